Source: an optimization exercise on an open RTL-to-GDS flow (aim: small area). Production flows keep margins and buffers that such runs may drop.
Function was checked by simulation only, so behaviour that the tests miss may differ from the original.
The runs stand in the order in which they began. Some may have run side by side, so a run need not build on the results above it, and the first need not be the original design.
Not every run is shown, and edits may drop behaviour that the tests do not exercise.
No activity file was given, so power comes from the tool's default toggle rates.

==> flow/design.v <==
module regfile_sb #(
  parameter int unsigned DATA_W = 32,
  parameter int unsigned ADDR_W = 5,
  parameter int unsigned BYPASS = 1
) (
  input  logic                Clk,
  input  logic                Rst_n,
  input  logic                WE,
  input  logic [ADDR_W-1:0]   Rw,
  input  logic [DATA_W/8-1:0] WBE,
  input  logic [DATA_W-1:0]   busW,
  input  logic [ADDR_W-1:0]   Ra,
  input  logic [ADDR_W-1:0]   Rb,
  output logic [DATA_W-1:0]   busA,
  output logic [DATA_W-1:0]   busB,
  output logic                RdyA,
  output logic                RdyB,
  input  logic                Issue,
  input  logic [ADDR_W-1:0]   Rd,
  output logic [ADDR_W:0]     PendCnt
);
  localparam int unsigned DEPTH = 1 << ADDR_W;
  localparam int unsigned NLANE = DATA_W / 8;
  localparam logic        BYP   = (BYPASS != 0);
  logic [DATA_W-1:0] regs [DEPTH];
  logic [DEPTH-1:0]  pend;
  logic [DEPTH-1:0]  pendNext;
  logic [ADDR_W:0]   pendCntNext;
  logic [DATA_W-1:0] laneMask;
  logic              wrEn;
  logic              bypA;
  logic              bypB;
  for (genvar g = 0; g < NLANE; g++) begin : gLane
    assign laneMask[8*g +: 8] = {8{WBE[g]}};
  end
  assign wrEn = WE && (Rw != '0);
  always_comb begin
    pendNext = pend;
    if (wrEn) pendNext[Rw] = 1'b0;
    if (Issue && (Rd != '0)) pendNext[Rd] = 1'b1;
    pendNext[0] = 1'b0;
    pendCntNext = '0;
    for (int unsigned i = 0; i < DEPTH; i++) begin
      pendCntNext = pendCntNext + {{ADDR_W{1'b0}}, pendNext[i[ADDR_W-1:0]]};
    end
  end
  always_ff @(posedge Clk) begin
    if (!Rst_n) begin
      for (int unsigned i = 0; i < DEPTH; i++) begin
        regs[i[ADDR_W-1:0]] <= '0;
      end
      pend    <= '0;
      PendCnt <= '0;
    end else begin
      if (wrEn) regs[Rw] <= (busW & laneMask) | (regs[Rw] & ~laneMask);
      pend    <= pendNext;
      PendCnt <= pendCntNext;
    end
  end
  always_comb begin
    bypA = BYP && Rst_n && wrEn && (Rw == Ra);
    bypB = BYP && Rst_n && wrEn && (Rw == Rb);
    busA = '0;
    busB = '0;
    if (Ra != '0) busA = bypA ? ((busW & laneMask) | (regs[Ra] & ~laneMask)) : regs[Ra];
    if (Rb != '0) busB = bypB ? ((busW & laneMask) | (regs[Rb] & ~laneMask)) : regs[Rb];
    RdyA = bypA || !pend[Ra];
    RdyB = bypB || !pend[Rb];
  end
endmodule
==> flow/run.sh <==
#!/bin/bash
# synth_recipe.tcl (not shown) runs the flow's synth.tcl, then flattens the netlist and writes it again
# the make line also repeats each setting of config.mk as NAME=value (left out here)
make -C /OpenROAD-flow-scripts/flow DESIGN_CONFIG=/design/flow/config.mk WORK_HOME=/design/flow/orfs CLKGATE_MAP_FILE= SYNTH_SCRIPT=/design/flow/synth_recipe.tcl finish
==> flow/config.mk <==
export PLATFORM = sky130hd
export DESIGN_NAME = regfile_sb
export DESIGN_NICKNAME = regfile_sb
export VERILOG_FILES = /design/flow/design.v
export SDC_FILE = /design/flow/constraint.sdc
export NUM_CORES = 4
export LEC_CHECK = 0
export CAP_MARGIN = 20
export CORE_MARGIN = 2
export CORE_UTILIZATION = 40
export SLEW_MARGIN = 20
==> flow/constraint.sdc <==
create_clock -name core_clock -period 8.0 [get_ports {Clk}]
set_input_delay 1.6000 -clock core_clock [delete_from_list [all_inputs] [get_ports {Clk}]]
set_output_delay 1.6000 -clock core_clock [all_outputs]
set_load 0.01 [all_outputs]
==> results_dict.tcl, run 1 <==
set metrics [dict create \
    die_h_um 407 \
    io-pin-count 132 \
    reg2reg_slack_ps 2660 \
    routedWlPerCell_um 42.8 \
    synth_flop_cell "edfxtp_1" \
    syn-num-nets 4884 \
    nets 4880 \
    avgSynthCellArea_um2 13.6 \
    cts_setup_buffers 0 \
    start_util 0.403 \
    via_per_inst 7.49 \
    cts.reportedPaths.clkPinSlew_ps 50 \
    wl_met1_mm 96.5 \
    cts_tree "built" \
    skew_ps 59.0 \
    relSlewSlack 0.150 \
    dr_wl_met3_mm 55.6 \
    dr_total_vias 52900 \
    numCtsBuffers 119 \
    final_area_um2 73200 \
    vdd_drop_max_uv 203 \
    cts_resized 0 \
    critPathArrivalTime_ps 8160 \
    setup-tns-final_ps 0 \
    cp.required_ps 8650 \
    worst_slew_pin_slew_ps 1270 \
    syn2layout_area_growth_pct 12.9 \
    async_flop_share 0 \
    route.antenna.remaining_nets 0 \
    yosys.area.top_type "edfxtp_1" \
    yosys_warnings 1 \
    r2r_end "PendCnt[4]" \
    synth_commonest_cells "edfxtp_1 (1024), mux4_2 (755), nor2_1 (650)" \
    finalHoldViolCount 0 \
    ys_ff_latch 1061 \
    worstSetupPathType "primary input to flop" \
    yosysTopAreaCellShare 0.474 \
    wl_met2_mm 124 \
    rsz0062_at_grt "no" \
    gp_congestion 0.972 \
    synth_edf_count 1024 \
    worstHoldStart "pend[25]" \
    finalSetupViolations 0 \
    syn_inst 4784 \
    grt_pass1_wl_mm 406 \
    cap_violations 0 \
    synth-seq-area-share 0.485 \
    r2r_cells 18 \
    cts-root-buf "clkbuf_16" \
    mappedNetlistArea_um2 64900 \
    critical_path.endpoint_type "flop" \
    min_to "pend[25]" \
    dieArea_um2 166000 \
    p_leak_uw 0.0249 \
    antenna_found_initial 22 \
    rows 147 \
    setup.worst_path.start_class "primary input" \
    cp_max_fo 3 \
    grt_util_all_layers 0.361 \
    clock-sinks 1061 \
    routed_wl_mm 302 \
    synth_area_leaders "edfxtp_1 (47%), mux4_2 (26%), nor2_1 (3.8%)" \
    clkLatencyLatePin_ps 810 \
    drt_iter0_drc 11800 \
    hpwl_mm 174 \
    worstReg2RegStart "pend[6]" \
    drc_errors 0 \
    die_w_um 407 \
    p_per_area_nw_per_um2 199 \
    grt_pass1_vias 49900 \
    hold_class "flop to flop" \
    clk_path_buf_depth 3 \
    core-area_um2 161000 \
    fmax_mhz 133 \
    status "finished clean" \
    h-tree-depth 3 \
    min_path_cells 2 \
    maxUsedRoutingLayer "met5" \
    grt-ovfl-total 0 \
    firstDrtPassIters 9 \
    port_buffers 131 \
    fin_crit_sh 0.938 \
    grt_start_max_net_pins 77 \
    synth.distinct_cells 73 \
    post-synth-top-count-cell "edfxtp_1" \
    drive_above_1_share 0.286 \
    postPlaceCellArea_um2 69300 \
    hold_buffers 0 \
    final_max_slew_viol_count 0 \
    layout_min_cycle_time_ps 7500 \
]
[cell type report]
class                           count  area [um2]
Inverter                           44         165
Fill cell                       14300       87700
Multi-Input combinational cell   3125       31200
Timing Repair Buffer              429        3800
Antenna cell                       15        37.5
Sequential cell                  1061       31500
Clock inverter                     71         688
Tap cell                         2160        2700
Clock buffer                      152        3160
[sequential cells by signal (all words and copies together) (netlist names)]
signal   cells
pend        31
PendCnt      6
regs      1024
[worst max-delay path, cell delays in order]
cell,delay (ps)
clkdlybuf4s50_1,430
inv_1,100
ha_1,170
nor3b_1,220
ha_1,290
or3b_2,480
nor2_1,220
a22oi_1,180
fa_1,540
fa_1,570
fa_1,440
fa_1,560
fa_1,430
fa_1,490
inv_1,50
fa_1,410
fa_2,400
a21o_1,180
a21oi_1,160
xnor2_1,70
and2_1,140
[metal layers]
| metal | global-route usage | vias to the layer above |
|---|---|---|
| li1 | - | 19200 |
| met1 | 0.442 | 26400 |
| met2 | 0.504 | 5878 |
| met3 | 0.172 | 1428 |
| met4 | 0.240 | 24 |
| met5 | 0.0146 | - |
[cells in the final DEF, fill, tap and decap left out, types with 15 or more instances in the layout]
cell type / synthesis / layout
mux4_2: 755 / 755
nand4_1: 21 / 21
nor3_1: 482 / 480
clkbuf_16: 0 / 121
nand2_1: 191 / 126
nor2b_1: 50 / 37
clkinv_1: 4 / 27
nand2_2: 0 / 48
ha_1: 17 / 16
mux2i_1: 119 / 119
buf_4: 25 / 278
diode_2: 0 / 15
nand2_4: 0 / 17
dfxtp_1: 37 / 37
a21oi_1: 60 / 54
clkdlybuf4s50_1: 0 / 113
clkbuf_1: 303 / 29
buf_12: 0 / 19
and2_1: 26 / 26
a22o_1: 27 / 27
nand3_1: 126 / 126
edfxtp_1: 1024 / 1024
a22oi_1: 226 / 226
and3_1: 22 / 21
o21ai_0: 81 / 81
inv_1: 39 / 37
clkinv_2: 0 / 29
a221oi_1: 17 / 17
fa_1: 23 / 22
nor2_1: 650 / 641
[power breakdown]
| part | internal, uW | total, uW | switching (uW) | leakage [uW] |
|---|---|---|---|---|
| logic | 929 | 2520 | 1590 | 0.0121 |
| registers | 6300 | 6440 | 144 | 0.0109 |
| clock network | 3160 | 5610 | 2440 | 0.00190 |
| total | 10400 | 14600 | 4180 | 0.0249 |
[per-stage QoR]
step                setup slack (ps)  total power (uW)  hold slack [ps]   util  std cells
finish                           499             14600              686  0.455       7057
global route                     191             14800              724  0.455       7044
CTS                              529             14400              691  0.454       7036
detailed placement              -243              8940              665  0.430       6813
global placement                -299              8910              668  0.430       6812
floorplan                       34.4              7940              522      -       4784
[logic make-up after synthesis]
group                    after synthesis  share of synthesized area
AO/OA/AOI/OAI                        551                     0.0643
XOR/XNOR                              19                    0.00256
adder cells (fa/ha/maj)               40                     0.0104
buffers and inverters                598                     0.0413
flip-flops                          1061                      0.485
multiplexers                         880                      0.281
AND/OR/NAND/NOR                     1635                      0.115
[how the worst max path moves through the flow]
stage,cells past startpoint,slack (ps),endpoint,startpoint
after floorplan,27,30,PendCnt[4],Rw[0]
after global placement,22,-300,PendCnt[4],Rd[0]
after detailed placement,21,-240,PendCnt[4],Rd[1]
after CTS,21,530,PendCnt[4],Rd[1]
after global routing,21,190,PendCnt[4],Rd[1]
final,21,500,PendCnt[4],Rd[1]
==> run 2: changes to the inputs <==
==> flow/design.v (replaced) <==
module rf_aoi222 (
  input  logic a0, b0, a1, b1, a2, b2,
  output logic y
);
  assign y = ~((a0 & b0) | (a1 & b1) | (a2 & b2));
endmodule
module rf_nand4 (
  input  logic a, b, c, d,
  output logic y
);
  assign y = ~(a & b & c & d);
endmodule
module rf_nand3 (
  input  logic a, b, c,
  output logic y
);
  assign y = ~(a & b & c);
endmodule
module rf_nand2 (
  input  logic a, b,
  output logic y
);
  assign y = ~(a & b);
endmodule
module rf_nor3 (
  input  logic a, b, c,
  output logic y
);
  assign y = ~(a | b | c);
endmodule
module rf_oai22 (
  input  logic a0, a1, b0, b1,
  output logic y
);
  assign y = ~((a0 | a1) & (b0 | b1));
endmodule
module rf_ao22 (
  input  logic a0, a1, b0, b1,
  output logic y
);
  assign y = (a0 & a1) | (b0 & b1);
endmodule
module rf_rdbit (
  input  logic [30:0] d,
  input  logic [30:0] s,
  input  logic        byp,
  input  logic        bypn,
  input  logic        wn,
  output logic        y
);
  logic [10:0] z;
  logic [2:0]  p;
  logic        rn;
  for (genvar k = 0; k < 10; k++) begin : gAoi
    rf_aoi222 uA (.a0(d[3*k]), .b0(s[3*k]), .a1(d[3*k+1]), .b1(s[3*k+1]),
                  .a2(d[3*k+2]), .b2(s[3*k+2]), .y(z[k]));
  end
  rf_nand2 uN2 (.a(d[30]), .b(s[30]), .y(z[10]));
  rf_nand4 uP0 (.a(z[0]), .b(z[1]), .c(z[2]), .d(z[3]), .y(p[0]));
  rf_nand4 uP1 (.a(z[4]), .b(z[5]), .c(z[6]), .d(z[7]), .y(p[1]));
  rf_nand3 uP2 (.a(z[8]), .b(z[9]), .c(z[10]), .y(p[2]));
  rf_nor3  uR  (.a(p[0]), .b(p[1]), .c(p[2]), .y(rn));
  rf_oai22 uY  (.a0(rn), .a1(byp), .b0(wn), .b1(bypn), .y(y));
endmodule
module regfile_sb #(
  parameter int unsigned DATA_W = 32,
  parameter int unsigned ADDR_W = 5,
  parameter int unsigned BYPASS = 1
) (
  input  logic                Clk,
  input  logic                Rst_n,
  input  logic                WE,
  input  logic [ADDR_W-1:0]   Rw,
  input  logic [DATA_W/8-1:0] WBE,
  input  logic [DATA_W-1:0]   busW,
  input  logic [ADDR_W-1:0]   Ra,
  input  logic [ADDR_W-1:0]   Rb,
  output logic [DATA_W-1:0]   busA,
  output logic [DATA_W-1:0]   busB,
  output logic                RdyA,
  output logic                RdyB,
  input  logic                Issue,
  input  logic [ADDR_W-1:0]   Rd,
  output logic [ADDR_W:0]     PendCnt
);
  localparam int unsigned DEPTH = 1 << ADDR_W;
  localparam int unsigned NLANE = DATA_W / 8;
  localparam logic        BYP   = (BYPASS != 0);
  logic [DATA_W-1:0] regs [1:DEPTH-1];
  logic [DATA_W-1:0] regsNext [1:DEPTH-1];
  logic [DEPTH-1:1]  pend;
  logic [DEPTH-1:1]  wsel, wselR, dsel, selA, selB;
  logic [NLANE-1:0]  wbeR;
  logic [DATA_W-1:0] wdata, wn;
  logic [NLANE-1:0]  lnA, lnB, lnAn, lnBn;
  logic              wrEn, isEn;
  logic              bypA, bypB;
  logic              pendA, pendB, pendRw, pendRd;
  logic              incr, decr;
  assign wrEn  = WE && (Rw != '0);
  assign isEn  = Issue && (Rd != '0);
  assign wdata = busW & {DATA_W{Rst_n}};
  assign wn    = ~busW;
  for (genvar i = 1; i < DEPTH; i++) begin : gDec
    assign wsel[i]  = wrEn && (Rw == ADDR_W'(i));
    assign wselR[i] = wsel[i] || !Rst_n;
    assign dsel[i]  = isEn && (Rd == ADDR_W'(i));
    assign selA[i]  = (Ra == ADDR_W'(i));
    assign selB[i]  = (Rb == ADDR_W'(i));
  end
  for (genvar l = 0; l < NLANE; l++) begin : gWbe
    assign wbeR[l] = WBE[l] || !Rst_n;
  end
  for (genvar i = 1; i < DEPTH; i++) begin : gReg
    for (genvar l = 0; l < NLANE; l++) begin : gLane
      logic en, enN;
      assign en  = wselR[i] && wbeR[l];
      assign enN = !(wselR[i] && wbeR[l]);
      for (genvar b = 8*l; b < 8*l+8; b++) begin : gBit
        rf_ao22 uH (.a0(en), .a1(wdata[b]), .b0(enN), .b1(regs[i][b]),
                    .y(regsNext[i][b]));
      end
    end
    always_ff @(posedge Clk) regs[i] <= regsNext[i];
    always_ff @(posedge Clk) begin
      pend[i] <= Rst_n && (dsel[i] || (pend[i] && !wsel[i]));
    end
  end
  assign bypA = BYP && Rst_n && wrEn && (Rw == Ra);
  assign bypB = BYP && Rst_n && wrEn && (Rw == Rb);
  for (genvar l = 0; l < NLANE; l++) begin : gLn
    assign lnA[l]  = bypA && WBE[l];
    assign lnB[l]  = bypB && WBE[l];
    assign lnAn[l] = !(bypA && WBE[l]);
    assign lnBn[l] = !(bypB && WBE[l]);
  end
  for (genvar b = 0; b < DATA_W; b++) begin : gRd
    logic [30:0] col;
    for (genvar i = 1; i < DEPTH; i++) begin : gCol
      assign col[i-1] = regs[i][b];
    end
    rf_rdbit uA (.d(col), .s(selA), .byp(lnA[b/8]), .bypn(lnAn[b/8]), .wn(wn[b]),
                 .y(busA[b]));
    rf_rdbit uB (.d(col), .s(selB), .byp(lnB[b/8]), .bypn(lnBn[b/8]), .wn(wn[b]),
                 .y(busB[b]));
  end
  always_comb begin
    pendA = 1'b0;
    pendB = 1'b0;
    pendRw = 1'b0;
    pendRd = 1'b0;
    for (int i = 1; i < DEPTH; i++) begin
      pendA  = pendA | (pend[i] & selA[i]);
      pendB  = pendB | (pend[i] & selB[i]);
      pendRw = pendRw | (pend[i] & wsel[i]);
      pendRd = pendRd | (pend[i] & dsel[i]);
    end
  end
  assign RdyA = bypA || !pendA;
  assign RdyB = bypB || !pendB;
  assign incr = isEn && !pendRd;
  assign decr = wrEn && pendRw && !(isEn && (Rd == Rw));
  always_ff @(posedge Clk) begin
    if (!Rst_n)             PendCnt <= '0;
    else if (incr && !decr) PendCnt <= PendCnt + 1'b1;
    else if (decr && !incr) PendCnt <= PendCnt - 1'b1;
  end
endmodule
--- a/flow/config.mk
+++ b/flow/config.mk
@@ -8,4 +8,8 @@
 export CAP_MARGIN = 20
 export CORE_MARGIN = 2
-export CORE_UTILIZATION = 40
+export CORE_UTILIZATION = 60
+export CTS_CLUSTER_DIAMETER = 80
+export CTS_CLUSTER_SIZE = 30
+export PLACE_DENSITY = 0.72
 export SLEW_MARGIN = 20
+export SYNTH_HIERARCHICAL = 1
==> run 2 against run 1 <==
Critical path depth is 12 lower. Largest cell class is now multi-input combinational cells. Utilization grew 22 points. Non-clock buffer count decreased by 156.
==> results_dict.tcl, run 2 <==
set metrics [dict create \
    grt_start_max_net_pins 58 \
    h-tree-depth 2 \
    vdd_drop_max_uv 232 \
    dieArea_um2 73700 \
    skew_ps 25.7 \
    min_path_cells 2 \
    drc_errors 0 \
    p_per_area_nw_per_um2 222 \
    drt_iter0_drc 10200 \
    r2r_end "PendCnt[4]" \
    cp.required_ps 6400 \
    cp_max_fo 17 \
    critPathArrivalTime_ps 5430 \
    grt-ovfl-total 0 \
    worstReg2RegStart "pend[13]" \
    reg2reg_slack_ps 4610 \
    avgSynthCellArea_um2 10.9 \
    cts-root-buf "clkbuf_16" \
    clkLatencyLatePin_ps 660 \
    hold_class "flop to flop" \
    synth_edf_count 0 \
    port_buffers 131 \
    setup.worst_path.start_class "primary input" \
    largest_reg_flops 992 \
    routed_wl_mm 176 \
    grt_pass1_vias 38600 \
    final_cell_mix "dfxtp_1 (1029), a22o_1 (1000), a222oi_1 (640)" \
    top_regs "regs (992), pend (31), PendCnt (6)" \
    gp_congestion 1.05 \
    start_util 0.603 \
    num-fill-cells 5674 \
    worst_slack_ps 969 \
    cts_tree "built" \
    mappedNetlistArea_um2 42900 \
    finalHoldViolCount 0 \
    fin_crit_sh 0.879 \
    syn-num-nets 4018 \
    nets 4263 \
    die_w_um 271 \
    hpwl_mm 120 \
    hold_buffers 0 \
    fmax_mhz 142 \
    firstDrtPassIters 17 \
    numCtsBuffers 45 \
    antenna_found_initial 7 \
    grt_pass1_wl_mm 255 \
    status "finished clean" \
    clk_path_buf_depth 3 \
    cts_resized 0 \
    route.antenna.remaining_nets 0 \
    core-area_um2 71100 \
    synth_area_leaders "dfxtp_1 (48%), a22o_1 (20%), a222oi_1 (15%)" \
    via_per_inst 8.21 \
    seqCellArea_um2 20600 \
    syn2layout_area_growth_pct 12.0 \
    final_max_slew_viol_count 0 \
    worstSetupPathType "primary input to output pin" \
    post-synth-top-count-cell "dfxtp_1" \
    mostFrequentLayoutCell "dfxtp_1" \
    cts.reportedPaths.clkPinSlew_ps 110 \
    min_to "PendCnt[5]" \
    async_flop_share 0 \
    place_ws_ps 1180 \
    worstHoldStart "PendCnt[5]" \
    worst_slew_pin_slew_ps 1240 \
    syn_inst 3952 \
    rows 98 \
    yosys.area.top_type "dfxtp_1" \
    layout_min_cycle_time_ps 7030 \
    rsz0062_at_grt "no" \
    cap_violations 0 \
    synth-seq-area-share 0.480 \
    synth_flop_cell "dfxtp_1" \
    yosys_warnings 10 \
    setup-tns-final_ps 0 \
    multi_input_area_um2 21800 \
    synth_commonest_cells "dfxtp_1 (1029), a22o_1 (1000), a222oi_1 (640)" \
    r2r_cells 13 \
    io-pin-count 132 \
    regMostFlops "regs" \
    synth.distinct_cells 76 \
    grt_util_all_layers 0.454 \
    ys_ff_latch 1029 \
    critical_path.endpoint_type "output pin" \
    yosysTopAreaCellShare 0.480 \
    dr_total_vias 42600 \
    relSlewSlack 0.169 \
    clock-sinks 1029 \
    cts_setup_buffers 0 \
    p_leak_uw 0.0187 \
    drive_above_1_share 0.0848 \
    routedWlPerCell_um 34.0 \
    die_h_um 271 \
    finalSetupViolations 0 \
]
==> run 2: changes by cell type in the layout (fill, tap and decap cells not counted), moves of 603 or more <==
cell / previous run / this run
nor2_1: 641 / 38
edfxtp_1: 1024 / 0
mux4_2: 755 / 0
a222oi_1: 0 / 640
dfxtp_1: 37 / 1029
a22o_1: 27 / 1000
==> run 2: critical path: stages <==
cell and delay (ps):
clkdlybuf4s50_1 570, nand2b_1 630, nor2_2 370, buf_4 320, a222oi_1 700, nand4_1 280, nor3_2 280, o22ai_1 130
clkdlybuf4s50_1 520
==> run 2: routing by layer <==
layer	global-route usage	part of all wire	vias to the layer above
met3	0.177	0.16	687
li1	-	-	17800
met1	0.590	0.37	20400
met4	0.254	0.065	10
met5	0.00385	0.00060	-
met2	0.642	0.40	3680
==> run 2: stage by stage <==
step / instance area, um2 / total power [uW] / util / hold slack [ps] / std cells
2_1_floorplan: 42900 / 7080 / - / 461 / 3952
3_3_place_gp: 46600 / 7740 / 0.655 / 457 / 5099
3_5_place_dp: 46600 / 7780 / 0.655 / 464 / 5099
4_1_cts: 48000 / 10600 / 0.675 / 486 / 5169
5_1_grt: 48000 / 11000 / 0.675 / 515 / 5170
6_report: 48100 / 10700 / 0.676 / 479 / 5183
==> run 2: worst max path at each step <==
stage | from | to | slack [ps] | cells after the start
6_report | Ra[2] | busA[1] | 970 | 9
2_1_floorplan | Rb[3] | busB[0] | 1360 | 8
3_3_place_gp | Rw[0] | busA[6] | 1150 | 9
3_5_place_dp | Rw[0] | busA[6] | 1180 | 9
4_1_cts | Rw[0] | busA[2] | 1180 | 9
5_1_grt | Rb[1] | busB[8] | 990 | 10
==> run 2: per-module statistics from Yosys (local to each module, per instance), a selection <==
| module | area (um2) | flops+latches | copies in the design |
|---|---|---|---|
| rf_ao22 | 8.76 | 0 | 992 |
| rf_nand4 | 6.26 | 0 | 128 |
| regfile_sb | 25400 | 1029 | 1 |
| rf_aoi222 | 10.0 | 0 | 640 |
| rf_nand2 | 3.75 | 0 | 64 |
| rf_nor3 | 10.0 | 0 | 64 |
| rf_oai22 | 6.26 | 0 | 64 |
| rf_nand3 | 5.00 | 0 | 64 |
==> run 2: cell families (layout without fill, tap and decap cells) <==
kind of cell / count (synthesis) / count (layout) / synth area share
flip-flops: 1029 / 1029 / 0.480
adder cells (fa/ha/maj): 6 / 6 / 0.00192
multiplexers: 22 / 22 / 0.00531
buffers and inverters: 230 / 498 / 0.0208
AO/OA/AOI/OAI: 1859 / 1859 / 0.387
XOR/XNOR: 18 / 18 / 0.00367
AND/OR/NAND/NOR: 788 / 788 / 0.101
other: 0 / 13 / 0
==> run 2: final cells by class <==
cell class / instances / share of cell area
sequential: 1029 / 0.429
timing repair buffer: 273 / 0.0501
clock inverter: 19 / 0.00463
inverter: 155 / 0.0121
antenna: 13 / 0.000677
clock buffer: 51 / 0.0254
tap: 950 / 0.0247
multi-input combinational: 2693 / 0.454
==> run 2: where the power goes <==
part,switching [uW],internal (uW)
clock,1770,1150
sequential,464,5660
combinational,946,696
==> run 3: changes to the inputs <==
==> flow/design.v (replaced) <==
module rf_aoi222 (
  input  logic a0, b0, a1, b1, a2, b2,
  output logic y
);
  assign y = ~((a0 & b0) | (a1 & b1) | (a2 & b2));
endmodule
module rf_nand4 (
  input  logic a, b, c, d,
  output logic y
);
  assign y = ~(a & b & c & d);
endmodule
module rf_nand3 (
  input  logic a, b, c,
  output logic y
);
  assign y = ~(a & b & c);
endmodule
module rf_nand2 (
  input  logic a, b,
  output logic y
);
  assign y = ~(a & b);
endmodule
module rf_rdout (
  input  logic p0, p1, p2,
  input  logic byp, bypn, wn,
  output logic y
);
  logic rn;
  assign rn = ~(p0 | p1 | p2);
  assign y  = ~((rn | byp) & (wn | bypn));
endmodule
module rf_oai31 (
  input  logic p0, p1, p2, bn,
  output logic y
);
  assign y = ~((p0 | p1 | p2) & bn);
endmodule
module rf_or3 (
  input  logic p0, p1, p2,
  output logic y
);
  assign y = p0 | p1 | p2;
endmodule
module rf_and2 (
  input  logic a, b,
  output logic y
);
  assign y = a & b;
endmodule
module rf_ao22 (
  input  logic a0, a1, b0, b1,
  output logic y
);
  assign y = (a0 & a1) | (b0 & b1);
endmodule
module rf_sel31 (
  input  logic [30:0] d,
  input  logic [30:0] s,
  output logic [2:0]  p
);
  logic [10:0] z;
  for (genvar k = 0; k < 10; k++) begin : gAoi
    rf_aoi222 uA (.a0(d[3*k]), .b0(s[3*k]), .a1(d[3*k+1]), .b1(s[3*k+1]),
                  .a2(d[3*k+2]), .b2(s[3*k+2]), .y(z[k]));
  end
  rf_nand2 uN2 (.a(d[30]), .b(s[30]), .y(z[10]));
  rf_nand4 uP0 (.a(z[0]), .b(z[1]), .c(z[2]), .d(z[3]), .y(p[0]));
  rf_nand4 uP1 (.a(z[4]), .b(z[5]), .c(z[6]), .d(z[7]), .y(p[1]));
  rf_nand3 uP2 (.a(z[8]), .b(z[9]), .c(z[10]), .y(p[2]));
endmodule
module rf_rdbit (
  input  logic [30:0] d,
  input  logic [30:0] s,
  input  logic        byp,
  input  logic        bypn,
  input  logic        wn,
  output logic        y
);
  logic [2:0] p;
  rf_sel31 uS (.d(d), .s(s), .p(p));
  rf_rdout uY (.p0(p[0]), .p1(p[1]), .p2(p[2]), .byp(byp), .bypn(bypn), .wn(wn), .y(y));
endmodule
module rf_dec5 (
  input  logic [4:0]  a,
  input  logic        en,
  output logic [31:1] y
);
  logic [3:0] lo;
  logic [7:0] hi;
  for (genvar j = 0; j < 4; j++) begin : gLo
    assign lo[j] = en && (a[1:0] == 2'(j));
  end
  for (genvar j = 0; j < 8; j++) begin : gHi
    assign hi[j] = (a[4:2] == 3'(j));
  end
  for (genvar i = 1; i < 32; i++) begin : gY
    assign y[i] = lo[i % 4] && hi[i / 4];
  end
endmodule
module rf_dec5n (
  input  logic [4:0]  a,
  input  logic        en,
  output logic [31:1] yn
);
  logic [3:0] lo;
  logic [7:0] hi;
  for (genvar j = 0; j < 4; j++) begin : gLo
    assign lo[j] = en && (a[1:0] == 2'(j));
  end
  for (genvar j = 0; j < 8; j++) begin : gHi
    assign hi[j] = (a[4:2] == 3'(j));
  end
  for (genvar i = 1; i < 32; i++) begin : gY
    assign yn[i] = !(lo[i % 4] && hi[i / 4]);
  end
endmodule
module rf_dec5r (
  input  logic [4:0]  a,
  output logic [31:1] y
);
  logic [3:0] lo;
  logic [7:0] hi;
  for (genvar j = 0; j < 4; j++) begin : gLo
    assign lo[j] = (a[1:0] == 2'(j));
  end
  for (genvar j = 0; j < 8; j++) begin : gHi
    assign hi[j] = (a[4:2] == 3'(j));
  end
  for (genvar i = 1; i < 32; i++) begin : gY
    assign y[i] = lo[i % 4] && hi[i / 4];
  end
endmodule
module regfile_sb #(
  parameter int unsigned DATA_W = 32,
  parameter int unsigned ADDR_W = 5,
  parameter int unsigned BYPASS = 1
) (
  input  logic                Clk,
  input  logic                Rst_n,
  input  logic                WE,
  input  logic [ADDR_W-1:0]   Rw,
  input  logic [DATA_W/8-1:0] WBE,
  input  logic [DATA_W-1:0]   busW,
  input  logic [ADDR_W-1:0]   Ra,
  input  logic [ADDR_W-1:0]   Rb,
  output logic [DATA_W-1:0]   busA,
  output logic [DATA_W-1:0]   busB,
  output logic                RdyA,
  output logic                RdyB,
  input  logic                Issue,
  input  logic [ADDR_W-1:0]   Rd,
  output logic [ADDR_W:0]     PendCnt
);
  localparam int unsigned DEPTH = 1 << ADDR_W;
  localparam int unsigned NLANE = DATA_W / 8;
  localparam logic        BYP   = (BYPASS != 0);
  logic [DATA_W-1:0] regs [1:DEPTH-1];
  logic [DATA_W-1:0] regsNext [1:DEPTH-1];
  logic [DEPTH-1:1]  pend;
  logic [DEPTH-1:1]  wselN, wselR0, dsel, selA0, selA1, selB0, selB1;
  logic [NLANE-1:0]  wbeR, wbeW;
  logic [DATA_W-1:0] wbit0, wbit1, wn;
  logic [NLANE-1:0]  lnA, lnB, lnAn, lnBn;
  logic              wrEn, isEn;
  logic              bypA, bypB, bypAn, bypBn;
  logic [2:0]        pA, pB, pRw, pRd;
  logic              pendRw, pendRd;
  logic              incr, decr;
  assign wrEn = WE && (Rw != '0);
  assign isEn = Issue && (Rd != '0);
  rf_dec5n uDecW  (.a(Rw), .en(WE),    .yn(wselN));
  rf_dec5  uDecD  (.a(Rd), .en(Issue), .y(dsel));
  rf_dec5r uDecA0 (.a(Ra), .y(selA0));
  rf_dec5r uDecA1 (.a(Ra), .y(selA1));
  rf_dec5r uDecB0 (.a(Rb), .y(selB0));
  rf_dec5r uDecB1 (.a(Rb), .y(selB1));
  for (genvar l = 0; l < NLANE; l++) begin : gWbe
    assign wbeR[l] = WBE[l] || !Rst_n;
    assign wbeW[l] = WBE[l] && Rst_n;
  end
  for (genvar b = 0; b < DATA_W; b++) begin : gWb
    rf_and2 uW0 (.a(busW[b]), .b(wbeW[b/8]), .y(wbit0[b]));
    rf_and2 uW1 (.a(busW[b]), .b(wbeW[b/8]), .y(wbit1[b]));
    assign wn[b] = !busW[b];
  end
  for (genvar i = 1; i < DEPTH; i++) begin : gReg
    logic [1:0] wselR;
    rf_nand2 uS0 (.a(wselN[i]), .b(Rst_n), .y(wselR[0]));
    rf_nand2 uS1 (.a(wselN[i]), .b(Rst_n), .y(wselR[1]));
    assign wselR0[i] = wselR[0];
    for (genvar l = 0; l < NLANE; l++) begin : gLane
      logic holdN;
      rf_nand2 uHn (.a(wselR[l/2]), .b(wbeR[l]), .y(holdN));
      for (genvar b = 8*l; b < 8*l+8; b++) begin : gBit
        rf_ao22 uH (.a0(wselR[l/2]), .a1(i < 16 ? wbit0[b] : wbit1[b]), .b0(holdN),
                    .b1(regs[i][b]), .y(regsNext[i][b]));
      end
    end
    always_ff @(posedge Clk) regs[i] <= regsNext[i];
    always_ff @(posedge Clk) begin
      pend[i] <= (Rst_n && dsel[i]) || (pend[i] && !wselR[0]);
    end
  end
  assign bypA  = BYP && Rst_n && wrEn && (Rw == Ra);
  assign bypB  = BYP && Rst_n && wrEn && (Rw == Rb);
  assign bypAn = !bypA;
  assign bypBn = !bypB;
  for (genvar l = 0; l < NLANE; l++) begin : gLn
    assign lnA[l]  = bypA && WBE[l];
    assign lnB[l]  = bypB && WBE[l];
    assign lnAn[l] = !(bypA && WBE[l]);
    assign lnBn[l] = !(bypB && WBE[l]);
  end
  for (genvar b = 0; b < DATA_W; b++) begin : gRd
    logic [30:0] col;
    for (genvar i = 1; i < DEPTH; i++) begin : gCol
      assign col[i-1] = regs[i][b];
    end
    rf_rdbit uA (.d(col), .s(b < 16 ? selA0 : selA1), .byp(lnA[b/8]), .bypn(lnAn[b/8]),
                 .wn(wn[b]), .y(busA[b]));
    rf_rdbit uB (.d(col), .s(b < 16 ? selB0 : selB1), .byp(lnB[b/8]), .bypn(lnBn[b/8]),
                 .wn(wn[b]), .y(busB[b]));
  end
  rf_sel31 uPA  (.d(pend), .s(selA0), .p(pA));
  rf_sel31 uPB  (.d(pend), .s(selB1), .p(pB));
  rf_sel31 uPRw (.d(pend), .s(wselR0), .p(pRw));
  rf_sel31 uPRd (.d(pend), .s(dsel), .p(pRd));
  rf_oai31 uRA  (.p0(pA[0]), .p1(pA[1]), .p2(pA[2]), .bn(bypAn), .y(RdyA));
  rf_oai31 uRB  (.p0(pB[0]), .p1(pB[1]), .p2(pB[2]), .bn(bypBn), .y(RdyB));
  rf_or3   uORw (.p0(pRw[0]), .p1(pRw[1]), .p2(pRw[2]), .y(pendRw));
  rf_or3   uORd (.p0(pRd[0]), .p1(pRd[1]), .p2(pRd[2]), .y(pendRd));
  assign incr = isEn && !pendRd;
  assign decr = wrEn && pendRw && !(isEn && (Rd == Rw));
  always_ff @(posedge Clk) begin
    if (!Rst_n)             PendCnt <= '0;
    else if (incr && !decr) PendCnt <= PendCnt + 1'b1;
    else if (decr && !incr) PendCnt <= PendCnt - 1'b1;
  end
endmodule
==> flow/flow/run.sh (new file) <==
#!/bin/bash
set -euo pipefail
export BUFFER_PORTS_ARGS="-buffer_cell sky130_fd_sc_hd__buf_1"
bash standard.sh > standard.log 2>&1
==> flow/standard.sh (new file) <==
#!/bin/bash
# synth_recipe.tcl (not shown) runs the flow's synth.tcl, then flattens the netlist and writes it again
# the make line also repeats each setting of config.mk as NAME=value (left out here)
make -C /OpenROAD-flow-scripts/flow DESIGN_CONFIG=/design/flow/config.mk WORK_HOME=/design/flow/orfs CLKGATE_MAP_FILE= SYNTH_SCRIPT=/design/flow/synth_recipe.tcl "${@:-finish}"
--- a/flow/config.mk
+++ b/flow/config.mk
@@ -8,8 +8,7 @@
 export CAP_MARGIN = 20
 export CORE_MARGIN = 2
-export CORE_UTILIZATION = 60
-export CTS_CLUSTER_DIAMETER = 80
+export CORE_UTILIZATION = 55
+export CTS_CLUSTER_DIAMETER = 70
 export CTS_CLUSTER_SIZE = 30
-export PLACE_DENSITY = 0.72
 export SLEW_MARGIN = 20
 export SYNTH_HIERARCHICAL = 1
removed: flow/run.sh
==> run 3 against run 2 <==
Area after synthesis shrank 2.1%. Global-route usage fell by 2.9 points. Die area rose by 6.7%. Total power fell by 1.8%. Synthesized cell count is 2.4% lower. Wire length is essentially flat. Combinational power decreased by about 20%. Flip-flop and latch count stayed put. First-iteration DRC count up 11%. Count of clock-buffer cells in the layout is 4 higher.
==> results_dict.tcl, run 3 <==
set metrics [dict create \
    status "finished clean" \
    fin_crit_sh 0.823 \
    grt_start_max_net_pins 64 \
    layout_min_cycle_time_ps 6590 \
    worst_slew_pin_slew_ps 1200 \
    place_inst 5099 \
    cts_resized 0 \
    largest_reg_flops 992 \
    hpwl_mm 122 \
    h-tree-depth 2 \
    setup.worst_path.start_class "primary input" \
    final_cells 5188 \
    dieArea_um2 78600 \
    io-pin-count 132 \
    reg2reg_slack_ps 4150 \
    top_regs "regs (992), pend (31), PendCnt (6)" \
    numCtsBuffers 50 \
    nets 4240 \
    relSlewSlack 0.200 \
    routedWlPerCell_um 34.0 \
    cap_violations 0 \
    async_flop_share 0 \
    fmax_mhz 152 \
    p_leak_uw 0.0177 \
    yosys_warnings 10 \
    syn-num-nets 3925 \
    final_max_slew_viol_count 0 \
    avgSynthCellArea_um2 10.9 \
    seqCellArea_um2 20600 \
    synth_area_leaders "dfxtp_1 (49%), a22o_1 (21%), a222oi_1 (16%)" \
    grt-ovfl-total 0 \
    dr_total_vias 43100 \
    mappedNetlistArea_um2 42000 \
    routed_wl_mm 176 \
    syn_inst 3859 \
    critPathArrivalTime_ps 4990 \
    drt_iter0_drc 11400 \
    route.antenna.remaining_nets 0 \
    place_ws_ps 1640 \
    skew_ps 16.6 \
    clock-sinks 1029 \
    start_util 0.554 \
    rows 101 \
    rsz0062_at_grt "no" \
    yosysTopAreaCellShare 0.491 \
    synth-seq-area-share 0.491 \
    finalSetupViolations 0 \
    vdd_drop_max_uv 227 \
    clkLatencyLatePin_ps 670 \
    via_per_inst 8.32 \
    regMostFlops "regs" \
    cts_tree "built" \
    yosys.area.top_type "dfxtp_1" \
    cts_setup_buffers 0 \
    final_cell_mix "dfxtp_1 (1029), a22o_1 (992), a222oi_1 (680)" \
    finalHoldViolCount 0 \
    hold_slack_ps 512 \
    p_per_area_nw_per_um2 225 \
    cts-root-buf "clkbuf_16" \
    multi_input_area_um2 21000 \
    cp_max_fo 17 \
    cts.reportedPaths.clkPinSlew_ps 100 \
    die_w_um 280 \
    antenna_found_initial 7 \
    firstDrtPassIters 19 \
    synth_flop_cell "dfxtp_1" \
    synth.distinct_cells 51 \
    clk_path_buf_depth 3 \
    synth_edf_count 0 \
    grt_util_all_layers 0.425 \
    drc_errors 0 \
    post-synth-top-count-cell "dfxtp_1" \
    grt_pass1_wl_mm 257 \
    mostFrequentLayoutCell "dfxtp_1" \
    setup-tns-final_ps 0 \
    gp_congestion 1.07 \
    grt_pass1_vias 38400 \
    critical_path.endpoint_type "output pin" \
    core-area_um2 75800 \
    synth_commonest_cells "dfxtp_1 (1029), a22o_1 (992), a222oi_1 (680)" \
    num-fill-cells 6239 \
    ys_ff_latch 1029 \
    hold_class "flop to flop" \
    syn2layout_area_growth_pct 10.9 \
    worst_slack_ps 1410 \
    drive_above_1_share 0.0673 \
    hold_buffers 0 \
    port_buffers 131 \
    worstSetupPathType "primary input to output pin" \
    cp.required_ps 6400 \
    die_h_um 280 \
]
-- run 3: cell count changes in the layout (fill, tap and decap cells not counted), moves of 21 or more --
cell / previous run / this run
nor3_2: 74 / 1
o21ai_1: 21 / 0
clkdlybuf4s50_1: 130 / 0
buf_1: 0 / 129
nand2_1: 254 / 328
nor2b_1: 26 / 3
inv_1: 149 / 66
nor2_4: 37 / 0
nor3_1: 7 / 65
and2_1: 44 / 72
a222oi_1: 640 / 680
nor2_1: 38 / 157
-- run 3: routing by layer --
layer / wire [um] / part of all wire / global-route usage / vias to the layer above
met1: 69300 / 0.39 / 0.623 / 21000
met5: 65 / 0.00037 / 0 / -
met3: 32300 / 0.18 / 0.175 / 474
li1: - / - / - / 17700
met4: 5620 / 0.032 / 0.0956 / 10
met2: 69100 / 0.39 / 0.573 / 4018
-- run 3: Yosys stat by module (local to each module, per instance), a selection --
module / cells inside / flip-flops and latches / times used
rf_nand4: 1 / 0 / 136
rf_ao22: 1 / 0 / 992
rf_nand2: 1 / 0 / 254
rf_dec5n: 49 / 0 / 1
rf_nand3: 1 / 0 / 68
rf_rdout: 2 / 0 / 64
rf_dec5: 46 / 0 / 1
regfile_sb: 1254 / 1029 / 1
rf_oai31: 1 / 0 / 2
rf_and2: 1 / 0 / 64
rf_dec5r: 46 / 0 / 4
rf_or3: 1 / 0 / 2
-- run 3: power breakdown --
group          switching (uW)  total (uW)  leakage, uW  internal [uW]
clock network            1910        3270     0.000867           1350
registers                 369        5920      0.00848           5550
logic                     850        1320      0.00834            468
total                    3130       10500       0.0177           7370
-- run 3: logic make-up after synthesis --
| logic type | after synthesis | synth area share |
|---|---|---|
| buffers and inverters | 91 | 0.00867 |
| AO/OA/AOI/OAI | 1781 | 0.385 |
| flip-flops | 1029 | 0.491 |
| AND/OR/NAND/NOR | 933 | 0.110 |
| adder cells (fa/ha/maj) | 6 | 0.00197 |
| XOR/XNOR | 18 | 0.00375 |
| multiplexers | 1 | 0.000238 |
-- run 3: final timing paths --
kind                            cells after the start         from           to
worst max-delay path                                9        Rb[3]     busB[25]
worst min-delay path                                1  regs[1][29]  regs[1][29]
worst max register to register                     11      pend[1]   PendCnt[5]
worst min register to register                      1  regs[1][29]  regs[1][29]
-- run 3: layout make-up --
cell class	count	area share
inverter	66	0.00532
timing repair buffer	288	0.0360
tap	978	0.0263
antenna	2	0.000107
clock buffer	55	0.0291
sequential	1029	0.442
clock inverter	31	0.00892
multi-input combinational	2739	0.452
-- run 3: metrics by stage --
stage / total power [uW] / area, um2 / utilization
floorplan: 6690 / 42000 / -
global placement: 7180 / 44800 / 0.590
detailed placement: 7250 / 44800 / 0.590
CTS: 10400 / 46500 / 0.614
global route: 10800 / 46600 / 0.614
finish: 10500 / 46600 / 0.614
-- run 3: critical path, cell delays in order --
cell      delay, ps
buf_1           640
buf_4           280
or3b_4          410
nor2_1          830
a222oi_1        230
nand4_1         260
nor3_1           80
o22ai_1         430
buf_1           210
==> run 4: changes to the inputs <==
--- a/flow/config.mk
+++ b/flow/config.mk
@@ -11,4 +11,5 @@
 export CTS_CLUSTER_DIAMETER = 70
 export CTS_CLUSTER_SIZE = 30
+export GPL_TIMING_DRIVEN = 0
 export SLEW_MARGIN = 20
 export SYNTH_HIERARCHICAL = 1
==> run 4 against run 3 <==
Still clean. Global-route usage decreased by 0.30 points. Clock skew grew 3.3 ps. Worst setup slack worse by 400 ps. Area after synthesis unchanged. Register-to-register slack worse by 140 ps. Hold slack got worse by 10 ps. Maximum frequency fell by 5.8%. Clock power hardly changed. Critical path depth unchanged. Sequential share of layout area is 0.45 points higher. Final cell count down 2.1%. Sequential power is essentially flat. Critical endpoint is now busB[22]. Largest power group unchanged.
==> results_dict.tcl, run 4 <==
set metrics [dict create \
    utilization 0.608 \
    dieArea_um2 78600 \
    mappedNetlistArea_um2 42000 \
    routed_wl_mm 176 \
    cp_max_fo 17 \
    via_per_inst 8.43 \
    synth_commonest_cells "dfxtp_1 (1029), a22o_1 (992), a222oi_1 (680)" \
    yosys_warnings 10 \
    numCtsBuffers 51 \
    synth_xor_xnor_area_share 0.00375 \
    yosysTopAreaCellShare 0.491 \
    p_leak_uw 0.0170 \
    grt_start_max_net_pins 50 \
    port_buffers 131 \
    setup.worst_path.start_class "primary input" \
    grt_util_all_layers 0.422 \
    synth-seq-area-share 0.491 \
    layout_min_cycle_time_ps 6990 \
    critPathArrivalTime_ps 5390 \
    fin_crit_sh 0.874 \
    hpwl_mm 123 \
    finalHoldViolCount 0 \
    routedWlPerCell_um 34.7 \
    relSlewSlack 0.160 \
    syn2layout_area_growth_pct 9.76 \
    synth_flop_cell "dfxtp_1" \
    critical_path.endpoint_type "output pin" \
    synth.distinct_cells 51 \
    clock-sinks 1029 \
    hold_class "flop to flop" \
    final_cell_mix "dfxtp_1 (1029), a22o_1 (992), a222oi_1 (680)" \
    synth_mux_area_frac 0.000238 \
    crit_top_cell "buf_1" \
    place_ws_ps 1270 \
    io-pin-count 132 \
    rsz0062_at_grt "no" \
    synth-compound-area-share 0.385 \
    drc_errors 0 \
    cts_tree "built" \
    avgSynthCellArea_um2 10.9 \
    largest_reg_flops 992 \
    nets 4128 \
    core-area_um2 75800 \
    cts_resized 0 \
    grt-ovfl-total 0 \
    cp.required_ps 6400 \
    synth_edf_count 0 \
    slowest_delay_ps 760 \
    syn_inst 3859 \
    p_per_area_nw_per_um2 228 \
    cts-root-buf "clkbuf_16" \
    cts_setup_buffers 0 \
    setup-tns-final_ps 0 \
    drt_iter0_drc 11800 \
    start_util 0.554 \
    clkLatencyLatePin_ps 670 \
    ys_ff_latch 1029 \
    syn-num-nets 3925 \
    grt_pass1_wl_mm 254 \
    grt_pass1_vias 38500 \
    dr_total_vias 42800 \
    status "finished clean" \
    mostFrequentLayoutCell "dfxtp_1" \
    worst_slew_pin_slew_ps 1250 \
    yosys.area.top_type "dfxtp_1" \
    die_h_um 280 \
    die_w_um 280 \
    seqCellArea_um2 20600 \
    synth_area_leaders "dfxtp_1 (49%), a22o_1 (21%), a222oi_1 (16%)" \
    hold_buffers 0 \
    gp_congestion 1.07 \
    hold_slack_ps 502 \
    vdd_drop_max_uv 209 \
    async_flop_share 0 \
    drive_above_1_share 0.0668 \
    clk_path_buf_depth 3 \
    multi_input_area_um2 21300 \
    yosys.area_share.adder 0.00197 \
    skew_ps 19.9 \
    fmax_mhz 143 \
    cap_violations 0 \
    final_max_slew_viol_count 0 \
    firstDrtPassIters 14 \
    worstSetupPathType "primary input to output pin" \
    finalSetupViolations 0 \
    antenna_found_initial 13 \
    cts.reportedPaths.clkPinSlew_ps 100 \
    cpMaxStageDelayCell "clkbuf_1" \
    synth_comb_area_leader "compound AO/OA/AOI/OAI gates" \
    worst_slack_ps 1010 \
    cp_cell_sequence "buf_1 > nand2b_1 > clkbuf_1 > nor2_2 > a222oi_1 > nand4_1 > nor3_1 > o22ai_1 > buf_1" \
    rows 101 \
    num-fill-cells 6217 \
    synthSimpleGateAreaFrac 0.110 \
    route.antenna.remaining_nets 0 \
    h-tree-depth 2 \
    regMostFlops "regs" \
    top_regs "regs (992), pend (31), PendCnt (6)" \
    post-synth-top-count-cell "dfxtp_1" \
]
[run 4: changes by cell type in the layout (fill, tap and decap cells not counted), sizes merged]
cell,before,now
inv,84,87
buf,286,149
clkinv,12,11
clkinvlp,0,3
clkbuf,57,80
diode,2,3
[run 4: area by class of cell]
class                           instances  share of cell area
Buffer                                 25             0.00252
Timing Repair Buffer                  150              0.0165
Clock buffer                           54              0.0291
Multi-Input combinational cell       2739               0.463
Inverter                               66             0.00537
Clock inverter                         36             0.00996
Tap cell                              978              0.0265
Antenna cell                            3            0.000163
Sequential cell                      1029               0.447
[run 4: critical path: cells and delay by family]
kind	cells	cell delay, ps
simple gates	4	1560
buf+inv	3	1370
compound gates	2	870
[run 4: Yosys stat by module (local to each module, per instance), a selection]
module | flops+latches | area [um2]
regfile_sb | 1029 | 21800
rf_dec5n | 0 | 302
rf_dec5 | 0 | 226
rf_dec5r | 0 | 218
rf_oai31 | 0 | 12.5
rf_rdout | 0 | 11.3
rf_aoi222 | 0 | 10.0
rf_ao22 | 0 | 8.76
rf_and2 | 0 | 6.26
rf_nand4 | 0 | 6.26
rf_or3 | 0 | 6.26
rf_nand3 | 0 | 5.00
rf_nand2 | 0 | 3.75
[run 4: metal layers]
layer,GRT usage,part of all wire,vias to the layer above
met2,0.589,0.41,3970
li1,-,-,17500
met3,0.168,0.17,393
met5,0,0.00056,-
met4,0.0901,0.027,18
met1,0.607,0.39,21000
[run 4: per-stage QoR]
step | power, uW | area (um2) | std cells
2_1_floorplan | 6690 | 42000 | 3859
3_3_place_gp | 7140 | 43700 | 4968
3_5_place_dp | 7230 | 44200 | 4985
4_1_cts | 10400 | 46000 | 5075
5_1_grt | 10800 | 46100 | 5077
6_report | 10500 | 46100 | 5080
[run 4: logic make-up after synthesis]
kind of cell	Yosys count
fa+ha+maj	6
flops	1029
buf+inv	91
compound gates	1781
simple gates	933
mux	1
xor+xnor	18
[run 4: final timing paths]
kind	start	to	slack [ps]	depth (start not counted)
worst min register to register	PendCnt[2]	PendCnt[2]	500	2
worst max register to register	pend[4]	PendCnt[5]	4010	11
worst min-delay path	PendCnt[2]	PendCnt[2]	500	2
worst max-delay path	Rb[0]	busB[22]	1010	9
[run 4: where the power goes]
group	switching [uW]	internal, uW	total (uW)
combinational	859	451	1310
clock	1930	1360	3280
sequential	359	5550	5910
==> run 5: changes to the inputs <==
==> flow/flow/run.sh (replaced) <==
#!/bin/bash
set -euo pipefail
export BUFFER_PORTS_ARGS="-buffer_cell sky130_fd_sc_hd__buf_1"
export CTS_ARGS="-sink_clustering_enable -repair_clock_nets -sink_clustering_size 30 -sink_clustering_max_diameter 70 -dont_use_dummy_load"
bash standard.sh > standard.log 2>&1
==> run 5 against run 4 <==
Flip-flop and latch count unchanged. Total power fell by 4.7%. Via count shrank 0.37%. Worst setup slack improved by 110 ps. Still clean. Global-route usage is essentially flat. Die area is the same. First-iteration DRC count fell by 4.9%. Clock skew rose by 19 ps. Area after synthesis did not move. Hold slack worse by 2.1 ps. Largest cell class unchanged. Clock power fell by 15%. Non-clock buffer count grew 2.
==> results_dict.tcl, run 5 <==
set metrics [dict create \
    yosysTopAreaCellShare 0.491 \
    fin_crit_sh 0.860 \
    mappedNetlistArea_um2 42000 \
    p_leak_uw 0.0168 \
    cp_max_fo 17 \
    h-tree-depth 2 \
    grt_util_all_layers 0.422 \
    routed_wl_mm 176 \
    synth_commonest_cells "dfxtp_1 (1029), a22o_1 (992), a222oi_1 (680)" \
    hold_class "flop to flop" \
    post-synth-top-count-cell "dfxtp_1" \
    syn_inst 3859 \
    via_per_inst 8.46 \
    finalHoldViolCount 0 \
    synth_area_leaders "dfxtp_1 (49%), a22o_1 (21%), a222oi_1 (16%)" \
    rsz0062_at_grt "no" \
    firstDrtPassIters 14 \
    dr_total_vias 42700 \
    largest_reg_flops 992 \
    cts_resized 0 \
    synth_flop_cell "dfxtp_1" \
    yosys_warnings 10 \
    grt-ovfl-total 0 \
    worst_slew_pin_slew_ps 1310 \
    antenna_found_initial 15 \
    ys_ff_latch 1029 \
    drive_above_1_share 0.0579 \
    hpwl_mm 123 \
    mostFrequentLayoutCell "dfxtp_1" \
    grt_pass1_wl_mm 254 \
    place_ws_ps 1270 \
    cts.reportedPaths.clkPinSlew_ps 90 \
    top_regs "regs (992), pend (31), PendCnt (6)" \
    die_h_um 280 \
    vdd_drop_max_uv 209 \
    synth.distinct_cells 51 \
    final_cell_mix "dfxtp_1 (1029), a22o_1 (992), a222oi_1 (680)" \
    cts_tree "built" \
    clk_path_buf_depth 3 \
    worstSetupPathType "primary input to output pin" \
    nets 4130 \
    p_per_area_nw_per_um2 219 \
    cap_violations 0 \
    die_w_um 280 \
    worst_slack_ps 1120 \
    syn2layout_area_growth_pct 8.55 \
    setup.worst_path.start_class "primary input" \
    async_flop_share 0 \
    cp.required_ps 6400 \
    start_util 0.554 \
    syn-num-nets 3925 \
    setup-tns-final_ps 0 \
    yosys.area.top_type "dfxtp_1" \
    relSlewSlack 0.122 \
    skew_ps 38.5 \
    drc_errors 0 \
    layout_min_cycle_time_ps 6880 \
    avgSynthCellArea_um2 10.9 \
    critical_path.endpoint_type "output pin" \
    critPathArrivalTime_ps 5280 \
    synth_edf_count 0 \
    routedWlPerCell_um 34.8 \
    final_max_slew_viol_count 0 \
    rows 101 \
    gp_congestion 1.07 \
    fmax_mhz 145 \
    regMostFlops "regs" \
    clkLatencyLatePin_ps 660 \
    hold_buffers 0 \
    dieArea_um2 78600 \
    status "finished clean" \
    grt_start_max_net_pins 50 \
    numCtsBuffers 51 \
    finalSetupViolations 0 \
    cts_setup_buffers 0 \
    io-pin-count 132 \
    grt_pass1_vias 38500 \
    port_buffers 131 \
    route.antenna.remaining_nets 0 \
    clock-sinks 1029 \
    cts-root-buf "clkbuf_16" \
    core-area_um2 75800 \
    drt_iter0_drc 11200 \
    synth-seq-area-share 0.491 \
]
run 5: cell types whose count changed in the layout (fill, tap and decap cells not counted), sizes merged:
cell	previous run	this run
clkinv	11	0
bufinv	1	0
clkbuf	80	76
inv	87	66
clkinvlp	3	0
buf	149	152
run 5: final timing paths:
path                            startpoint          to  slack [ps]  cells after the start
worst min register to register  PendCnt[2]  PendCnt[2]         500                      2
worst min-delay path            PendCnt[2]  PendCnt[2]         500                      2
worst max register to register     pend[4]  PendCnt[5]        4110                     11
worst max-delay path                 Ra[0]     busA[1]        1120                      9
run 5: critical path: stages:
cell and delay, ps:
buf_1 310, nand2b_1 160, clkbuf_1 700, nor2_2 380
a222oi_1 630, nand4_1 380, nor3_1 610, o22ai_1 290
buf_1 210
run 5: cell type report:
cell class / instances / area [um2]
Fill cell: 6278 / 30200
Multi-Input combinational cell: 2739 / 21300
Sequential cell: 1029 / 20600
Clock buffer: 51 / 1280
Tap cell: 978 / 1220
Timing Repair Buffer: 152 / 779
Inverter: 66 / 248
Buffer: 25 / 116
Antenna cell: 3 / 7.51
run 5: per-layer routing:
layer | part of all wire | global-route usage | vias to the layer above | wire length, um
li1 | - | - | 17400 | -
met1 | 0.39 | 0.604 | 20900 | 68300
met2 | 0.41 | 0.590 | 3885 | 71500
met3 | 0.18 | 0.173 | 392 | 31000
met4 | 0.026 | 0.0887 | 20 | 4550
met5 | 0.0011 | 0 | - | 196
run 5: cell families (layout without fill, tap and decap cells):
group / Yosys count / after routing / share of synthesized area
AOI/OAI and AO/OA: 1781 / 1781 / 0.385
DFF: 1029 / 1029 / 0.491
and+or+nand+nor: 933 / 933 / 0.110
buffers and inverters: 91 / 294 / 0.00867
xor gates and xnor gates: 18 / 18 / 0.00375
adders and majority gates: 6 / 6 / 0.00197
muxes: 1 / 1 / 0.000238
other: 0 / 3 / 0
run 5: stage by stage:
step	power, uW	instances	instance area [um2]	hold WS [ps]	utilization
floorplan	6690	3859	42000	461	-
global placement	7140	4968	43700	473	0.576
detailed placement	7230	4985	44200	476	0.583
CTS	9900	5036	45500	497	0.600
global route	10300	5040	45600	517	0.601
finish	10000	5043	45600	500	0.601
run 5: power breakdown:
group	switching, uW	internal [uW]
clock	1650	1140
combinational	858	452
sequential	359	5550
total	2860	7140
run 5: Yosys stat by module, one instance, submodules excluded, a selection:
module	flip-flops and latches	area (um2)
regfile_sb	1029	21800
rf_and2	0	6.26
rf_ao22	0	8.76
rf_aoi222	0	10.0
rf_dec5	0	226
rf_dec5n	0	302
rf_dec5r	0	218
rf_nand2	0	3.75
rf_nand3	0	5.00
rf_nand4	0	6.26
rf_oai31	0	12.5
rf_or3	0	6.26
rf_rdout	0	11.3
==> run 6: changes to the inputs <==
--- a/flow/design.v
+++ b/flow/design.v
@@ -43,4 +43,10 @@
 );
   assign y = p0 | p1 | p2;
+endmodule
+module rf_orn (
+  input  logic a, bn,
+  output logic y
+);
+  assign y = a | ~bn;
 endmodule
 module rf_and2 (
@@ -83,52 +89,65 @@
   rf_rdout uY (.p0(p[0]), .p1(p[1]), .p2(p[2]), .byp(byp), .bypn(bypn), .wn(wn), .y(y));
 endmodule
-module rf_dec5 (
-  input  logic [4:0]  a,
-  input  logic        en,
+module rf_pre (
+  input  logic [4:0] a,
+  output logic [3:0] lon,
+  output logic [7:0] hin
+);
+  for (genvar j = 0; j < 4; j++) begin : gLo
+    assign lon[j] = !(a[1:0] == 2'(j));
+  end
+  for (genvar j = 0; j < 8; j++) begin : gHi
+    assign hin[j] = !(a[4:2] == 3'(j));
+  end
+endmodule
+module rf_pre_ef (
+  input  logic [4:0] a,
+  input  logic       en,
+  input  logic       frc,
+  output logic [3:0] lon,
+  output logic [7:0] hin
+);
+  for (genvar j = 0; j < 4; j++) begin : gLo
+    assign lon[j] = !((en && (a[1:0] == 2'(j))) || frc);
+  end
+  for (genvar j = 0; j < 8; j++) begin : gHi
+    assign hin[j] = !((a[4:2] == 3'(j)) || frc);
+  end
+endmodule
+module rf_pre_e (
+  input  logic [4:0] a,
+  input  logic       en,
+  output logic [3:0] lon,
+  output logic [7:0] hin
+);
+  for (genvar j = 0; j < 4; j++) begin : gLo
+    assign lon[j] = !(en && (a[1:0] == 2'(j)));
+  end
+  for (genvar j = 0; j < 8; j++) begin : gHi
+    assign hin[j] = !(a[4:2] == 3'(j));
+  end
+endmodule
+module rf_fin4 (
+  input  logic [3:0] lon,
+  input  logic       hin,
+  output logic [3:0] y
+);
+  assign y = ~(lon | {4{hin}});
+endmodule
+module rf_fin3 (
+  input  logic [3:1] lon,
+  input  logic       hin,
+  output logic [3:1] y
+);
+  assign y = ~(lon | {3{hin}});
+endmodule
+module rf_fin (
+  input  logic [3:0]  lon,
+  input  logic [7:0]  hin,
   output logic [31:1] y
 );
-  logic [3:0] lo;
-  logic [7:0] hi;
-  for (genvar j = 0; j < 4; j++) begin : gLo
-    assign lo[j] = en && (a[1:0] == 2'(j));
-  end
-  for (genvar j = 0; j < 8; j++) begin : gHi
-    assign hi[j] = (a[4:2] == 3'(j));
-  end
-  for (genvar i = 1; i < 32; i++) begin : gY
-    assign y[i] = lo[i % 4] && hi[i / 4];
-  end
-endmodule
-module rf_dec5n (
-  input  logic [4:0]  a,
-  input  logic        en,
-  output logic [31:1] yn
-);
-  logic [3:0] lo;
-  logic [7:0] hi;
-  for (genvar j = 0; j < 4; j++) begin : gLo
-    assign lo[j] = en && (a[1:0] == 2'(j));
-  end
-  for (genvar j = 0; j < 8; j++) begin : gHi
-    assign hi[j] = (a[4:2] == 3'(j));
-  end
-  for (genvar i = 1; i < 32; i++) begin : gY
-    assign yn[i] = !(lo[i % 4] && hi[i / 4]);
-  end
-endmodule
-module rf_dec5r (
-  input  logic [4:0]  a,
-  output logic [31:1] y
-);
-  logic [3:0] lo;
-  logic [7:0] hi;
-  for (genvar j = 0; j < 4; j++) begin : gLo
-    assign lo[j] = (a[1:0] == 2'(j));
-  end
-  for (genvar j = 0; j < 8; j++) begin : gHi
-    assign hi[j] = (a[4:2] == 3'(j));
-  end
-  for (genvar i = 1; i < 32; i++) begin : gY
-    assign y[i] = lo[i % 4] && hi[i / 4];
+  rf_fin3 uG0 (.lon(lon[3:1]), .hin(hin[0]), .y(y[3:1]));
+  for (genvar j = 1; j < 8; j++) begin : gG
+    rf_fin4 uG (.lon(lon), .hin(hin[j]), .y(y[4*j+3:4*j]));
   end
 endmodule
@@ -160,6 +179,6 @@
   logic [DATA_W-1:0] regsNext [1:DEPTH-1];
   logic [DEPTH-1:1]  pend;
-  logic [DEPTH-1:1]  wselN, wselR0, dsel, selA0, selA1, selB0, selB1;
-  logic [NLANE-1:0]  wbeR, wbeW;
+  logic [DEPTH-1:1]  wselR0, wselR1, dsel, selA0, selA1, selB0, selB1;
+  logic [NLANE-1:0]  wbeW;
   logic [DATA_W-1:0] wbit0, wbit1, wn;
   logic [NLANE-1:0]  lnA, lnB, lnAn, lnBn;
@@ -171,12 +190,24 @@
   assign wrEn = WE && (Rw != '0);
   assign isEn = Issue && (Rd != '0);
-  rf_dec5n uDecW  (.a(Rw), .en(WE),    .yn(wselN));
-  rf_dec5  uDecD  (.a(Rd), .en(Issue), .y(dsel));
-  rf_dec5r uDecA0 (.a(Ra), .y(selA0));
-  rf_dec5r uDecA1 (.a(Ra), .y(selA1));
-  rf_dec5r uDecB0 (.a(Rb), .y(selB0));
-  rf_dec5r uDecB1 (.a(Rb), .y(selB1));
+  logic [3:0] wLon, dLon, aLon, bLon;
+  logic [7:0] wHin, dHin, aHin, bHin;
+  logic       rst, isEnR;
+  logic [NLANE-1:0] wbeR0, wbeR1;
+  assign rst   = !Rst_n;
+  assign isEnR = Issue && Rst_n;
+  rf_pre_ef uPreW (.a(Rw), .en(WE), .frc(rst), .lon(wLon), .hin(wHin));
+  rf_fin    uFinW0 (.lon(wLon), .hin(wHin), .y(wselR0));
+  rf_fin    uFinW1 (.lon(wLon), .hin(wHin), .y(wselR1));
+  rf_pre_e  uPreD (.a(Rd), .en(isEnR), .lon(dLon), .hin(dHin));
+  rf_fin    uFinD (.lon(dLon), .hin(dHin), .y(dsel));
+  rf_pre    uPreA (.a(Ra), .lon(aLon), .hin(aHin));
+  rf_fin    uFinA0 (.lon(aLon), .hin(aHin), .y(selA0));
+  rf_fin    uFinA1 (.lon(aLon), .hin(aHin), .y(selA1));
+  rf_pre    uPreB (.a(Rb), .lon(bLon), .hin(bHin));
+  rf_fin    uFinB0 (.lon(bLon), .hin(bHin), .y(selB0));
+  rf_fin    uFinB1 (.lon(bLon), .hin(bHin), .y(selB1));
   for (genvar l = 0; l < NLANE; l++) begin : gWbe
-    assign wbeR[l] = WBE[l] || !Rst_n;
+    rf_orn uE0 (.a(WBE[l]), .bn(Rst_n), .y(wbeR0[l]));
+    rf_orn uE1 (.a(WBE[l]), .bn(Rst_n), .y(wbeR1[l]));
     assign wbeW[l] = WBE[l] && Rst_n;
   end
@@ -188,10 +219,9 @@
   for (genvar i = 1; i < DEPTH; i++) begin : gReg
     logic [1:0] wselR;
-    rf_nand2 uS0 (.a(wselN[i]), .b(Rst_n), .y(wselR[0]));
-    rf_nand2 uS1 (.a(wselN[i]), .b(Rst_n), .y(wselR[1]));
-    assign wselR0[i] = wselR[0];
+    assign wselR[0] = wselR0[i];
+    assign wselR[1] = wselR1[i];
     for (genvar l = 0; l < NLANE; l++) begin : gLane
       logic holdN;
-      rf_nand2 uHn (.a(wselR[l/2]), .b(wbeR[l]), .y(holdN));
+      rf_nand2 uHn (.a(wselR[l/2]), .b(i < 16 ? wbeR0[l] : wbeR1[l]), .y(holdN));
       for (genvar b = 8*l; b < 8*l+8; b++) begin : gBit
         rf_ao22 uH (.a0(wselR[l/2]), .a1(i < 16 ? wbit0[b] : wbit1[b]), .b0(holdN),
@@ -201,5 +231,5 @@
     always_ff @(posedge Clk) regs[i] <= regsNext[i];
     always_ff @(posedge Clk) begin
-      pend[i] <= (Rst_n && dsel[i]) || (pend[i] && !wselR[0]);
+      pend[i] <= dsel[i] || (pend[i] && !wselR[0]);
     end
   end
==> flow/flow/run.sh (replaced) <==
#!/bin/bash
set -euo pipefail
export BUFFER_PORTS_ARGS="-buffer_cell sky130_fd_sc_hd__buf_1"
export CTS_ARGS="-sink_clustering_enable -repair_clock_nets -dont_use_dummy_load -buf_list sky130_fd_sc_hd__clkbuf_8 -sink_clustering_size 16 -sink_clustering_max_diameter 70"
bash standard.sh > standard.log 2>&1
--- a/flow/config.mk
+++ b/flow/config.mk
@@ -8,7 +8,5 @@
 export CAP_MARGIN = 20
 export CORE_MARGIN = 2
-export CORE_UTILIZATION = 55
-export CTS_CLUSTER_DIAMETER = 70
-export CTS_CLUSTER_SIZE = 30
+export CORE_UTILIZATION = 65
 export GPL_TIMING_DRIVEN = 0
 export SLEW_MARGIN = 20
==> run 6 against run 5 <==
Highest routed layer unchanged. Utilization increased by 11 points. Via count increased by 1.8%. Cell area decreased by 1.1%.
==> results_dict.tcl, run 6 <==
set metrics [dict create \
    cp_max_fo 20 \
    min_path_cells 1 \
    critical_path.endpoint_type "flop" \
    final_cells 4851 \
    grt_pass1_wl_mm 253 \
    cts_tree "built" \
    drt_iter0_drc 11500 \
    gp_congestion 1.09 \
    min_to "regs[31][7]" \
    core-area_um2 63100 \
    numCtsBuffers 74 \
    clock-sinks 1029 \
    routed_wl_mm 174 \
    final_cell_mix "dfxtp_1 (1029), a22o_1 (992), a222oi_1 (680)" \
    met2_usage 0.722 \
    yosysTopAreaCellShare 0.496 \
    rows 92 \
    grt_busiest_layer "met2" \
    p_per_area_nw_per_um2 226 \
    p_leak_uw 0.0168 \
    grt_util_all_layers 0.497 \
    clkLatencyLatePin_ps 750 \
    async_flop_share 0 \
    synth-seq-area-share 0.496 \
    reg2reg_slack_ps 3940 \
    finalSetupViolations 0 \
    synth_edf_count 0 \
    regMostFlops "regs" \
    place_ws_ps 552 \
    mostFrequentLayoutCell "dfxtp_1" \
    avgSynthCellArea_um2 11.0 \
    status "finished clean" \
    yosys.area.top_type "dfxtp_1" \
    synth_commonest_cells "dfxtp_1 (1029), a22o_1 (992), a222oi_1 (680)" \
    antenna_found_initial 22 \
    start_util 0.658 \
    grt_pass1_vias 39700 \
    final_max_slew_viol_count 0 \
    die_w_um 257 \
    grt-ovfl-total 0 \
    dieArea_um2 65900 \
    drc_errors 0 \
    worstSetupPathType "primary input to flop" \
    layout_min_cycle_time_ps 7310 \
    routedWlPerCell_um 35.8 \
    place_inst 4764 \
    fin_crit_sh 0.914 \
    vdd_drop_max_uv 237 \
    syn2layout_area_growth_pct 8.66 \
    clk_path_buf_depth 3 \
    top_regs "regs (992), pend (31), PendCnt (6)" \
    cts_setup_buffers 0 \
    fmax_mhz 137 \
    drive_above_1_share 0.0795 \
    met3_usage 0.149 \
    r2r_end "PendCnt[5]" \
    synth.distinct_cells 41 \
    final_area_um2 45100 \
    h-tree-depth 3 \
    multi_input_area_um2 21200 \
    post-synth-top-count-cell "dfxtp_1" \
    cts_resized 0 \
    hpwl_mm 115 \
    hold_class "flop to flop" \
    cap_violations 0 \
    via_per_inst 8.95 \
    largest_reg_flops 992 \
    skew_ps 40.5 \
    syn_inst 3759 \
    cts.reportedPaths.clkPinSlew_ps 100 \
    route.antenna.remaining_nets 0 \
    worstReg2RegStart "pend[13]" \
    hold_buffers 0 \
    r2r_cells 12 \
    finalHoldViolCount 0 \
    dr_total_vias 43400 \
    worst_slew_pin_slew_ps 1360 \
    port_buffers 131 \
    synth_flop_cell "dfxtp_1" \
    crit_start "Rst_n" \
    mappedNetlistArea_um2 41500 \
    seqCellArea_um2 20600 \
    postPlaceCellArea_um2 43900 \
    io-pin-count 132 \
    setup.worst_path.start_class "primary input" \
    firstDrtPassIters 23 \
    yosys_warnings 10 \
    cp.required_ps 8620 \
    syn-num-nets 3825 \
    worst_slack_ps 686 \
    worstHoldStart "regs[31][7]" \
    nets 4066 \
    num-fill-cells 4529 \
    rsz0062_at_grt "no" \
    ys_ff_latch 1029 \
    grt_start_max_net_pins 21 \
    die_h_um 257 \
    synth_area_leaders "dfxtp_1 (50%), a22o_1 (21%), a222oi_1 (16%)" \
    relSlewSlack 0.0957 \
    critPathArrivalTime_ps 7940 \
    cts-root-buf "clkbuf_8" \
    use_met1 0.615 \
]
==> run 6: cell count changes in the layout (fill, tap and decap cells not counted), sizes merged, moves of 8 or more <==
cell	change
a21o	+31
a31oi	+12
buf	+13
o21ai	-31
nor2	+62
nand2	-121
nand3	-8
==> run 6: area by class of cell <==
type                       instances  area share
sequential                      1029       0.457
antenna                            7    0.000388
tap                              846      0.0235
clock buffer                      74      0.0226
multi-input combinational       2656       0.470
buffer                             3    0.000277
inverter                          71     0.00591
timing repair buffer             165      0.0201
==> run 6: Yosys stat by module, one instance, submodules excluded, a selection <==
| module | cells inside | flops+latches | copies in the design | area (um2) |
|---|---|---|---|---|
| regfile_sb | 1216 | 1029 | 1 | 21700 |
| rf_pre_ef | 18 | 0 | 1 | 98.8 |
| rf_pre_e | 12 | 0 | 1 | 88.8 |
| rf_pre | 12 | 0 | 2 | 82.6 |
| rf_fin4 | 4 | 0 | 49 | 15.0 |
| rf_oai31 | 1 | 0 | 2 | 12.5 |
| rf_fin3 | 3 | 0 | 7 | 11.3 |
| rf_rdout | 2 | 0 | 64 | 11.3 |
| rf_aoi222 | 1 | 0 | 680 | 10.0 |
| rf_ao22 | 1 | 0 | 992 | 8.76 |
| rf_and2 | 1 | 0 | 64 | 6.26 |
| rf_nand4 | 1 | 0 | 136 | 6.26 |
| rf_or3 | 1 | 0 | 2 | 6.26 |
| rf_orn | 1 | 0 | 8 | 6.26 |
| rf_nand3 | 1 | 0 | 68 | 5.00 |
| rf_nand2 | 1 | 0 | 192 | 3.75 |
==> run 6: worst max-delay path by stage <==
stage | end | cells after the start
after detailed placement | PendCnt[5] | 16
after global routing | PendCnt[5] | 16
after global placement | PendCnt[5] | 16
after floorplan | PendCnt[5] | 15
final | PendCnt[5] | 16
after CTS | PendCnt[5] | 16
==> run 6: power breakdown <==
group	internal [uW]	switching (uW)	total [uW]
clock network	834	1640	2480
logic	558	983	1540
registers	5680	474	6160
total	7070	3100	10200
==> run 6: critical path, cell delays in order <==
cell      delay [ps]
buf_1            790
inv_1            590
buf_2            410
a31oi_1          850
nor2_2           440
a222oi_1         540
nand4_1          290
or3_1            420
or3b_1           340
ha_1             260
inv_1            150
ha_1             310
a211oi_1         390
o31a_1           230
nor3_1            60
a311oi_1         220
==> run 6: metal layers <==
metal,wire [um],part of all wire,up-vias
met5,206,0.0012,-
met4,18100,0.10,28
met3,26600,0.15,1092
met2,71900,0.41,4626
met1,56900,0.33,20500
li1,-,-,17200
==> run 6: metrics by stage <==
stage	util	TNS (ps)	hold WS (ps)	total power (uW)
finish	0.715	0	507	10200
global route	0.715	0	521	10400
global placement	0.683	-1940	473	7500
CTS	0.712	0	502	10000
detailed placement	0.696	0	476	7660
floorplan	-	0	461	7040
==> run 6: logic make-up (layout without fill, tap and decap cells) <==
logic type | Yosys count | count (layout) | share of synthesized area
other cells | 0 | 7 | 0
simple gates | 838 | 838 | 0.0976
mux | 1 | 1 | 0.000241
flops | 1029 | 1029 | 0.496
buf+inv | 74 | 313 | 0.00672
compound gates | 1793 | 1793 | 0.393
xor+xnor | 18 | 18 | 0.00380
fa+ha+maj | 6 | 6 | 0.00199
==> run 7: changes to the inputs <==
--- a/flow/config.mk
+++ b/flow/config.mk
@@ -8,5 +8,5 @@
 export CAP_MARGIN = 20
 export CORE_MARGIN = 2
-export CORE_UTILIZATION = 65
+export CORE_UTILIZATION = 60
 export GPL_TIMING_DRIVEN = 0
 export SLEW_MARGIN = 20
==> run 7 against run 6 <==
Still clean on timing, DRC and antenna. Highest routed layer unchanged. Via count is 0.68% lower. Synthesized cell count is the same. Cell area increased by 0.32%. Register-to-register slack better by 250 ps.
==> results_dict.tcl, run 7 <==
set metrics [dict create \
    syn_inst 3759 \
    worstReg2RegStart "pend[25]" \
    avgSynthCellArea_um2 11.0 \
    drt_iter0_drc 10400 \
    numCtsBuffers 75 \
    fmax_mhz 137 \
    cts_resized 0 \
    synth_area_leaders "dfxtp_1 (50%), a22o_1 (21%), a222oi_1 (16%)" \
    vdd_drop_max_uv 181 \
    h-tree-depth 3 \
    r2r_cells 11 \
    setup.worst_path.start_class "primary input" \
    reg2reg_slack_ps 4190 \
    finalHoldViolCount 0 \
    firstDrtPassIters 22 \
    synth-seq-area-share 0.496 \
    layout_min_cycle_time_ps 7290 \
    route.antenna.remaining_nets 0 \
    synth_xor_xnor_area_share 0.00380 \
    routed_wl_mm 176 \
    synth_mux_area_frac 0.000241 \
    yosys.area_share.adder 0.00199 \
    nets 4066 \
    finalSetupViolations 0 \
    grt_pass1_vias 40000 \
    final_max_slew_viol_count 0 \
    start_util 0.605 \
    rows 96 \
    io-pin-count 132 \
    syn2layout_area_growth_pct 9.00 \
    grt_util_all_layers 0.475 \
    yosys.area.top_type "dfxtp_1" \
    cp_max_fo 20 \
    synth_commonest_cells "dfxtp_1 (1029), a22o_1 (992), a222oi_1 (680)" \
    hpwl_mm 119 \
    die_w_um 267 \
    regMostFlops "regs" \
    clkLatencyLatePin_ps 730 \
    utilization 0.660 \
    via_per_inst 8.74 \
    worstSetupPathType "primary input to flop" \
    dr_total_vias 43100 \
    worst_slack_ps 707 \
    cts.reportedPaths.clkPinSlew_ps 90 \
    port_buffers 131 \
    async_flop_share 0 \
    grt-ovfl-total 0 \
    drc_errors 0 \
    synth_comb_area_leader "compound AO/OA/AOI/OAI gates" \
    mappedNetlistArea_um2 41500 \
    place_ws_ps 553 \
    synth-compound-area-share 0.393 \
    status "finished clean" \
    syn-num-nets 3825 \
    die_h_um 267 \
    worst_slew_pin_slew_ps 1220 \
    synthSimpleGateAreaFrac 0.0976 \
    routedWlPerCell_um 35.7 \
    p_leak_uw 0.0168 \
    relSlewSlack 0.187 \
    cap_violations 0 \
    dieArea_um2 71300 \
    critPathArrivalTime_ps 7900 \
    critical_path.endpoint_type "flop" \
    synth.distinct_cells 41 \
    clk_path_buf_depth 3 \
    r2r_end "PendCnt[5]" \
    fin_crit_sh 0.912 \
    min_path_cells 1 \
    min_to "regs[31][18]" \
    yosys_warnings 10 \
    yosysTopAreaCellShare 0.496 \
    skew_ps 41.2 \
    clock-sinks 1029 \
    cts-root-buf "clkbuf_8" \
    grt_pass1_wl_mm 258 \
    final_cell_mix "dfxtp_1 (1029), a22o_1 (992), a222oi_1 (680)" \
    antenna_found_initial 16 \
    rsz0062_at_grt "no" \
    synth_flop_cell "dfxtp_1" \
    cts_tree "built" \
    grt_start_max_net_pins 21 \
    cp.required_ps 8600 \
    total_power_uw 10200 \
    worstHoldStart "regs[31][18]" \
    gp_congestion 1.04 \
    synth_edf_count 0 \
    drive_above_1_share 0.0800 \
    p_per_area_nw_per_um2 226 \
    largest_reg_flops 992 \
    top_regs "regs (992), pend (31), PendCnt (6)" \
    mostFrequentLayoutCell "dfxtp_1" \
    hold_class "flop to flop" \
    hold_buffers 0 \
    core-area_um2 68600 \
    cts_setup_buffers 0 \
    ys_ff_latch 1029 \
    post-synth-top-count-cell "dfxtp_1" \
]
## run 7: changes by cell type in the layout (fill, tap and decap cells not counted), sizes merged
| cell | before | now |
|---|---|---|
| clkbuf | 77 | 78 |
| buf | 165 | 164 |
| diode | 7 | 9 |
## run 7: metrics by stage
stage,TNS (ps),hold slack (ps),cell area (um2),cells
global route,0,516,45200,4932
floorplan,0,461,41500,3759
finish,0,507,45200,4938
detailed placement,0,477,44100,4853
global placement,-1880,474,43200,4821
CTS,0,503,45100,4928
## run 7: layout make-up
class                   count  area [um2]
repair buffers            164         926
inverters                  71         267
clock buffers              75        1030
multi-input cells        2656       21200
well taps                 931        1160
plain buffers               3        12.5
flip-flops and latches   1029       20600
fillers                  5257       23300
diodes                      9        22.5
## run 7: per-layer routing
metal	up-vias	wire [um]	track usage
met5	-	238	0.00832
met2	4259	75100	0.712
li1	17200	-	-
met4	24	17900	0.387
met3	948	24400	0.127
met1	20700	58800	0.572
## run 7: worst max-delay path by stage
stage          startpoint    endpoint
2_1_floorplan       Rst_n  PendCnt[5]
3_3_place_gp        Rst_n  PendCnt[5]
3_5_place_dp        Rst_n  PendCnt[5]
4_1_cts             Rb[1]    busB[19]
5_1_grt             Rst_n  PendCnt[5]
6_report            Rst_n  PendCnt[5]
## run 7: kinds of logic after synthesis
kind of cell    Yosys count
fa+ha+maj                 6
xor+xnor                 18
buf+inv                  74
compound gates         1793
flops                  1029
mux                       1
simple gates            838
## run 7: Yosys stat by module, one instance, submodules excluded, excerpt
module	cells inside	area [um2]	copies in the design	flops+latches
rf_rdout	2	11.3	64	0
rf_nand3	1	5.00	68	0
rf_pre_ef	18	98.8	1	0
rf_orn	1	6.26	8	0
rf_or3	1	6.26	2	0
rf_nand4	1	6.26	136	0
rf_fin3	3	11.3	7	0
regfile_sb	1216	21700	1	1029
rf_nand2	1	3.75	192	0
rf_oai31	1	12.5	2	0
rf_and2	1	6.26	64	0
rf_pre	12	82.6	2	0
rf_ao22	1	8.76	992	0
## run 7: power breakdown
group / leakage (uW) / switching (uW) / internal [uW]
registers: 0.00847 / 472 / 5680
logic: 0.00783 / 991 / 563
clock network: 0.000539 / 1650 / 845
## run 7: critical path, stage by stage
cell	delay (ps)
buf_1	770
inv_1	480
buf_2	370
a31oi_1	880
nor2_2	460
a222oi_1	560
nand4_1	350
or3_1	450
or3b_1	310
ha_1	250
inv_1	140
ha_1	310
a211oi_1	400
o31a_1	260
nor3_1	70
a311oi_1	220
==> run 8: changes to the inputs <==
--- a/flow/config.mk
+++ b/flow/config.mk
@@ -8,5 +8,5 @@
 export CAP_MARGIN = 20
 export CORE_MARGIN = 2
-export CORE_UTILIZATION = 60
+export CORE_UTILIZATION = 70
 export GPL_TIMING_DRIVEN = 0
 export SLEW_MARGIN = 20
==> run 8 against run 7 <==
Maximum frequency increased by 1.6%. Count of clock-buffer cells in the layout decreased by 1. Critical endpoint is now busB[19]. Register-to-register slack got worse by 520 ps. Final cell count decreased by 3.2%. Area after synthesis unchanged. Hold slack improved by 1.2 ps. Critical path depth decreased by 8. Still clean.
==> results_dict.tcl, run 8 <==
set metrics [dict create \
    mappedNetlistArea_um2 41500 \
    routedWlPerCell_um 36.1 \
    postPlaceCellArea_um2 43800 \
    syn_inst 3759 \
    final_cell_mix "dfxtp_1 (1029), a22o_1 (992), a222oi_1 (680)" \
    yosys.area.top_type "dfxtp_1" \
    critical_path.endpoint_type "output pin" \
    async_flop_share 0 \
    wl_met2_mm 70.5 \
    p_comb_frac 0.152 \
    wl_met1_mm 54.3 \
    p_clk_frac 0.243 \
    firstDrtPassIters 17 \
    power.internal_uw 7070 \
    grt-ovfl-total 0 \
    hold_slack_ps 509 \
    grt_pass1_vias 40300 \
    clkLatencyLatePin_ps 730 \
    switching_share 0.305 \
    nets 4062 \
    yosys_warnings 10 \
    synth_flop_cell "dfxtp_1" \
    rsz0062_at_grt "no" \
    mostFrequentLayoutCell "dfxtp_1" \
    synth_area_leaders "dfxtp_1 (50%), a22o_1 (21%), a222oi_1 (16%)" \
    h-tree-depth 3 \
    cpMaxStageDelayCell "nor3_1" \
    grt_start_max_net_pins 21 \
    cp.required_ps 6400 \
    p_sw_uw 3100 \
    setup-tns-final_ps 0 \
    setup.worst_path.start_class "primary input" \
    vdd_drop_max_uv 210 \
    avgSynthCellArea_um2 11.0 \
    cts-root-buf "clkbuf_8" \
    numCtsBuffers 74 \
    die_h_um 248 \
    cts_setup_buffers 0 \
    clk_path_buf_depth 3 \
    hold_buffers 0 \
    final_max_slew_viol_count 0 \
    status "finished clean" \
    grt_util_all_layers 0.539 \
    cts.reportedPaths.clkPinSlew_ps 100 \
    clock-sinks 1029 \
    total_power_uw 10200 \
    grt_pass1_wl_mm 252 \
    critPathArrivalTime_ps 5580 \
    post-synth-top-count-cell "dfxtp_1" \
    antenna_found_initial 24 \
    synth.distinct_cells 41 \
    worstSetupPathType "primary input to output pin" \
    skew_ps 24.0 \
    fin_crit_sh 0.897 \
    cts_tree "built" \
    via_per_inst 9.25 \
    port_buffers 131 \
    drt_iter0_drc 12500 \
    gp_congestion 1.10 \
    sequentialPowerShare 0.606 \
    hold_class "flop to flop" \
    routed_wl_mm 172 \
    start_util 0.706 \
    synth_commonest_cells "dfxtp_1 (1029), a22o_1 (992), a222oi_1 (680)" \
    die_w_um 248 \
    fmax_mhz 139 \
    dr_wl_met3_mm 27.2 \
    cts_resized 0 \
    top_regs "regs (992), pend (31), PendCnt (6)" \
    regMostFlops "regs" \
    p_per_area_nw_per_um2 226 \
    syn2layout_area_growth_pct 8.30 \
    dieArea_um2 61300 \
    rows 89 \
    crit_top_cell "buf_1" \
    cp_max_fo 17 \
    drc_errors 0 \
    worst_slew_pin_slew_ps 1230 \
    final_area_um2 44900 \
    utilization 0.764 \
    maxUsedRoutingLayer "met5" \
    hpwl_mm 113 \
    core-area_um2 58800 \
    syn-num-nets 3825 \
    finalHoldViolCount 0 \
    relSlewSlack 0.173 \
    ys_ff_latch 1029 \
    largest_reg_flops 992 \
    route.antenna.remaining_nets 0 \
    cap_violations 0 \
    layout_min_cycle_time_ps 7180 \
    drive_above_1_share 0.0786 \
    yosysTopAreaCellShare 0.496 \
    cp_cell_sequence "buf_1 > or3b_1 > nor2_2 > a222oi_1 > nand4_1 > nor3_1 > o22ai_1 > buf_1" \
    dr_total_vias 44200 \
    slowest_delay_ps 780 \
    io-pin-count 132 \
    p_leak_uw 0.0168 \
    synth-seq-area-share 0.496 \
    finalSetupViolations 0 \
    synth_edf_count 0 \
]
==> run 8: final timing paths <==
kind / end / slack [ps] / start / cells after the start
setup / recovery: busB[19] / 820 / Rb[3] / 8
hold / removal: regs[20][13] / 510 / regs[20][13] / 1
setup reg to reg: PendCnt[5] / 3670 / pend[1] / 11
hold reg to reg: regs[20][13] / 510 / regs[20][13] / 1
==> run 8: area by class of cell <==
class / count / area [um2]
clock buffers: 74 / 1020
inverters: 71 / 267
multi-input cells: 2656 / 21200
diodes: 13 / 32.5
fillers: 3952 / 13800
plain buffers: 3 / 12.5
repair buffers: 161 / 855
flip-flops and latches: 1029 / 20600
well taps: 773 / 967
==> run 8: layer usage <==
layer,up-vias,track usage
li1,17200,-
met1,20600,0.645
met2,5029,0.777
met3,1344,0.178
met4,16,0.467
met5,-,0.00556
==> run 8: through the flow <==
stage	setup slack [ps]	instances
global placement	-492	4663
floorplan	2650	3759
finish	822	4780
detailed placement	474	4690
CTS	1110	4764
global route	833	4772
==> run 8: critical path: cells and delay by family <==
family	cells	cell delay (ps)
AOI/OAI and AO/OA	2	950
buffers and inverters	2	760
and+or+nand+nor	4	2240
==> run 8: cell families after synthesis <==
| group | share of synthesized area |
|---|---|
| AOI/OAI and AO/OA | 0.393 |
| and+or+nand+nor | 0.0976 |
| buffers and inverters | 0.00672 |
| DFF | 0.496 |
| xor gates and xnor gates | 0.00380 |
| muxes | 0.000241 |
| adders and majority gates | 0.00199 |
==> run 8: power by group through the flow <==
stage               clock, uW  combinational (uW)  sequential (uW)
floorplan                   0                 919             6120
global placement            0                1310             6180
detailed placement          0                1420             6240
CTS                      2420                1430             6130
global route             2610                1580             6210
finish                   2470                1540             6170
==> run 8: modules after synthesis, one instance, submodules excluded, a selection <==
module / flip-flops and latches / cells inside / cell area (um2)
regfile_sb: 1029 / 1216 / 21700
rf_and2: 0 / 1 / 6.26
rf_ao22: 0 / 1 / 8.76
rf_aoi222: 0 / 1 / 10.0
rf_fin3: 0 / 3 / 11.3
rf_fin4: 0 / 4 / 15.0
rf_nand4: 0 / 1 / 6.26
rf_or3: 0 / 1 / 6.26
==> run 9: changes to the inputs <==
--- a/flow/config.mk
+++ b/flow/config.mk
@@ -6,8 +6,8 @@
 export NUM_CORES = 4
 export LEC_CHECK = 0
-export CAP_MARGIN = 20
+export CAP_MARGIN = 12
 export CORE_MARGIN = 2
-export CORE_UTILIZATION = 70
+export CORE_UTILIZATION = 65
 export GPL_TIMING_DRIVEN = 0
-export SLEW_MARGIN = 20
+export SLEW_MARGIN = 12
 export SYNTH_HIERARCHICAL = 1
==> run 9 against run 8 <==
Now fails the layout checks on max-capacitance violations, max-slew violations. Global-route usage decreased by 4.4 points. Total power hardly changed. Clock skew grew 8.0 ps. Wire length increased by 0.63%. Die area is 7.6% higher. Area after synthesis did not move. Maximum frequency is 6.9% lower. Non-clock buffer count is 9 higher. Via count down 1.3%. Critical path type is now primary input to flop. Critical endpoint is now PendCnt[5]. Highest routed layer unchanged.
==> results_dict.tcl, run 9 <==
set metrics [dict create \
    status "failed layout checks" \
    mostFrequentLayoutCell "dfxtp_1" \
    synth_flop_cell "dfxtp_1" \
    nets 4071 \
    cts_resized 0 \
    critical_path.endpoint_type "flop" \
    violations "max-capacitance violations, max-slew violations" \
    yosysTopAreaCellShare 0.496 \
    p_comb_frac 0.152 \
    worst_slew_pin_slew_ps 1510 \
    rows 92 \
    cts.reportedPaths.clkPinSlew_ps 100 \
    hold_buffers 0 \
    layout_min_cycle_time_ps 7710 \
    rsz0062_at_grt "no" \
    relSlewSlack -0.00606 \
    grt_pass1_vias 39700 \
    yosys.area.top_type "dfxtp_1" \
    cp_cell_sequence "buf_1 > inv_1 > buf_2 > a31oi_1 > nor2_2 > a222oi_1 > nand4_1 > or3_1 > or3b_1 > ha_1 > inv_1 > ha_1 > a211oi_1 > o31a_1 > nor3_1 > a311oi_1" \
    synth-seq-area-share 0.496 \
    hpwl_mm 115 \
    synth_edf_count 0 \
    p_sw_uw 3100 \
    clock-sinks 1029 \
    finalSetupViolations 0 \
    avgSynthCellArea_um2 11.0 \
    ys_ff_latch 1029 \
    top_regs "regs (992), pend (31), PendCnt (6)" \
    cp.required_ps 8640 \
    via_per_inst 8.97 \
    mappedNetlistArea_um2 41500 \
    grt_util_all_layers 0.495 \
    skew_ps 31.9 \
    clk_path_buf_depth 3 \
    post-synth-top-count-cell "dfxtp_1" \
    setup.worst_path.start_class "primary input" \
    crit_start "Rst_n" \
    sequentialPowerShare 0.605 \
    hold_class "flop to flop" \
    async_flop_share 0 \
    slowest_delay_ps 950 \
    p_leak_uw 0.0169 \
    port_buffers 131 \
    syn_inst 3759 \
    p_per_area_nw_per_um2 226 \
    power.internal_uw 7080 \
    syn-num-nets 3825 \
    antenna_found_initial 20 \
    cts-root-buf "clkbuf_8" \
    final_area_um2 45100 \
    clkLatencyLatePin_ps 730 \
    switching_share 0.305 \
    routed_wl_mm 173 \
    postPlaceCellArea_um2 43800 \
    start_util 0.658 \
    cpMaxStageDelayCell "a31oi_1" \
    synth.distinct_cells 41 \
    grt_pass1_wl_mm 252 \
    die_h_um 257 \
    p_clk_frac 0.244 \
    largest_reg_flops 992 \
    cts_tree "built" \
    finalHoldViolCount 0 \
    fin_crit_sh 0.963 \
    reg2reg_slack_ps 4100 \
    cap_violations 1 \
    r2r_cells 11 \
    grt-ovfl-total 0 \
    h-tree-depth 3 \
    fmax_mhz 130 \
    gp_congestion 1.09 \
    vdd_drop_max_uv 221 \
    yosys_warnings 10 \
    critPathArrivalTime_ps 8350 \
    regMostFlops "regs" \
    io-pin-count 132 \
    min_path_cells 1 \
    drive_above_1_share 0.0739 \
    final_max_slew_viol_count 17 \
    syn2layout_area_growth_pct 8.71 \
    die_w_um 257 \
    core-area_um2 63100 \
    routedWlPerCell_um 35.7 \
    final_cells 4861 \
    drc_errors 0 \
    route.antenna.remaining_nets 0 \
    synth_area_leaders "dfxtp_1 (50%), a22o_1 (21%), a222oi_1 (16%)" \
    place_inst 4771 \
    worstSetupPathType "primary input to flop" \
    cts_setup_buffers 0 \
    cp_max_fo 20 \
    worstHoldStart "regs[31][22]" \
    synth_commonest_cells "dfxtp_1 (1029), a22o_1 (992), a222oi_1 (680)" \
    firstDrtPassIters 17 \
    numCtsBuffers 74 \
    drt_iter0_drc 11800 \
    dieArea_um2 65900 \
    final_cell_mix "dfxtp_1 (1029), a22o_1 (992), a222oi_1 (680)" \
    worstReg2RegStart "pend[13]" \
    dr_total_vias 43600 \
    grt_start_max_net_pins 21 \
]
run 9: cell counts after synthesis:
No cell type changed its count.
run 9: final timing paths:
check	endpoint
max	PendCnt[5]
min reg2reg	regs[31][22]
max reg2reg	PendCnt[5]
min	regs[31][22]
run 9: kinds of logic (layout without fill, tap and decap cells):
| family | count (synthesis) | in the layout | synth area share |
|---|---|---|---|
| flip-flops | 1029 | 1029 | 0.496 |
| adder cells (fa/ha/maj) | 6 | 6 | 0.00199 |
| buffers and inverters | 74 | 318 | 0.00672 |
| XOR/XNOR | 18 | 18 | 0.00380 |
| multiplexers | 1 | 1 | 0.000241 |
| other | 0 | 12 | 0 |
| AO/OA/AOI/OAI | 1793 | 1793 | 0.393 |
| AND/OR/NAND/NOR | 838 | 838 | 0.0976 |
run 9: area by class of cell:
cell class                 instances  area, um2
multi-input combinational       2656      21100
sequential                      1029      20600
fill                            4553      18000
tap                              846       1060
clock buffer                      74       1020
timing repair buffer             170       1010
inverter                          71        267
antenna                           12       30.0
buffer                             3       12.5
run 9: Yosys stat by module (local to each module, per instance), a selection:
module     area [um2]  cells inside  copies in the design  flip-flops and latches
rf_or3           6.26             1                     2                       0
rf_nand4         6.26             1                   136                       0
rf_pre_e         88.8            12                     1                       0
rf_oai31         12.5             1                     2                       0
rf_aoi222        10.0             1                   680                       0
rf_fin3          11.3             3                     7                       0
run 9: worst max-delay path: cells and delay by family:
| kind | cells | cell delay [ps] |
|---|---|---|
| AOI/OAI and AO/OA | 5 | 2380 |
| buffers and inverters | 4 | 2050 |
| and+or+nand+nor | 5 | 1710 |
| adders and majority gates | 2 | 570 |
run 9: stage by stage:
| step | power, uW | util | setup TNS, ps | hold slack, ps | setup slack [ps] |
|---|---|---|---|---|---|
| finish | 10200 | 0.715 | 0 | 508 | 292 |
| global route | 10400 | 0.715 | 0 | 521 | 446 |
| CTS | 10000 | 0.711 | 0 | 506 | 1190 |
| detailed placement | 7660 | 0.695 | 0 | 476 | 486 |
| global placement | 7500 | 0.683 | -1940 | 473 | -613 |
| floorplan | 7040 | - | 0 | 461 | 2650 |
run 9: power by group through the flow:
stage | logic (uW) | registers (uW) | clock network [uW]
final | 1540 | 6150 | 2480
after global routing | 1580 | 6210 | 2620
after CTS | 1430 | 6120 | 2450
after detailed placement | 1420 | 6240 | 0
after global placement | 1320 | 6180 | 0
after floorplan | 919 | 6120 | 0
run 9: routing by layer:
layer | up-vias | routed length [um] | GRT usage
met2 | 4621 | 72100 | 0.730
met4 | 18 | 18000 | 0.381
li1 | 17200 | - | -
met3 | 1111 | 26800 | 0.149
met1 | 20600 | 56600 | 0.607
met5 | - | 107 | 0.00219
==> run 10: changes to the inputs <==
--- a/flow/design.v
+++ b/flow/design.v
@@ -50,9 +50,9 @@
   assign y = a | ~bn;
 endmodule
-module rf_and2 (
+module rf_nor2 (
   input  logic a, b,
   output logic y
 );
-  assign y = a & b;
+  assign y = ~(a | b);
 endmodule
 module rf_ao22 (
@@ -180,5 +180,5 @@
   logic [DEPTH-1:1]  pend;
   logic [DEPTH-1:1]  wselR0, wselR1, dsel, selA0, selA1, selB0, selB1;
-  logic [NLANE-1:0]  wbeW;
+  logic [NLANE-1:0]  wbeWn;
   logic [DATA_W-1:0] wbit0, wbit1, wn;
   logic [NLANE-1:0]  lnA, lnB, lnAn, lnBn;
@@ -210,10 +210,10 @@
     rf_orn uE0 (.a(WBE[l]), .bn(Rst_n), .y(wbeR0[l]));
     rf_orn uE1 (.a(WBE[l]), .bn(Rst_n), .y(wbeR1[l]));
-    assign wbeW[l] = WBE[l] && Rst_n;
+    assign wbeWn[l] = !(WBE[l] && Rst_n);
   end
   for (genvar b = 0; b < DATA_W; b++) begin : gWb
-    rf_and2 uW0 (.a(busW[b]), .b(wbeW[b/8]), .y(wbit0[b]));
-    rf_and2 uW1 (.a(busW[b]), .b(wbeW[b/8]), .y(wbit1[b]));
     assign wn[b] = !busW[b];
+    rf_nor2 uW0 (.a(wn[b]), .b(wbeWn[b/8]), .y(wbit0[b]));
+    rf_nor2 uW1 (.a(wn[b]), .b(wbeWn[b/8]), .y(wbit1[b]));
   end
   for (genvar i = 1; i < DEPTH; i++) begin : gReg
--- a/flow/config.mk
+++ b/flow/config.mk
@@ -6,8 +6,8 @@
 export NUM_CORES = 4
 export LEC_CHECK = 0
-export CAP_MARGIN = 12
+export CAP_MARGIN = 20
 export CORE_MARGIN = 2
 export CORE_UTILIZATION = 65
 export GPL_TIMING_DRIVEN = 0
-export SLEW_MARGIN = 12
+export SLEW_MARGIN = 20
 export SYNTH_HIERARCHICAL = 1
==> run 10 against run 9 <==
Maximum frequency increased by 3.0%. Highest routed layer unchanged. Combinational power is essentially flat. Sequential power about the same. Cell area is 0.12% higher. Now clean on timing, DRC and antenna. Critical endpoint unchanged. Critical path depth increased by 2. Synthesized cell count about the same.
==> results_dict.tcl, run 10 <==
set metrics [dict create \
    syn-num-nets 3826 \
    nets 4076 \
    slowest_delay_ps 780 \
    ys_ff_latch 1029 \
    top_regs "regs (992), pend (31), PendCnt (6)" \
    final_cell_mix "dfxtp_1 (1029), a22o_1 (992), a222oi_1 (680)" \
    grt_pass1_vias 40500 \
    cts_setup_buffers 0 \
    routed_wl_mm 176 \
    synth_edf_count 0 \
    worstReg2RegStart "pend[16]" \
    cts_tree "built" \
    dieArea_um2 65600 \
    io-pin-count 132 \
    vdd_drop_max_uv 197 \
    crit_top_cell "buf_2" \
    post-synth-top-count-cell "dfxtp_1" \
    worst_slack_ps 517 \
    gp_congestion 1.06 \
    hold_buffers 0 \
    grt_start_max_net_pins 21 \
    maxUsedRoutingLayer "met5" \
    routedWlPerCell_um 36.2 \
    numCtsBuffers 75 \
    skew_ps 22.7 \
    antenna_found_initial 13 \
    status "finished clean" \
    p_leak_uw 0.0168 \
    route.antenna.remaining_nets 0 \
    synth_commonest_cells "dfxtp_1 (1029), a22o_1 (992), a222oi_1 (680)" \
    place_ws_ps 483 \
    die_h_um 256 \
    layout_min_cycle_time_ps 7480 \
    synth_flop_cell "dfxtp_1" \
    syn2layout_area_growth_pct 9.28 \
    rows 92 \
    worstSetupPathType "primary input to flop" \
    r2r_cells 12 \
    cts_resized 0 \
    cts-root-buf "clkbuf_8" \
    crit_start "Rst_n" \
    async_flop_share 0 \
    hold_class "flop to flop" \
    grt-ovfl-total 0 \
    yosysTopAreaCellShare 0.498 \
    rsz0062_at_grt "no" \
    drive_above_1_share 0.0953 \
    wl_met2_mm 72.4 \
    fmax_mhz 134 \
    largest_reg_flops 992 \
    start_util 0.657 \
    h-tree-depth 3 \
    setup.worst_path.start_class "primary input" \
    worst_slew_pin_slew_ps 1320 \
    core-area_um2 63000 \
    cts.reportedPaths.clkPinSlew_ps 90 \
    dr_total_vias 43800 \
    dr_wl_met3_mm 27.7 \
    fin_crit_sh 0.935 \
    yosys_warnings 10 \
    die_w_um 256 \
    critPathArrivalTime_ps 8130 \
    drt_iter0_drc 11900 \
    firstDrtPassIters 23 \
    clock-sinks 1029 \
    via_per_inst 9.01 \
    synth.distinct_cells 40 \
    relSlewSlack 0.121 \
    p_per_area_nw_per_um2 226 \
    mostFrequentLayoutCell "dfxtp_1" \
    worstHoldStart "regs[27][16]" \
    clkLatencyLatePin_ps 760 \
    wl_met1_mm 57.0 \
    final_max_slew_viol_count 0 \
    drc_errors 0 \
    cpMaxStageDelayCell "a222oi_1" \
    cp.required_ps 8650 \
    p_sw_uw 3130 \
    critical_path.endpoint_type "flop" \
    clk_path_buf_depth 3 \
    grt_pass1_wl_mm 258 \
    synth-seq-area-share 0.498 \
    cp_cell_sequence "buf_1 > buf_2 > inv_1 > buf_2 > a31oi_2 > nor2_2 > a222oi_1 > buf_2 > nand4_1 > or3_1 > or3b_1 > ha_1 > inv_1 > ha_1 > a211oi_1 > o31a_1 > nor3_1 > a311oi_1" \
    sequentialPowerShare 0.602 \
    min_path_cells 1 \
    hpwl_mm 115 \
    yosys.area.top_type "dfxtp_1" \
    cp_max_fo 20 \
    syn_inst 3760 \
    finalHoldViolCount 0 \
    avgSynthCellArea_um2 11.0 \
    power.internal_uw 7090 \
    regMostFlops "regs" \
    switching_share 0.307 \
    p_clk_frac 0.245 \
    cap_violations 0 \
    finalSetupViolations 0 \
    port_buffers 131 \
    grt_util_all_layers 0.509 \
    p_comb_frac 0.154 \
    synth_area_leaders "dfxtp_1 (50%), a22o_1 (21%), a222oi_1 (16%)" \
    mappedNetlistArea_um2 41300 \
    utilization 0.717 \
]
[run 10: final cells by class]
cell class	instances	area, um2
antenna	5	12.5
buffer	4	18.8
clock buffer	75	1030
fill	4564	17800
inverter	75	282
multi-input combinational	2652	21200
sequential	1029	20600
tap	846	1060
timing repair buffer	173	1000
[run 10: routing by layer]
| metal | GRT usage | vias up |
|---|---|---|
| met5 | 0 | - |
| met4 | 0.394 | 18 |
| met3 | 0.163 | 1159 |
| met2 | 0.738 | 4777 |
| met1 | 0.629 | 20600 |
| li1 | - | 17300 |
[run 10: path summary, 6_finish.rpt]
kind	endpoint	slack, ps
setup / recovery	PendCnt[5]	520
hold reg to reg	regs[27][16]	500
setup reg to reg	PendCnt[5]	3950
hold / removal	regs[27][16]	500
[run 10: critical path: cells and delay by family]
kind | cells | cell delay (ps)
AOI/OAI and AO/OA | 5 | 2360
buffers and inverters | 6 | 2230
and+or+nand+nor | 5 | 1310
adders and majority gates | 2 | 610
[run 10: per-stage QoR]
| stage | hold WS, ps | TNS (ps) | instance area, um2 | total power, uW | cells |
|---|---|---|---|---|---|
| 2_1_floorplan | 461 | 0 | 41300 | 7040 | 3760 |
| 3_3_place_gp | 474 | -2280 | 42900 | 7510 | 4737 |
| 3_5_place_dp | 476 | 0 | 43900 | 7680 | 4773 |
| 4_1_cts | 500 | 0 | 44900 | 10000 | 4848 |
| 5_1_grt | 522 | 0 | 45200 | 10500 | 4856 |
| 6_report | 505 | 0 | 45200 | 10200 | 4859 |
[run 10: per-module statistics from Yosys, one instance, submodules excluded, excerpt]
| module | cell area, um2 | cells |
|---|---|---|
| regfile_sb | 21700 | 1217 |
| rf_ao22 | 8.76 | 1 |
| rf_aoi222 | 10.0 | 1 |
| rf_fin3 | 11.3 | 3 |
| rf_nand2 | 3.75 | 1 |
| rf_nand3 | 5.00 | 1 |
| rf_nand4 | 6.26 | 1 |
| rf_nor2 | 3.75 | 1 |
| rf_oai31 | 12.5 | 1 |
| rf_or3 | 6.26 | 1 |
| rf_orn | 6.26 | 1 |
| rf_pre | 82.6 | 12 |
| rf_pre_e | 88.8 | 12 |
| rf_pre_ef | 98.8 | 18 |
| rf_rdout | 11.3 | 2 |
[run 10: power by group through the flow]
stage	registers (uW)	clock network (uW)	logic, uW
floorplan	6120	0	922
global placement	6180	0	1330
detailed placement	6230	0	1450
CTS	6120	2460	1450
global route	6210	2650	1610
finish	6150	2500	1570
[run 10: logic make-up after synthesis]
group / synth area share
AO/OA/AOI/OAI: 0.395
XOR/XNOR: 0.00381
adder cells (fa/ha/maj): 0.00200
buffers and inverters: 0.00723
flip-flops: 0.498
multiplexers: 0.000242
AND/OR/NAND/NOR: 0.0935
==> run 11: changes to the inputs <==
--- a/flow/config.mk
+++ b/flow/config.mk
@@ -8,5 +8,5 @@
 export CAP_MARGIN = 20
 export CORE_MARGIN = 2
-export CORE_UTILIZATION = 65
+export CORE_UTILIZATION = 70
 export GPL_TIMING_DRIVEN = 0
 export SLEW_MARGIN = 20
==> run 11 against run 10 <==
Via count up 0.14%. Clock power decreased by 2%. Sequential power hardly changed. Global-route usage grew 2.0 points. Count of clock-buffer cells in the layout fell by 1. Area after synthesis did not move. First-iteration DRC count increased by 1.2%. Critical path type unchanged. Wire length down 3.5%. Still clean. Worst setup slack improved by 110 ps. Sequential share of layout area up 0.27 points. Non-clock buffer count shrank 4.
==> results_dict.tcl, run 11 <==
set metrics [dict create \
    post-synth-top-count-cell "dfxtp_1" \
    worstReg2RegStart "pend[16]" \
    cap_violations 0 \
    numCtsBuffers 74 \
    cts_resized 0 \
    nets 4071 \
    synth_area_leaders "dfxtp_1 (50%), a22o_1 (21%), a222oi_1 (16%)" \
    finalSetupViolations 0 \
    ys_ff_latch 1029 \
    relSlewSlack 0.0884 \
    worstSetupPathType "primary input to flop" \
    drive_above_1_share 0.0887 \
    multi_input_area_um2 21100 \
    syn-num-nets 3826 \
    drc_errors 0 \
    power.internal_uw 7070 \
    p_sw_uw 3080 \
    start_util 0.704 \
    seqCellArea_um2 20600 \
    firstDrtPassIters 17 \
    worst_slew_pin_slew_ps 1370 \
    synth-seq-area-share 0.498 \
    yosysTopAreaCellShare 0.498 \
    cp.required_ps 8630 \
    mostFrequentLayoutCell "dfxtp_1" \
    dr_total_vias 43800 \
    synth.distinct_cells 40 \
    fmax_mhz 136 \
    route.antenna.remaining_nets 0 \
    min_to "regs[31][25]" \
    avgSynthCellArea_um2 11.0 \
    p_comb_frac 0.152 \
    synth_edf_count 0 \
    slowest_delay_ps 1050 \
    hpwl_mm 111 \
    switching_share 0.304 \
    setup.worst_path.start_class "primary input" \
    synth_flop_cell "dfxtp_1" \
    cts.reportedPaths.clkPinSlew_ps 100 \
    final_cell_mix "dfxtp_1 (1029), a22o_1 (992), a222oi_1 (680)" \
    grt-ovfl-total 0 \
    top_regs "regs (992), pend (31), PendCnt (6)" \
    grt_start_max_net_pins 21 \
    cpMaxStageDelayCell "clkbuf_1" \
    rsz0062_at_grt "no" \
    final_max_slew_viol_count 0 \
    worstHoldStart "regs[31][25]" \
    h-tree-depth 3 \
    regMostFlops "regs" \
    die_w_um 247 \
    routedWlPerCell_um 35.5 \
    r2r_end "PendCnt[5]" \
    critical_path.endpoint_type "flop" \
    clkLatencyLatePin_ps 740 \
    port_buffers 131 \
    synth_commonest_cells "dfxtp_1 (1029), a22o_1 (992), a222oi_1 (680)" \
    sequentialPowerShare 0.606 \
    layout_min_cycle_time_ps 7370 \
    via_per_inst 9.17 \
    rows 89 \
    num-fill-cells 3925 \
    syn_inst 3760 \
    fin_crit_sh 0.921 \
    largest_reg_flops 992 \
    p_per_area_nw_per_um2 226 \
    status "finished clean" \
    final_area_um2 44900 \
    vdd_drop_max_uv 200 \
    die_h_um 247 \
    setup-tns-final_ps 0 \
    min_path_cells 1 \
    dieArea_um2 61000 \
    yosys.area.top_type "dfxtp_1" \
    reg2reg_slack_ps 3990 \
    grt_pass1_wl_mm 247 \
    grt_pass1_vias 40000 \
    core-area_um2 58700 \
    hold_buffers 0 \
    yosys_warnings 10 \
    postPlaceCellArea_um2 43600 \
    syn2layout_area_growth_pct 8.64 \
    finalHoldViolCount 0 \
    hold_class "flop to flop" \
    io-pin-count 132 \
    cts_tree "built" \
    grt_util_all_layers 0.529 \
    p_leak_uw 0.0168 \
    clock-sinks 1029 \
    async_flop_share 0 \
    cts_setup_buffers 0 \
    routed_wl_mm 170 \
    cts-root-buf "clkbuf_8" \
    cp_max_fo 10 \
    skew_ps 25.7 \
    antenna_found_initial 15 \
    p_clk_frac 0.242 \
    gp_congestion 1.07 \
    drt_iter0_drc 12100 \
    mappedNetlistArea_um2 41300 \
    cp_cell_sequence "buf_1 > buf_2 > clkbuf_1 > and2_1 > nand3_1 > nor2_1 > a222oi_1 > nand3_1 > or3_1 > nor2_1 > ha_1 > inv_1 > ha_1 > a211oi_1 > o31a_1 > nor3_1 > a311oi_1" \
    clk_path_buf_depth 3 \
    critPathArrivalTime_ps 8010 \
    r2r_cells 11 \
]
## run 11: cell types whose count changed in the layout (fill, tap and decap cells not counted), moves of 2 or more
cell      before  now
clkbuf_4       2    0
buf_6         13   11
buf_4          8   16
buf_8         15    7
nor2_2       228  210
nor2_1        60   79
## run 11: area by class of cell
| type | count | share of cell area |
|---|---|---|
| flip-flops and latches | 1029 | 0.459 |
| multi-input cells | 2652 | 0.470 |
| inverters | 75 | 0.00627 |
| repair buffers | 169 | 0.0202 |
| plain buffers | 4 | 0.000390 |
| well taps | 773 | 0.0215 |
| clock buffers | 74 | 0.0227 |
| diodes | 6 | 0.000334 |
## run 11: stage by stage
step | setup WS [ps] | hold WS (ps) | power [uW] | instances | utilization
global placement | -693 | 474 | 7490 | 4664 | 0.729
detailed placement | 477 | 477 | 7650 | 4693 | 0.743
global route | 685 | 521 | 10400 | 4778 | 0.765
finish | 629 | 509 | 10200 | 4782 | 0.765
floorplan | 2460 | 461 | 7040 | 3760 | -
CTS | 1200 | 505 | 9960 | 4767 | 0.761
## run 11: modules after synthesis, one instance, submodules excluded, a selection
module | copies in the design | area, um2 | flops+latches
rf_nand4 | 136 | 6.26 | 0
rf_rdout | 64 | 11.3 | 0
rf_pre_e | 1 | 88.8 | 0
rf_pre_ef | 1 | 98.8 | 0
rf_fin4 | 49 | 15.0 | 0
rf_nand3 | 68 | 5.00 | 0
regfile_sb | 1 | 21700 | 1029
rf_nand2 | 192 | 3.75 | 0
rf_oai31 | 2 | 12.5 | 0
rf_or3 | 2 | 6.26 | 0
## run 11: metal layers
layer | vias to the layer above | global-route usage | wire length (um)
met5 | - | 0.0114 | 178
met4 | 20 | 0.465 | 19800
met3 | 1274 | 0.163 | 26900
met2 | 4877 | 0.751 | 68900
met1 | 20400 | 0.648 | 53800
li1 | 17200 | - | -
## run 11: worst max path at each step
stage / from / endpoint / slack [ps] / cells after the start
after detailed placement: Rst_n / PendCnt[5] / 480 / 17
after global placement: Rst_n / PendCnt[5] / -690 / 17
after floorplan: Rst_n / PendCnt[5] / 2460 / 16
final: Rst_n / PendCnt[5] / 630 / 17
after CTS: Rst_n / PendCnt[5] / 1200 / 17
after global routing: Rst_n / PendCnt[5] / 690 / 18
## run 11: kinds of logic after synthesis
kind of cell               Yosys count  synth area share
AOI/OAI and AO/OA                 1793             0.395
muxes                                1          0.000242
xor gates and xnor gates            18           0.00381
buffers and inverters               79           0.00723
and+or+nand+nor                    834            0.0935
DFF                               1029             0.498
adders and majority gates            6           0.00200
## run 11: worst max-delay path, delay by kind of cell
family / cells / cell delay (ps)
adders and majority gates: 2 / 520
AOI/OAI and AO/OA: 4 / 990
and+or+nand+nor: 7 / 2380
buffers and inverters: 4 / 2480
## run 11: power groups by stage
stage	logic (uW)	clock network, uW	registers (uW)
after floorplan	922	0	6120
after global placement	1310	0	6170
after detailed placement	1420	0	6240
after CTS	1420	2400	6130
after global routing	1580	2610	6210
final	1550	2450	6160

## what the ideal ports hide
In the flow no input, the clock included, has a driving cell. The finished layouts below were timed again as built, in two steps.
Step 1 (the two cells are an assumption about what drives the block):
set clk [get_ports {Clk}]
set_driving_cell -lib_cell sky130_fd_sc_hd__clkbuf_16 $clk
set_driving_cell -lib_cell sky130_fd_sc_hd__buf_2 [delete_from_list [all_inputs] $clk]
Step 2 moves the port delays by t, midway between the first and last clock arrival at a register: inputs arrive t later, outputs are due t later. That takes back most of the time a late clock gives input paths.
Three values: no drivers, after step 1, after step 2; two values: the first two.
run	t (ns)	setup WS [ns]	hold slack, ns	worst setup path at the end	slew at the worst register clock pin (ns)
run 1	0.871	0.499 / 0.570 / -0.300	0.686 / 0.686 / 0.686	input to register	0.07 / 0.07
run 2	0.718	0.969 / 0.947 / 0.947	0.479 / 0.479 / 0.479	input to output	0.12 / 0.12
run 3	0.732	1.414 / 1.382 / 1.242	0.512 / 0.512 / 0.512	input to register	0.12 / 0.12
run 4	0.726	1.010 / 0.983 / 0.983	0.502 / 0.502 / 0.502	input to output	0.12 / 0.12
run 5	0.710	1.123 / 1.004 / 1.004	0.500 / 0.500 / 0.500	input to output	0.12 / 0.12
run 6	0.797	0.686 / 0.727 / -0.071	0.507 / 0.507 / 0.507	input to register	0.12 / 0.12
run 7	0.781	0.707 / 0.733 / -0.033	0.507 / 0.507 / 0.507	input to register	0.12 / 0.12
run 8	0.789	0.822 / 0.772 / 0.097	0.509 / 0.509 / 0.509	input to register	0.11 / 0.11
run 9	0.797	0.292 / 0.336 / -0.462	0.508 / 0.508 / 0.508	input to register	0.11 / 0.11
run 10	0.809	0.517 / 0.551 / -0.258	0.505 / 0.505 / 0.505	input to register	0.11 / 0.11
run 11	0.797	0.629 / 0.616 / -0.126	0.509 / 0.509 / 0.509	input to register	0.11 / 0.11
For run 1, which loses most, drivers alone change the setup slack by +0.071 ns; drivers and shift together by -0.799 ns.
